This is an optimization exercise on Yosys and OpenROAD, whose aim is small area and a short achievable clock period, not a production implementation. In this exercise RTL edits were held to simulation tests only and were not proved equivalent to the original. Runs are listed by start time; runs that overlapped did not see each other's results, and the first one shown may already differ from the original design. Some runs may be left out. An edit can pass the tests and still lose a function that they never use. Power figures rest on the tool's default switching activity, not on a simulated workload.

[run.sh]
#!/bin/bash
# synth_recipe.tcl (not shown) runs the flow's synth.tcl, then flattens the netlist and writes it again
# the make line also repeats each setting of config.mk as NAME=value (left out here)
make -C /OpenROAD-flow-scripts/flow DESIGN_CONFIG=/design/flow/config.mk WORK_HOME=/design/flow/orfs CLKGATE_MAP_FILE= SYNTH_SCRIPT=/design/flow/synth_recipe.tcl finish
[config.mk]
export PLATFORM = sky130hd
export DESIGN_NAME = mem_responder
export DESIGN_NICKNAME = mem_responder
export VERILOG_FILES = /design/flow/design.v
export SDC_FILE = /design/flow/constraint.sdc
export NUM_CORES = 4
export LEC_CHECK = 0
export CAP_MARGIN = 20
export CORE_MARGIN = 2
export CORE_UTILIZATION = 40
export SLEW_MARGIN = 20
[constraint.sdc]
create_clock -name core_clock -period 6.0 [get_ports {clk}]
set_input_delay 1.2000 -clock core_clock [delete_from_list [all_inputs] [get_ports {clk}]]
set_output_delay 1.2000 -clock core_clock [all_outputs]
set_load 0.01 [all_outputs]
[design.v]
package mem_responder_pkg;
   localparam int WORD_W     = 16;
   localparam int DEF_LAT    = 2;
   localparam int DEF_ADDR_W = 8;
   localparam int RING_L     = 4;                   
   localparam int N_RING     = 2**DEF_ADDR_W / RING_L;
endpackage
module mem_responder_array (
   input  logic        clk,
   input  logic [7:0]  hi,       
   input  logic [7:0]  lo,       
   input  logic        wc,       
   input  logic        cln3,     
   input  logic        rs1,      
   input  logic        rs3,      
   input  logic [mem_responder_pkg::WORD_W-1:0] wdata,
   output logic [mem_responder_pkg::WORD_W-1:0] rdata
);
   localparam int W = mem_responder_pkg::WORD_W;
   localparam int N = mem_responder_pkg::N_RING;
   logic [N*W-1:0] r0, r1, r2, r3;
   logic [N*W-1:0] tap;
   genvar g, b;
   generate
      for (g = 0; g < N; g++) begin : ring
         wire sel  = hi[g/8] & lo[g%8];
         wire wsel = wc & sel;
         wire keep = cln3 & ~wsel;
         wire s1   = rs1 & sel;
         wire s3   = rs3 & sel;
         always_ff @(posedge clk) begin
            r0[g*W +: W] <= ({W{wsel}} & wdata) | ({W{keep}} & r3[g*W +: W]);
            r1[g*W +: W] <= r0[g*W +: W];
            r2[g*W +: W] <= r1[g*W +: W];
            r3[g*W +: W] <= r2[g*W +: W];
         end
         assign tap[g*W +: W] = ({W{s1}} & r1[g*W +: W]) | ({W{s3}} & r3[g*W +: W]);
      end
      for (b = 0; b < W; b++) begin : bit_or
         logic [N-1:0] v;
         for (g = 0; g < N; g++) begin : c
            assign v[g] = tap[g*W + b];
         end
         assign rdata[b] = |v;
      end
   endgenerate
endmodule
module mem_responder #(
   parameter int LAT    = mem_responder_pkg::DEF_LAT,
   parameter int ADDR_W = mem_responder_pkg::DEF_ADDR_W
) (
   input  logic              clk,
   input  logic              rst,
   input  logic              enable,
   input  logic              wr,
   input  logic [mem_responder_pkg::WORD_W-1:0] addr,
   input  logic [mem_responder_pkg::WORD_W-1:0] data_in,
   output logic [mem_responder_pkg::WORD_W-1:0] data_out,
   output logic              stall,
   output logic              done,
   output logic              err
);
   localparam int W = mem_responder_pkg::WORD_W;
   logic        b1, b2, dn;          
   logic        idle, accept;
   logic [1:0]  ph;                  
   logic [1:0]  p, p_nxt;            
   logic        cw;                  
   logic [7:0]  hi, lo;              
   logic [W-1:0] cdata;              
   logic        wpend, wpend_nxt;    
   logic        wc;                  
   logic        rd_nxt;              
   logic        rs1, rs3, hit;       
   logic [3:0]  cln;                 
   logic [W-1:0] rdata, dreg;
   logic        done_rd;
   assign idle   = ~(b1 | b2 | dn);
   assign accept = enable & idle;
   assign stall  = b1 | b2 | (enable & ~dn);
   always_ff @(posedge clk or negedge rst) begin
      if (!rst) begin
         b1 <= 1'b0;
         b2 <= 1'b0;
         dn <= 1'b0;
      end else begin
         b1 <= accept;
         b2 <= b1;
         dn <= b2;
      end
   end
   always_comb begin
      p_nxt     = accept ? addr[2:1] + ph + 2'd1 : p + 2'd1;
      wpend_nxt = accept ? wr : (wpend & ~wc);
      rd_nxt    = accept ? ~wr : (b1 & ~cw);
   end
   always_ff @(posedge clk or negedge rst) begin
      if (!rst) begin
         ph      <= 2'd0;
         p       <= 2'd0;
         cln     <= 4'd0;
         wpend   <= 1'b0;
         wc      <= 1'b0;
         rs1     <= 1'b0;
         rs3     <= 1'b0;
         hit     <= 1'b0;
         done_rd <= 1'b0;
      end else begin
         ph      <= ph + 2'd1;
         p       <= p_nxt;
         cln     <= {cln[2:0], 1'b1};
         wpend   <= wpend_nxt;
         wc      <= wpend_nxt & (p_nxt == 2'd3);
         rs1     <= rd_nxt & (p_nxt == 2'd1) & cln[0];
         rs3     <= rd_nxt & (p_nxt == 2'd3) & cln[2];
         hit     <= rd_nxt & p_nxt[0];
         done_rd <= b2 & ~cw;
      end
   end
   always_ff @(posedge clk) begin
      if (accept) begin
         cw    <= wr;
         hi    <= 8'd1 << addr[8:6];
         lo    <= 8'd1 << addr[5:3];
         cdata <= data_in;
      end
   end
   mem_responder_array u_array (
      .clk   (clk),
      .hi    (hi),
      .lo    (lo),
      .wc    (wc),
      .cln3  (cln[3]),
      .rs1   (rs1),
      .rs3   (rs3),
      .wdata (cdata),
      .rdata (rdata)
   );
   always_ff @(posedge clk) begin
      if (hit) dreg <= rdata;
   end
   assign data_out = {W{done_rd}} & dreg;
   assign done     = dn;
   assign err      = 1'b0;
endmodule
==> flow_summary.ini, run 1 <==
[run_status]
status = complete, no violations

[sta]
relSlewSlack_pct = 15.9
min_period_over_period_pct = 72.2
fin_worst_skew_ps = 69.9
fin_crit_ps = 4330
tns_ps = 0
grt_setup_unrepaired = false
setup_viol = 0
worstMarginPinSlew_ps = 1260
fmax_mhz = 231
finalHoldViolCount = 0
maxSlewViolCount = 0

[detailed_routing]
ant_nets = 0
viasPerCell = 5.40
drt-initial-drc-count = 9138
via_count = 75403
dr.pass1.iters = 7
drc_errors = 0
wl_per_cell_um = 26.4
drt-total-wl_um = 368000

[clock_network]
post-cts-setup-buffers = 0
path_clk_slew_ps = 60
ctsHtreeMaxLevel = 5
root_buffer = clkbuf_16
clk_latency_ps = 910
cts_num_sinks = 4162
cts_made_buffers = 391
cts_tree = done
cts_resized = 0
cts_max_path_buffers = 4
holdBufCountCts = 0

[critical_path]
end_kind = flip-flop
worst_ep_required_time_ps = 6630
critical_path_class = reg2reg
crit_chain = buf_4 > buf_12 > nand2_1 > o22ai_1 > nor4_1 > nand4_1 > or4_1
cp_max_fo = 110
critPathArrivalTime_ps = 4970
slowest_stage = nor4_1
start_kind = flip-flop
max_stage_delay_ps = 800

[power]
seq_power_share_pct = 52.2
p_leak_nw = 47.4
p_clk_share_pct = 43.3
power_density_nw_per_um2 = 449
swShare_pct = 23.4
power_frac_comb_pct = 4.5
p_int_mw = 45.1
p_sw_mw = 13.8
ir_drop_v = 0.000294

[floorplan]
chipHeight_um = 537
rows = 195
die_area_um2 = 288000
initial_core_util_pct = 40.2
io_pins = 55
die_w_um = 537
core_region_area_um2 = 283000

[synth]
ys.flop_type = dfxtp_1
synth_cell_types = 47
ys_ff_latch = 4162
syn_nets = 10065
synthesis.area_per_instance_um2 = 11.3
async_reset_ff_share_pct = 0.408
yosysWarnings = 2
seq_area_frac_synth_pct = 73.8
synthCells = 10028
synth_area_um2 = 114000
synth_edf_count = 49

[global_routing]
grt_max_degree = 203
track_usage_pct = 24.7
grt-ovfl-total = 0
grt_pass1_vias = 72663
grt_antenna_before_repair = 21
grt_pass1_wl_um = 523000

[place]
placed_area_um2 = 118000
place.gp.congestion = 1.02
portBuffers = 45
dpl.hpwl_um = 236000

[min_path]
hold_class = reg2reg

[run]
cap_viol_max_count = 0

[layout]
area_growth_pct = 15.4
postLayoutCellArea_um2 = 131000
nFillCells = 25292
drive_gt1_share_pct = 9.19
nets = 9921
## layout make-up
class	count	area, µm²	share of cell area [%]
flip-flops and latches	4162	83900	64.0
clock inverters	148	1940	1.48
clock buffers	562	11500	8.74
repair buffers	301	2600	1.98
diodes	9	22.5	0.0172
multi-input cells	5025	26600	20.2
well taps	3743	4680	3.57
inverters	3	11.3	0.00858
## final timing paths
kind                                         startpoint                      end  slack, ps  cells past startpoint
max in group asynchronous                           rst            rs3$_DFF_PN0_       4720                      1
worst max register to register            rs3$_DFF_PN0_       dreg[11]$_DFFE_PP_       1670                      7
min in group asynchronous                           rst          ph[0]$_DFF_PN0_        730                      1
worst min register to register  u_array.r0[322]$_DFF_P_  u_array.r1[322]$_DFF_P_        300                      0
worst min-delay path            u_array.r0[322]$_DFF_P_  u_array.r1[322]$_DFF_P_        300                      0
worst max-delay path                      rs3$_DFF_PN0_       dreg[11]$_DFFE_PP_       1670                      7
## power by group through the flow
| stage | clock [mW] | sequential, mW | combinational, mW |
|---|---|---|---|
| finish | 25.5 | 30.7 | 2.65 |
| global placement | 0 | 31.1 | 2.55 |
| floorplan | 0 | 30.7 | 1.47 |
| CTS | 25.7 | 30.6 | 2.60 |
| detailed placement | 0 | 31.2 | 2.59 |
| global route | 26.9 | 30.8 | 2.76 |
## routing by layer
layer	up-vias	part of all wire, %	track usage (%)
met2	3574	42	36.0
met3	766	9.3	5.58
met5	-	0.031	0
met4	18	6.0	13.3
li1	34076	-	-
met1	36969	43	34.1
## state kept, by name, indices dropped and copies added (netlist names)
register	count
lo	8
b2	1
rs3	1
dn	1
u_array.r1	1024
hi	8
dreg	16
p	2
wc	1
cln	4
cw	1
done_rd	1
cdata	16
ph	2
u_array.r0	1024
rs1	1
hit	1
u_array.r2	1024
wpend	1
b1	1
u_array.r3	1024
## stage by stage
step	std cells	hold WS [ps]	worst slack, ps	utilization, %	power [mW]
after detailed placement	13233	312	1770	41.7	33.8
after floorplan	10028	310	1070	-	32.2
after CTS	13943	295	1720	46.4	58.9
after global routing	13946	297	1720	46.4	60.4
final	13953	298	1670	46.4	58.8
after global placement	13232	310	1800	41.7	33.7
## synth_stat cells, types with 16 or more instances
cell type / instances / area share, %
nand2_1: 2117 / 7.0
dfxtp_1: 4096 / 72
and3_1: 109 / 0.60
buf_6: 20 / 0.20
nor2_1: 81 / 0.27
o2bb2ai_1: 87 / 0.67
a22oi_1: 629 / 4.2
o22ai_1: 230 / 1.3
dfrtp_1: 17 / 0.37
buf_1: 46 / 0.15
o21ai_1: 27 / 0.12
buf_2: 66 / 0.29
and2_1: 16 / 0.088
a221oi_1: 51 / 0.39
clkbuf_1: 701 / 2.3
nand4_1: 275 / 1.5
o21ai_0: 1018 / 4.5
nor4_1: 78 / 0.43
a22o_1: 145 / 1.1
or4_1: 16 / 0.11
a2111oi_0: 35 / 0.27
edfxtp_1: 49 / 1.3
nor3_1: 19 / 0.084
## cells by family (layout without fill, tap and decap cells)
group           Yosys count  in the layout  synth area share, %
other cells               2             11              0.00661
compound gates         2273           2273                 12.9
simple gates           2744           2744                 10.3
mux                       1              1              0.00881
xor+xnor                  4              4               0.0308
fa+ha+maj                 1              1               0.0110
buf+inv                 841           1014                 3.00
flops                  4162           4162                 73.8
## worst max-delay path, delay by kind of cell, from the launching register on
family	cells	cell delay, ps
buffers and inverters	2	550
flip-flops	1	660
AO/OA/AOI/OAI	1	200
AND/OR/NAND/NOR	4	2510
## cells in the final DEF (no fill, tap or decap), types with 7 or more instances in the layout
cell,synthesis,routed
a2111oi_0,35,22
a2111oi_1,10,22
a221oi_1,51,51
a222oi_1,15,15
a22o_1,145,145
a22oi_1,629,629
and2_1,16,16
and3_1,109,88
and3_2,0,21
buf_12,0,16
buf_4,4,238
bufinv_16,0,36
clkbuf_1,701,78
clkbuf_16,0,401
clkbuf_8,0,83
clkdlybuf4s50_1,0,45
clkinv_2,0,66
clkinv_4,0,7
clkinvlp_4,0,18
dfrtp_1,17,12
dfxtp_1,4096,4096
diode_2,0,9
edfxtp_1,49,49
inv_6,0,10
nand2_1,2117,2116
nand3_1,15,15
nand4_1,275,275
nor2_1,81,81
nor3_1,19,18
nor3b_1,7,7
nor4_1,78,59
nor4_2,0,19
o2111ai_1,15,15
o21ai_0,1018,1018
o21ai_1,27,27
o22ai_1,230,230
o2bb2ai_1,87,87
or4_1,16,16
==> inputs of run 2 (changes only) <==
--- a/design.v
+++ b/design.v
@@ -13,8 +13,8 @@
    input  logic        cln3,     
    input  logic        rs1,      
    input  logic        rs3,      
-   input  logic [mem_responder_pkg::WORD_W-1:0] wdata,
-   output logic [mem_responder_pkg::WORD_W-1:0] rdata
+   input  logic [mem_responder_pkg::WORD_W-1:0] wdn,    
+   output logic [mem_responder_pkg::WORD_W-1:0] rdata   
 );
    localparam int W = mem_responder_pkg::WORD_W;
    localparam int N = mem_responder_pkg::N_RING;
@@ -25,16 +25,15 @@
       for (g = 0; g < N; g++) begin : ring
          wire sel  = hi[g/8] & lo[g%8];
          wire wsel = wc & sel;
-         wire keep = cln3 & ~wsel;
-         wire s1   = rs1 & sel;
-         wire s3   = rs3 & sel;
+         wire ia   = wsel | ~cln3;    
+         wire ib   = ~wsel;           
          always_ff @(posedge clk) begin
-            r0[g*W +: W] <= ({W{wsel}} & wdata) | ({W{keep}} & r3[g*W +: W]);
+            r0[g*W +: W] <= ~(({W{ia}} | r3[g*W +: W]) & ({W{ib}} | wdn));
             r1[g*W +: W] <= r0[g*W +: W];
             r2[g*W +: W] <= r1[g*W +: W];
             r3[g*W +: W] <= r2[g*W +: W];
          end
-         assign tap[g*W +: W] = ({W{s1}} & r1[g*W +: W]) | ({W{s3}} & r3[g*W +: W]);
+         assign tap[g*W +: W] = ({W{rs1 & sel}} & r1[g*W +: W]) | ({W{rs3 & sel}} & r3[g*W +: W]);
       end
       for (b = 0; b < W; b++) begin : bit_or
          logic [N-1:0] v;
@@ -62,6 +61,8 @@
 );
    localparam int W = mem_responder_pkg::WORD_W;
    logic        b1, b2, dn;          
+   logic        bz;                  
+   logic        idl;                 
    logic        idle, accept;
    logic [1:0]  ph;                  
    logic [1:0]  p, p_nxt;            
@@ -73,48 +74,63 @@
    logic        rd_nxt;              
    logic        rs1, rs3, hit;       
    logic [3:0]  cln;                 
+   logic [3:0]  pol;                 
+   logic        pol_in;              
+   logic        ppol;                
+   logic [W-1:0] wdn;
    logic [W-1:0] rdata, dreg;
-   logic        done_rd;
-   assign idle   = ~(b1 | b2 | dn);
+   logic        rd_done;             
+   assign idle   = idl;
    assign accept = enable & idle;
-   assign stall  = b1 | b2 | (enable & ~dn);
+   assign stall  = bz | (enable & ~dn);
    always_ff @(posedge clk or negedge rst) begin
       if (!rst) begin
          b1 <= 1'b0;
          b2 <= 1'b0;
+         bz <= 1'b0;
          dn <= 1'b0;
+         idl <= 1'b1;
       end else begin
          b1 <= accept;
          b2 <= b1;
+         bz <= accept | b1;
          dn <= b2;
+         idl <= ~(accept | b1 | b2);
       end
    end
+   assign rd_done = b2 & ~cw;
    always_comb begin
       p_nxt     = accept ? addr[2:1] + ph + 2'd1 : p + 2'd1;
       wpend_nxt = accept ? wr : (wpend & ~wc);
       rd_nxt    = accept ? ~wr : (b1 & ~cw);
    end
+   assign pol_in = cln[3] & ~pol[3];
+   assign wdn    = ~cdata ^ {W{pol_in}};
    always_ff @(posedge clk or negedge rst) begin
       if (!rst) begin
          ph      <= 2'd0;
          p       <= 2'd0;
          cln     <= 4'd0;
+         pol     <= 4'd0;
+         ppol    <= 1'b0;
          wpend   <= 1'b0;
          wc      <= 1'b0;
          rs1     <= 1'b0;
          rs3     <= 1'b0;
          hit     <= 1'b0;
-         done_rd <= 1'b0;
+         data_out <= '0;
       end else begin
          ph      <= ph + 2'd1;
          p       <= p_nxt;
          cln     <= {cln[2:0], 1'b1};
+         pol     <= {pol[2:0], pol_in};
+         ppol    <= rd_nxt & ((p_nxt == 2'd1) & cln[0] & pol[0] | (p_nxt == 2'd3) & cln[2] & pol[2]);
          wpend   <= wpend_nxt;
          wc      <= wpend_nxt & (p_nxt == 2'd3);
          rs1     <= rd_nxt & (p_nxt == 2'd1) & cln[0];
          rs3     <= rd_nxt & (p_nxt == 2'd3) & cln[2];
          hit     <= rd_nxt & p_nxt[0];
-         done_rd <= b2 & ~cw;
+         data_out <= rd_done ? ((rdata ^ {W{ppol}}) | (dreg & {W{~hit}})) : '0;
       end
    end
    always_ff @(posedge clk) begin
@@ -133,13 +149,12 @@
       .cln3  (cln[3]),
       .rs1   (rs1),
       .rs3   (rs3),
-      .wdata (cdata),
+      .wdn   (wdn),
       .rdata (rdata)
    );
    always_ff @(posedge clk) begin
-      if (hit) dreg <= rdata;
+      dreg <= (rdata ^ {W{ppol}}) | (dreg & {W{~hit}});
    end
-   assign data_out = {W{done_rd}} & dreg;
    assign done     = dn;
    assign err      = 1'b0;
 endmodule
--- a/config.mk
+++ b/config.mk
@@ -5,7 +5,11 @@
 export SDC_FILE = /design/flow/constraint.sdc
 export NUM_CORES = 4
 export LEC_CHECK = 0
+export ABC_AREA = 1
 export CAP_MARGIN = 20
 export CORE_MARGIN = 2
 export CORE_UTILIZATION = 40
+export CTS_CLUSTER_DIAMETER = 80
+export CTS_CLUSTER_SIZE = 30
+export SETUP_SLACK_MARGIN = 3.3
 export SLEW_MARGIN = 20
==> flow_summary.ini, run 2 <==
[min_path]
worstHoldPathCells = 0
worst_hold_path.endpoint = u_array.r1[189]$_DFF_P_
hold_class = reg2reg
min_from = u_array.r0[189]$_DFF_P_

[sta]
min_period_over_period_pct = 46.9
fin_worst_skew_ps = 34.8
relSlewSlack_pct = 26.8
layout_setup_ws_ps = 3190
grt_setup_unrepaired = true
hold_slack_ps = 311
setup_viol = 0
finalHoldViolCount = 0
fin_crit_ps = 2810
maxSlewViolCount = 0
worstMarginPinSlew_ps = 1100
fmax_mhz = 356
tns_ps = 0

[detailed_routing]
drt-initial-drc-count = 6534
dr.pass1.iters = 6
ant_nets = 0
wl_per_cell_um = 21.9
via_count = 70793
drc_errors = 0
drt-total-wl_um = 307000
viasPerCell = 5.05

[layout]
layout_common_cells = dfxtp_1, nand2_1, o22ai_1
postLayoutCellArea_um2 = 125000
sequential_cell_area_um2 = 84300
multi_input_area_um2 = 27100
layout_commonest_cell = dfxtp_1
nFillCells = 25129
final_cells = 14010
area_growth_pct = 12.1
nets = 10286
drive_gt1_share_pct = 10.8
final_util_pct = 45.1

[place]
dpl.hpwl_um = 170000
placed_area_um2 = 116000
pre_cts_ws_ps = 1700
dp_cells = 13652
place.gp.congestion = 0.883
portBuffers = 45

[global_routing]
grt_use_met2_pct = 33.3
grt_antenna_before_repair = 11
grt_pass1_wl_um = 448000
use_met1_pct = 28.6
use_met3_pct = 2.41
grt-ovfl-total = 0
busiest_layer = met2
grt_max_degree = 65
grt_pass1_vias = 68469
track_usage_pct = 20.9

[floorplan]
die_w_um = 531
io_pins = 55
rows = 193
core_region_area_um2 = 276000
chipHeight_um = 531
initial_core_util_pct = 40.2
die_area_um2 = 282000

[synth]
synthCells = 10251
synth_top_cell_area_share_pct = 74.0
syn_nets = 10288
ys_ff_latch = 4184
synth_area_um2 = 111000
synthesis.area_per_instance_um2 = 10.9
synth_cell_types = 32
async_reset_ff_share_pct = 0.932
seq_area_frac_synth_pct = 75.8
synth_edf_count = 33
synth_commonest_cells = dfxtp_1, nand2_1, o22ai_1, nor2_1, nand4_1
ys.flop_type = dfxtp_1
synth_top_area_cell = dfxtp_1
yosysWarnings = 2
synth_most_common_cell = dfxtp_1
synth_area_leaders = dfxtp_1, nand2_1, o22ai_1, nor2_1, nand4_1

[power]
power_density_nw_per_um2 = 423
ir_drop_v = 0.000283
p_leak_nw = 53.9
total_power_mw = 52.7

[clock_network]
cts_tree = done
cts_made_buffers = 161
ctsHtreeMaxLevel = 4
cts_max_path_buffers = 3
clk_latency_ps = 880
path_clk_slew_ps = 110
cts_num_sinks = 4184
root_buffer = clkbuf_16

[critical_path]
start_kind = flip-flop
ff2ff_setup_slack_ps = 3190
r2r-start = lo[0]$_SDFFCE_PP0P_
critPathArrivalTime_ps = 3580
end_kind = flip-flop
critical_path_class = reg2reg
r2r_cells = 17
r2r-end = data_out[15]$_DFF_PN0_
cp_max_fo = 11
worst_ep_required_time_ps = 6770

[run_status]
status = complete, no violations

[run]
cap_viol_max_count = 0
==> run 2: cell types whose count changed in the layout (fill, tap and decap cells not counted), moves of 144 or more <==
cell,delta
o22ai_1,+794
clkbuf_16,-229
o21ai_0,-1003
nand2_2,+176
a22o_1,-144
nor2_2,+195
a22oi_1,-629
nor2_4,+149
nand2_1,+940
nor2_1,+369
==> run 2: repair_timing <==
action                     in CTS  in global routing
resized for setup             593                300
pin swaps                      58                 92
gates cloned                   17                 14
setup buffers                  82                 26
setup endpoints to repair    1074                209
hold endpoints to repair        0                  0
hold buffers                    0                  0
==> run 2: per-layer routing <==
metal	routed length (µm)	part of all wire, %
met1	135000	44
met3	17600	5.7
met5	23	0.0075
met2	141000	46
met4	13300	4.3
==> run 2: report_power, final <==
group	leakage (nW)	internal (mW)	switching, mW
Sequential	35.3	32.2	1.72
Combinational	16.4	1.53	3.70
Clock	2.26	5.31	8.25
Total	53.9	39.0	13.7
==> run 2: how the worst max path moves through the flow <==
stage	startpoint	cells past startpoint	slack, ps	end
6_report	lo[0]$_SDFFCE_PP0P_	17	3190	data_out[15]$_DFF_PN0_
2_1_floorplan	enable	9	3260	ppol$_DFF_PN0_
3_5_place_dp	rs3$_DFF_PN0_	15	1700	data_out[12]$_DFF_PN0_
5_1_grt	hi[6]$_SDFFCE_PN0P_	15	3120	data_out[15]$_DFF_PN0_
4_1_cts	rs3$_DFF_PN0_	17	3200	data_out[14]$_DFF_PN0_
3_3_place_gp	rs3$_DFF_PN0_	15	1640	data_out[12]$_DFF_PN0_
==> run 2: final cells by class <==
class / instances / share of cell area (%)
flip-flops and latches: 4184 / 67.6
repair buffers: 312 / 2.97
repair inverters: 4 / 0.0652
clock buffers: 194 / 3.46
diodes: 2 / 0.00401
inverters: 52 / 0.186
multi-input cells: 5534 / 21.7
clock inverters: 23 / 0.268
well taps: 3705 / 3.72
==> run 2: worst max-delay path: stages (launching register included) <==
cell      delay [ps]
edfxtp_1         470
buf_6            220
buf_4            230
nand2_2          180
nor2_4            80
buf_4            190
nand2_1           70
nand2_1           50
nor2_1           240
nand2_1          120
nor2_1           120
nand2_1           60
nor2_1           130
nand2_1           70
nand2_1          110
nand3_4          180
nand2_1          100
inv_1             40
==> run 2: kinds of logic after synthesis <==
family,count (synthesis),share of synthesized area (%)
buf+inv,541,2.17
xor+xnor,20,0.157
flops,4184,75.8
other cells,2,0.00675
simple gates,4458,16.0
compound gates,1045,5.86
fa+ha+maj,1,0.0112
==> inputs of run 3 (changes only) <==
--- a/design.v
+++ b/design.v
@@ -18,31 +18,59 @@
 );
    localparam int W = mem_responder_pkg::WORD_W;
    localparam int N = mem_responder_pkg::N_RING;
-   logic [N*W-1:0] r0, r1, r2, r3;
-   logic [N*W-1:0] tap;
-   genvar g, b;
+   logic [W*N-1:0] r0, r1, r2, r3, r0_nxt;
+   logic [N-1:0]   ia, ib;      
+   logic [N-1:0]   s1, s3;      
+   logic [W*16-1:0] l1;         
+   genvar g, b, k;
    generate
       for (g = 0; g < N; g++) begin : ring
          wire sel  = hi[g/8] & lo[g%8];
          wire wsel = wc & sel;
-         wire ia   = wsel | ~cln3;    
-         wire ib   = ~wsel;           
-         always_ff @(posedge clk) begin
-            r0[g*W +: W] <= ~(({W{ia}} | r3[g*W +: W]) & ({W{ib}} | wdn));
-            r1[g*W +: W] <= r0[g*W +: W];
-            r2[g*W +: W] <= r1[g*W +: W];
-            r3[g*W +: W] <= r2[g*W +: W];
+         assign ia[g] = wsel | ~cln3;
+         assign ib[g] = ~wsel;
+         assign s1[g] = rs1 & sel;
+         assign s3[g] = rs3 & sel;
+      end
+      for (b = 0; b < W; b++) begin : bt
+         for (g = 0; g < N; g++) begin : ins
+            mem_responder_ins u (
+               .a(ia[g]), .r(r3[b*N + g]), .b(ib[g]), .w(wdn[b]), .y(r0_nxt[b*N + g])
+            );
          end
-         assign tap[g*W +: W] = ({W{rs1 & sel}} & r1[g*W +: W]) | ({W{rs3 & sel}} & r3[g*W +: W]);
-      end
-      for (b = 0; b < W; b++) begin : bit_or
-         logic [N-1:0] v;
-         for (g = 0; g < N; g++) begin : c
-            assign v[g] = tap[g*W + b];
+         for (k = 0; k < 16; k++) begin : rd
+            mem_responder_rd8 u (
+               .s1(s1[4*k +: 4]), .d1(r1[b*N + 4*k +: 4]), .s3(s3[4*k +: 4]),
+               .d3(r3[b*N + 4*k +: 4]), .y(l1[b*16 + k])
+            );
          end
-         assign rdata[b] = |v;
+         mem_responder_or16 u_or (.a(l1[b*16 +: 16]), .y(rdata[b]));
       end
    endgenerate
+   always_ff @(posedge clk) begin
+      r0 <= r0_nxt;
+      r1 <= r0;
+      r2 <= r1;
+      r3 <= r2;
+   end
+endmodule
+module mem_responder_ins (
+   input  logic a, r, b, w,
+   output logic y
+);
+   assign y = ~((a | r) & (b | w));
+endmodule
+module mem_responder_rd8 (
+   input  logic [3:0] s1, d1, s3, d3,
+   output logic       y
+);
+   assign y = |((s1 & d1) | (s3 & d3));
+endmodule
+module mem_responder_or16 (
+   input  logic [15:0] a,
+   output logic        y
+);
+   assign y = |a;
 endmodule
 module mem_responder #(
    parameter int LAT    = mem_responder_pkg::DEF_LAT,
--- a/config.mk
+++ b/config.mk
@@ -5,7 +5,6 @@
 export SDC_FILE = /design/flow/constraint.sdc
 export NUM_CORES = 4
 export LEC_CHECK = 0
-export ABC_AREA = 1
 export CAP_MARGIN = 20
 export CORE_MARGIN = 2
 export CORE_UTILIZATION = 40
@@ -13,3 +12,4 @@
 export CTS_CLUSTER_SIZE = 30
 export SETUP_SLACK_MARGIN = 3.3
 export SLEW_MARGIN = 20
+export SYNTH_HIERARCHICAL = 1
==> flow_summary.ini, run 3 <==
[floorplan]
rows = 186
initial_core_util_pct = 40.3
core_region_area_um2 = 257000
io_pins = 55
die_area_um2 = 263000
chipHeight_um = 513
die_w_um = 513

[critical_path]
worst_ep_required_time_ps = 6730
r2r-end = data_out[5]$_DFF_PN0_
max_stage_delay_ps = 600
cp_max_fo = 10
r2r_cells = 10
r2r-start = rs1$_DFF_PN0_
ff2ff_setup_slack_ps = 2700
crit_family = simple AND/OR/NAND/NOR gates
end_kind = flip-flop
crit_top_cell = nand4_1
crit_chain = buf_16 > and3_4 > buf_4 > a22oi_1 > nand4_1 > nor4_4 > nand4_1 > xnor2_1 > o21ai_1 > nor2b_1
critical_path_class = reg2reg
critPathArrivalTime_ps = 4030
slowest_stage = dfrtp_4
start_kind = flip-flop
cp.buffers_inverters = 2

[layout]
drive_gt1_share_pct = 9.89
layout_commonest_cell = dfxtp_1
layout_common_cells = dfxtp_1, o22ai_1, a22oi_1
area_growth_pct = 11.8
nFillCells = 22505
nets = 7410

[synth]
synthCells = 7021
ys_ff_latch = 4184
synth_commonest_cells = dfxtp_1, a22oi_1, o22ai_1, nand4_1, and3_1
synthesis.area_per_instance_um2 = 14.8
syn_nets = 7058
synth_cell_types = 38
async_reset_ff_share_pct = 0.932
synth_most_common_cell = dfxtp_1
synth_area_um2 = 104000
synth_edf_count = 33
synth_top_cell_area_share_pct = 79.5
seq_area_frac_synth_pct = 81.4
ys.flop_type = dfxtp_1
synth_top_area_cell = dfxtp_1
synth_area_leaders = dfxtp_1, a22oi_1, o22ai_1, nand4_1, edfxtp_1
yosysWarnings = 8

[power]
power_density_nw_per_um2 = 439
p_int_mw = 38.5
power_frac_comb_pct = 7.3
ir_drop_v = 0.000345
total_power_mw = 50.8
p_leak_nw = 44.0
swShare_pct = 24.3
p_clk_share_pct = 25.9
seq_power_share_pct = 66.8
p_sw_mw = 12.4

[sta]
hold_slack_ps = 317
tns_ps = 0
setup_viol = 0
finalHoldViolCount = 0
fin_crit_ps = 3300
fin_worst_skew_ps = 38.3
fmax_mhz = 303
relSlewSlack_pct = 25.1
worstMarginPinSlew_ps = 1120
min_period_over_period_pct = 55.0
maxSlewViolCount = 0
grt_setup_unrepaired = true

[run_status]
status = complete, no violations

[clock_network]
root_buffer = clkbuf_16
clk_latency_ps = 870
path_clk_slew_ps = 110
cts_tree = done
ctsHtreeMaxLevel = 4
cts_max_path_buffers = 3
holdBufCountCts = 0
cts_num_sinks = 4184
cts_made_buffers = 160

[detailed_routing]
dr.pass1.iters = 6
ant_nets = 0
wl_per_cell_um = 25.7
viasPerCell = 5.55
drt-initial-drc-count = 5920
via_count = 59887
drt-total-wl_um = 278000
drc_errors = 0

[global_routing]
grt_pass1_wl_um = 398000
track_usage_pct = 20.1
grt-ovfl-total = 0
grt_pass1_vias = 58880
grt_antenna_before_repair = 3
grt_max_degree = 45

[min_path]
worst_hold_path.endpoint = u_array.r1[349]$_DFF_P_
worstHoldPathCells = 0
min_from = u_array.r0[349]$_DFF_P_
hold_class = reg2reg

[run]
cap_viol_max_count = 0

[place]
dpl.hpwl_um = 166000
portBuffers = 45
place.gp.congestion = 0.821
-- run 3: changes by cell type after synthesis, moves of 119 or more --
cell / delta
nand2_1: -3180
and3_1: +132
clkbuf_1: -273
a22oi_1: +1024
buf_2: -119
nor2_1: -741
-- run 3: worst register-to-register path, cell delays in order (launching register included) --
cell	delay, ps
dfrtp_4	600
buf_16	220
and3_4	240
buf_4	200
a22oi_1	180
nand4_1	380
nor4_4	520
nand4_1	290
xnor2_1	250
o21ai_1	110
nor2b_1	160
-- run 3: worst max-delay path by stage --
stage / slack, ps / end / startpoint / cells after the start
3_5_place_dp: 1650 / data_out[5]$_DFF_PN0_ / rs3$_DFF_PN0_ / 9
5_1_grt: 2620 / data_out[1]$_DFF_PN0_ / rs1$_DFF_PN0_ / 11
2_1_floorplan: 2190 / u_array.r0[384]$_DFF_P_ / cln[3]$_DFF_PN0_ / 5
6_report: 2700 / data_out[5]$_DFF_PN0_ / rs1$_DFF_PN0_ / 10
3_3_place_gp: 1640 / data_out[4]$_DFF_PN0_ / lo[6]$_SDFFCE_PN0N_ / 8
4_1_cts: 2680 / data_out[1]$_DFF_PN0_ / rs1$_DFF_PN0_ / 10
-- run 3: per-module statistics from Yosys, one instance, submodules excluded --
module / flops+latches / cell area (µm²) / copies in the design / cells inside
mem_responder: 88 / 3180 / 1 / 226
mem_responder_array: 4096 / 84200 / 1 / 4411
mem_responder_ins: 0 / 6.26 / 1024 / 1
mem_responder_or16: 0 / 31.3 / 16 / 5
mem_responder_rd8: 0 / 36.3 / 256 / 5
-- run 3: through the flow --
step	cells	util, %	instance area, µm²	setup slack (ps)
after global routing	10800	45.0	116000	2620
after global placement	10490	42.3	109000	1640
final	10800	45.0	116000	2700
after CTS	10765	44.6	115000	2680
after detailed placement	10493	42.3	109000	1650
after floorplan	7021	-	104000	2190
-- run 3: repair_timing --
action	in CTS	in global routing
endpoints found under the setup margin	1051	385
gates cloned	0	13
setup buffers	68	21
pin swaps	47	46
gates resized for setup	346	172
endpoints found under the hold margin	0	0
-- run 3: power by group through the flow --
stage	Sequential, mW	Clock, mW	Combinational (mW)
finish	34.0	13.2	3.72
global route	34.4	14.3	3.86
CTS	33.9	13.4	3.54
detailed placement	34.6	0	3.26
global placement	34.4	0	3.20
floorplan	33.9	0	1.89
-- run 3: logic make-up (layout without fill, tap and decap cells) --
kind of cell,Yosys count,after routing,synth area share [%]
flops,4184,4184,81.4
fa+ha+maj,1,1,0.0121
simple gates,642,648,3.99
xor+xnor,36,36,0.304
compound gates,2068,2068,13.7
mux,2,2,0.0193
buf+inv,86,474,0.595
other cells,2,3,0.00725
-- run 3: layout make-up --
| class | instances | area (µm²) | area share [%] |
|---|---|---|---|
| flip-flops and latches | 4184 | 84300 | 72.8 |
| multi-input cells | 2757 | 20000 | 17.3 |
| well taps | 3384 | 4230 | 3.66 |
| clock buffers | 178 | 4070 | 3.52 |
| repair buffers | 250 | 2680 | 2.32 |
| clock inverters | 26 | 384 | 0.332 |
| inverters | 20 | 75.1 | 0.0648 |
| diodes | 1 | 2.50 | 0.00216 |
-- run 3: layer usage --
metal,part of all wire [%],up-vias,wire length [µm],global-route usage (%)
met5,0,-,0,0
met4,3.1,0,8600,6.75
met3,6.6,369,18200,2.85
met2,45,2265,125000,31.2
met1,45,30147,126000,28.7
li1,-,27106,-,-
==> inputs of run 4 (changes only) <==
--- a/config.mk
+++ b/config.mk
@@ -7,7 +7,7 @@
 export LEC_CHECK = 0
 export CAP_MARGIN = 20
 export CORE_MARGIN = 2
-export CORE_UTILIZATION = 40
+export CORE_UTILIZATION = 55
 export CTS_CLUSTER_DIAMETER = 80
 export CTS_CLUSTER_SIZE = 30
 export SETUP_SLACK_MARGIN = 3.3
==> flow_summary.ini, run 4 <==
[floorplan]
die_area_um2 = 192000
io_pins = 55
die_w_um = 438
initial_core_util_pct = 55.3
rows = 159
core_region_area_um2 = 187000
chipHeight_um = 438

[clock_network]
cts_made_buffers = 158
holdBufCountCts = 0
path_clk_slew_ps = 110
cts_max_path_buffers = 3
cts_num_sinks = 4184
cts_tree = done
ctsHtreeMaxLevel = 4
root_buffer = clkbuf_16
clk_latency_ps = 860

[global_routing]
grt_pass1_vias = 58238
track_usage_pct = 28.6
grt_antenna_before_repair = 8
grt-ovfl-total = 0
grt_pass1_wl_um = 404000
grt_max_degree = 65

[sta]
grt_setup_unrepaired = true
worstMarginPinSlew_ps = 1130
fin_worst_skew_ps = 53.7
layout_setup_ws_ps = 2690
maxSlewViolCount = 0
setup_viol = 0
fin_crit_ps = 3310
min_period_over_period_pct = 55.2
finalHoldViolCount = 0
fmax_mhz = 302
hold_slack_ps = 300
relSlewSlack_pct = 24.9
tns_ps = 0

[synth]
seq_area_frac_synth_pct = 81.4
async_reset_ff_share_pct = 0.932
synthCells = 7021
synth_area_um2 = 104000
synth_most_common_cell = dfxtp_1
syn_nets = 7058
ys_ff_latch = 4184
synth_top_cell_area_share_pct = 79.5
synth_top_area_cell = dfxtp_1
yosysWarnings = 8
ys.flop_type = dfxtp_1
synthesis.area_per_instance_um2 = 14.8
synth_edf_count = 33
synth_cell_types = 38
synth_area_leaders = dfxtp_1, a22oi_1, o22ai_1, nand4_1, edfxtp_1
synth_commonest_cells = dfxtp_1, a22oi_1, o22ai_1, nand4_1, and3_1

[critical_path]
crit_top_cell = nand4_1
start_kind = flip-flop
slowest_stage = nor4_4
critPathArrivalTime_ps = 4030
worst_ep_required_time_ps = 6720
critical_path_class = reg2reg
crit_chain = buf_16 > and3_1 > buf_6 > a22oi_1 > nand4_1 > nor4_4 > nand4_1 > xnor2_1 > o21ai_1 > nor2b_1
end_kind = flip-flop
cp_max_fo = 16
max_stage_delay_ps = 670
r2r_cells = 10

[power]
seq_power_share_pct = 66.7
p_int_mw = 38.7
ir_drop_v = 0.000348
p_clk_share_pct = 26.0
p_sw_mw = 12.3
swShare_pct = 24.1
p_leak_nw = 43.9
power_density_nw_per_um2 = 444
power_frac_comb_pct = 7.3

[detailed_routing]
wl_per_cell_um = 28.4
via_count = 60235
drt-total-wl_um = 282000
drt-initial-drc-count = 6916
dr.pass1.iters = 8
viasPerCell = 6.08
ant_nets = 0
drc_errors = 0

[place]
pre_cts_ws_ps = 1600
dpl.hpwl_um = 164000
dp_cells = 9605
placed_area_um2 = 108000
portBuffers = 45
place.gp.congestion = 0.839

[run_status]
status = complete, no violations

[layout]
layout_commonest_cell = dfxtp_1
nets = 7393
drive_gt1_share_pct = 10.2
final_cells = 9908
layout_common_cells = dfxtp_1, o22ai_1, a22oi_1
postLayoutCellArea_um2 = 115000
nFillCells = 14535
area_growth_pct = 10.8

[min_path]
worstHoldPathCells = 0
hold_class = reg2reg

[run]
cap_viol_max_count = 0
run 4: cell counts after synthesis:
No cell type changed its count.
run 4: power by group through the flow:
stage          sequential, mW  clock [mW]  combinational (mW)
2_1_floorplan            33.9           0                1.89
3_3_place_gp             34.4           0                3.22
3_5_place_dp             34.6           0                3.25
4_1_cts                  33.9        13.4                3.59
5_1_grt                  34.4        14.4                3.86
6_report                 34.0        13.2                3.72
run 4: repair_timing:
item | 4_1_cts | 5_1_grt
pin swaps | 74 | 53
hold endpoints to repair | 0 | 0
setup buffers | 49 | 14
endpoints found under the setup margin | 910 | 363
gates cloned | 20 | 3
resized for setup | 439 | 97
run 4: modules after synthesis (local to each module, per instance):
module               cells inside  copies in the design
mem_responder_rd8               5                   256
mem_responder                 226                     1
mem_responder_ins               1                  1024
mem_responder_or16              5                    16
mem_responder_array          4411                     1
run 4: final timing paths:
| check | from | endpoint | slack, ps |
|---|---|---|---|
| worst max-delay path | rs3$_DFF_PN0_ | data_out[13]$_DFF_PN0_ | 2690 |
| worst min-delay path | u_array.r0[673]$_DFF_P_ | u_array.r1[673]$_DFF_P_ | 300 |
| worst max register to register | rs3$_DFF_PN0_ | data_out[13]$_DFF_PN0_ | 2690 |
| worst min register to register | u_array.r0[673]$_DFF_P_ | u_array.r1[673]$_DFF_P_ | 300 |
| max in group asynchronous | rst | data_out[12]$_DFF_PN0_ | 4980 |
| min in group asynchronous | rst | ph[1]$_DFF_PN0_ | 440 |
run 4: per-layer routing:
metal / up-vias / share of wire [%] / track usage (%)
met3: 386 / 6.7 / 4.63
met4: 2 / 2.8 / 8.40
met1: 30613 / 47 / 42.9
met2: 2123 / 44 / 42.8
met5: - / 0.0071 / 0
li1: 27111 / - / -
run 4: area by class of cell:
cell class / instances / area (µm²) / area share (%)
antenna: 12 / 30.0 / 0.0262
clock buffer: 197 / 4350 / 3.79
clock inverter: 8 / 114 / 0.0992
inverter: 20 / 75.1 / 0.0654
multi-input combinational: 2766 / 20500 / 17.8
sequential: 4184 / 84300 / 73.5
tap: 2495 / 3120 / 2.72
timing repair buffer: 226 / 2260 / 1.97
run 4: kinds of logic (layout without fill, tap and decap cells):
logic type	Yosys count	after routing	synth area share, %
flops	4184	4184	81.4
compound gates	2068	2068	13.7
simple gates	642	657	3.99
buf+inv	86	451	0.595
xor+xnor	36	36	0.304
other cells	2	14	0.00725
mux	2	2	0.0193
fa+ha+maj	1	1	0.0121
run 4: critical path: cells and delay by family, from the launching register on:
family                    cells  cell delay (ps)
AOI/OAI and AO/OA             2              310
and+or+nand+nor               5             1660
buffers and inverters         2              370
DFF                           1              580
xor gates and xnor gates      1              190
run 4: metrics by stage:
step | total power, mW | utilization, %
5_1_grt | 52.6 | 61.2
3_3_place_gp | 37.6 | 57.4
2_1_floorplan | 35.8 | -
3_5_place_dp | 37.8 | 57.4
6_report | 50.9 | 61.2
4_1_cts | 51.0 | 60.9
==> inputs of run 5 (changes only) <==
--- a/design.v
+++ b/design.v
@@ -7,12 +7,10 @@
 endpackage
 module mem_responder_array (
    input  logic        clk,
-   input  logic [7:0]  hi,       
-   input  logic [7:0]  lo,       
-   input  logic        wc,       
+   input  logic [7:0]  hw, lw,
+   input  logic [7:0]  hi_nxt, lo_nxt,
+   input  logic        rs1_nxt, rs3_nxt,
    input  logic        cln3,     
-   input  logic        rs1,      
-   input  logic        rs3,      
    input  logic [mem_responder_pkg::WORD_W-1:0] wdn,    
    output logic [mem_responder_pkg::WORD_W-1:0] rdata   
 );
@@ -25,12 +23,14 @@
    genvar g, b, k;
    generate
       for (g = 0; g < N; g++) begin : ring
-         wire sel  = hi[g/8] & lo[g%8];
-         wire wsel = wc & sel;
+         wire wsel = hw[g/8] & lw[g%8];
          assign ia[g] = wsel | ~cln3;
          assign ib[g] = ~wsel;
-         assign s1[g] = rs1 & sel;
-         assign s3[g] = rs3 & sel;
+         wire sel_nxt = hi_nxt[g/8] & lo_nxt[g%8];
+         always_ff @(posedge clk) begin
+            s1[g] <= rs1_nxt & sel_nxt;
+            s3[g] <= rs3_nxt & sel_nxt;
+         end
       end
       for (b = 0; b < W; b++) begin : bt
          for (g = 0; g < N; g++) begin : ins
@@ -100,7 +100,11 @@
    logic        wpend, wpend_nxt;    
    logic        wc;                  
    logic        rd_nxt;              
-   logic        rs1, rs3, hit;       
+   logic        rs1_nxt, rs3_nxt;    
+   logic        wc_nxt;              
+   logic [7:0]  hi_nxt, lo_nxt;
+   logic [7:0]  hw, lw;              
+   logic        hit;                 
    logic [3:0]  cln;                 
    logic [3:0]  pol;                 
    logic        pol_in;              
@@ -131,6 +135,11 @@
       p_nxt     = accept ? addr[2:1] + ph + 2'd1 : p + 2'd1;
       wpend_nxt = accept ? wr : (wpend & ~wc);
       rd_nxt    = accept ? ~wr : (b1 & ~cw);
+      hi_nxt    = accept ? 8'd1 << addr[8:6] : hi;
+      lo_nxt    = accept ? 8'd1 << addr[5:3] : lo;
+      rs1_nxt   = rd_nxt & (p_nxt == 2'd1) & cln[0];
+      rs3_nxt   = rd_nxt & (p_nxt == 2'd3) & cln[2];
+      wc_nxt    = wpend_nxt & (p_nxt == 2'd3);
    end
    assign pol_in = cln[3] & ~pol[3];
    assign wdn    = ~cdata ^ {W{pol_in}};
@@ -143,8 +152,8 @@
          ppol    <= 1'b0;
          wpend   <= 1'b0;
          wc      <= 1'b0;
-         rs1     <= 1'b0;
-         rs3     <= 1'b0;
+         hw      <= 8'd0;
+         lw      <= 8'd0;
          hit     <= 1'b0;
          data_out <= '0;
       end else begin
@@ -154,9 +163,9 @@
          pol     <= {pol[2:0], pol_in};
          ppol    <= rd_nxt & ((p_nxt == 2'd1) & cln[0] & pol[0] | (p_nxt == 2'd3) & cln[2] & pol[2]);
          wpend   <= wpend_nxt;
-         wc      <= wpend_nxt & (p_nxt == 2'd3);
-         rs1     <= rd_nxt & (p_nxt == 2'd1) & cln[0];
-         rs3     <= rd_nxt & (p_nxt == 2'd3) & cln[2];
+         wc      <= wc_nxt;
+         hw      <= {8{wc_nxt}} & hi_nxt;
+         lw      <= {8{wc_nxt}} & lo_nxt;
          hit     <= rd_nxt & p_nxt[0];
          data_out <= rd_done ? ((rdata ^ {W{ppol}}) | (dreg & {W{~hit}})) : '0;
       end
@@ -164,19 +173,20 @@
    always_ff @(posedge clk) begin
       if (accept) begin
          cw    <= wr;
-         hi    <= 8'd1 << addr[8:6];
-         lo    <= 8'd1 << addr[5:3];
+         hi    <= hi_nxt;
+         lo    <= lo_nxt;
          cdata <= data_in;
       end
    end
    mem_responder_array u_array (
       .clk   (clk),
-      .hi    (hi),
-      .lo    (lo),
-      .wc    (wc),
+      .hw    (hw),
+      .lw    (lw),
+      .hi_nxt  (hi_nxt),
+      .lo_nxt  (lo_nxt),
+      .rs1_nxt (rs1_nxt),
+      .rs3_nxt (rs3_nxt),
       .cln3  (cln[3]),
-      .rs1   (rs1),
-      .rs3   (rs3),
       .wdn   (wdn),
       .rdata (rdata)
    );
--- a/config.mk
+++ b/config.mk
@@ -7,7 +7,7 @@
 export LEC_CHECK = 0
 export CAP_MARGIN = 20
 export CORE_MARGIN = 2
-export CORE_UTILIZATION = 55
+export CORE_UTILIZATION = 40
 export CTS_CLUSTER_DIAMETER = 80
 export CTS_CLUSTER_SIZE = 30
 export SETUP_SLACK_MARGIN = 3.3
==> flow_summary.ini, run 5 <==
[run_status]
status = complete, no violations

[sta]
fin_worst_skew_ps = 42.3
fin_crit_ps = 2790
setup_viol = 0
fmax_mhz = 359
finalHoldViolCount = 0
grt_setup_unrepaired = true
maxSlewViolCount = 0
layout_setup_ws_ps = 3210
worstMarginPinSlew_ps = 1090
relSlewSlack_pct = 27.1
tns_ps = 0
min_period_over_period_pct = 46.4

[floorplan]
initial_core_util_pct = 40.2
die_w_um = 520
chipHeight_um = 520
rows = 189
core_region_area_um2 = 265000
die_area_um2 = 270000
io_pins = 55

[layout]
drive_gt1_share_pct = 7.86
area_growth_pct = 10.6
layout_commonest_cell = dfxtp_1
final_cells = 11046
layout_common_cells = dfxtp_1, o22ai_1, a22oi_1
nets = 7493

[detailed_routing]
via_count = 61134
wl_per_cell_um = 26.5
drc_errors = 0
dr.pass1.iters = 5
ant_nets = 0
drt-total-wl_um = 292000
viasPerCell = 5.53
drt-initial-drc-count = 6327

[clock_network]
cts_made_buffers = 164
cts_num_sinks = 4326
root_buffer = clkbuf_16
clk_latency_ps = 880
ctsHtreeMaxLevel = 4
cts_tree = done
path_clk_slew_ps = 100
holdBufCountCts = 0
cts_max_path_buffers = 3

[synth]
synth_cell_types = 42
syn_nets = 7241
synth_area_leaders = dfxtp_1, a22oi_1, o22ai_1, nand4_1, dfrtp_1
synthesis.area_per_instance_um2 = 14.8
yosys.area_share.simple_pct = 3.28
ys.flop_type = dfxtp_1
async_reset_ff_share_pct = 1.23
synth_commonest_cells = dfxtp_1, a22oi_1, o22ai_1, nand4_1, and3_1
synthCells = 7204
ys_ff_latch = 4326
synth_comb_area_leader = compound AO/OA/AOI/OAI gates
synth_compound_area_share_pct = 14.1
synth_most_common_cell = dfxtp_1
seq_area_frac_synth_pct = 81.9
yosysWarnings = 8
synthAdderAreaFrac_pct = 0.0117
synth_top_cell_area_share_pct = 79.7
synth_area_um2 = 107000
synth_edf_count = 33
synth_xor_area_share_pct = 0.302
synth_top_area_cell = dfxtp_1
synth_mux_area_share_pct = 0.0235

[global_routing]
grt_max_degree = 65
busiest_layer = met2
grt-ovfl-total = 0
grt_pass1_wl_um = 419000
use_met1_pct = 28.5
grt_antenna_before_repair = 22
use_met3_pct = 3.49
grt_pass1_vias = 60496
grt_use_met2_pct = 33.3
track_usage_pct = 20.8

[place]
pre_cts_ws_ps = 1880
place.gp.congestion = 0.820
dpl.hpwl_um = 173000
dp_cells = 10792
portBuffers = 45

[critical_path]
critical_path_class = in2out
cp_max_fo = 2
critPathArrivalTime_ps = 1590
end_kind = primary output
worst_ep_required_time_ps = 4800
start_kind = primary input

[min_path]
hold_class = reg2reg

[power]
ir_drop_v = 0.000308
p_leak_nw = 45.0
power_density_nw_per_um2 = 413

[run]
cap_viol_max_count = 0
## run 5: changes by cell type after synthesis, moves of 7 or more
cell / before / now
dfxtp_1: 4112 / 4240
a21bo_2: 0 / 64
nand3_2: 52 / 0
buf_2: 18 / 35
nor2b_1: 17 / 33
a22o_1: 0 / 14
dfrtp_1: 38 / 52
clkbuf_2: 11 / 23
buf_4: 13 / 2
clkbuf_1: 6 / 17
nand3_4: 9 / 0
buf_12: 7 / 0
## run 5: layout make-up
class,count,area [µm²]
fillers,23230,147000
multi-input cells,2779,19800
diodes,16,40.0
clock buffers,187,4320
clock inverters,20,285
flip-flops and latches,4326,87400
well taps,3533,4420
repair buffers,161,1520
inverters,24,95.1
## run 5: per-stage QoR
stage	cell area [µm²]	hold slack, ps	util, %	total power, mW
5_1_grt	118000	311	44.4	50.2
2_1_floorplan	107000	310	-	33.7
3_5_place_dp	112000	312	42.2	35.5
4_1_cts	117000	315	44.3	48.8
3_3_place_gp	112000	309	42.2	35.3
6_report	118000	313	44.4	48.7
## run 5: what timing repair did
item,in CTS,in global routing
resized for setup,233,79
setup buffers,12,16
endpoints found under the setup margin,604,89
cloned,3,0
pin swaps,12,40
## run 5: layer usage
metal  vias to the layer above  share of wire (%)
li1                      27411                  -
met1                     30921                 44
met2                      2319                 46
met3                       471                7.0
met4                        12                3.6
met5                         -              0.028
## run 5: path summary, 6_finish.rpt
check | startpoint | to | slack, ps | cells past startpoint
worst max-delay path | enable | stall | 3210 | 3
max in group asynchronous | rst | lw[1]$_DFF_PN0_ | 4950 | 2
worst min register to register | u_array.r0[997]$_DFF_P_ | u_array.r1[997]$_DFF_P_ | 310 | 0
worst max register to register | u_array.s3[33]$_DFF_P_ | data_out[10]$_DFF_PN0_ | 3250 | 8
worst min-delay path | u_array.r0[997]$_DFF_P_ | u_array.r1[997]$_DFF_P_ | 310 | 0
min in group asynchronous | rst | bz$_DFF_PN0_ | 440 | 2
## run 5: power by group
part	internal (mW)	leakage, nW	switching (mW)	total (mW)
registers	31.1	36.6	1.06	32.1
logic	0.905	6.16	2.01	2.91
clock network	5.36	2.26	8.32	13.7
total	37.3	45.0	11.4	48.7
## run 5: critical path: stages
cell and delay (ps):
buf_12 100, a21o_1 160, buf_2 130
## run 5: logic make-up (layout without fill, tap and decap cells)
logic type,after synthesis,after routing
DFF,4326,4326
other,2,18
muxes,2,2
xor gates and xnor gates,35,35
and+or+nand+nor,587,590
adders and majority gates,1,1
buffers and inverters,102,392
AOI/OAI and AO/OA,2149,2149
## run 5: Yosys stat by module (local to each module, per instance)
module	copies in the design	area, µm²	flops+latches	cells inside
mem_responder_array	1	86600	4224	4547
mem_responder	1	3770	102	273
mem_responder_rd8	256	36.3	0	5
mem_responder_or16	16	31.3	0	5
mem_responder_ins	1024	6.26	0	1
==> inputs of run 6 (changes only) <==
--- a/design.v
+++ b/design.v
@@ -7,7 +7,8 @@
 endpackage
 module mem_responder_array (
    input  logic        clk,
-   input  logic [7:0]  hw, lw,
+   input  logic [7:0]  hi, lo,
+   input  logic        wc,
    input  logic [7:0]  hi_nxt, lo_nxt,
    input  logic        rs1_nxt, rs3_nxt,
    input  logic        cln3,     
@@ -23,7 +24,7 @@
    genvar g, b, k;
    generate
       for (g = 0; g < N; g++) begin : ring
-         wire wsel = hw[g/8] & lw[g%8];
+         wire wsel = wc & hi[g/8] & lo[g%8];
          assign ia[g] = wsel | ~cln3;
          assign ib[g] = ~wsel;
          wire sel_nxt = hi_nxt[g/8] & lo_nxt[g%8];
@@ -103,7 +104,6 @@
    logic        rs1_nxt, rs3_nxt;    
    logic        wc_nxt;              
    logic [7:0]  hi_nxt, lo_nxt;
-   logic [7:0]  hw, lw;              
    logic        hit;                 
    logic [3:0]  cln;                 
    logic [3:0]  pol;                 
@@ -152,8 +152,6 @@
          ppol    <= 1'b0;
          wpend   <= 1'b0;
          wc      <= 1'b0;
-         hw      <= 8'd0;
-         lw      <= 8'd0;
          hit     <= 1'b0;
          data_out <= '0;
       end else begin
@@ -164,8 +162,6 @@
          ppol    <= rd_nxt & ((p_nxt == 2'd1) & cln[0] & pol[0] | (p_nxt == 2'd3) & cln[2] & pol[2]);
          wpend   <= wpend_nxt;
          wc      <= wc_nxt;
-         hw      <= {8{wc_nxt}} & hi_nxt;
-         lw      <= {8{wc_nxt}} & lo_nxt;
          hit     <= rd_nxt & p_nxt[0];
          data_out <= rd_done ? ((rdata ^ {W{ppol}}) | (dreg & {W{~hit}})) : '0;
       end
@@ -180,8 +176,9 @@
    end
    mem_responder_array u_array (
       .clk   (clk),
-      .hw    (hw),
-      .lw    (lw),
+      .hi    (hi),
+      .lo    (lo),
+      .wc    (wc),
       .hi_nxt  (hi_nxt),
       .lo_nxt  (lo_nxt),
       .rs1_nxt (rs1_nxt),
==> flow_summary.ini, run 6 <==
[run_status]
status = complete, no violations

[critical_path]
r2r-start = lo[3]$_DFFE_PN_
crit_family = simple AND/OR/NAND/NOR gates
max_stage_delay_ps = 750
r2r-end = u_array.r0[691]$_DFF_P_
crit_cells = 4
slowest_stage = nand3_1
start_kind = flip-flop
end_kind = flip-flop
worst_ep_required_time_ps = 6710
critPathArrivalTime_ps = 3610
r2r_cells = 4
critical_path_class = reg2reg
cp.buffers_inverters = 1
crit_start = lo[3]$_DFFE_PN_
cp_max_fo = 17
crit_path_end = u_array.r0[691]$_DFF_P_
crit_chain = buf_4 > nand3_1 > nand2_2 > o22ai_1
ff2ff_setup_slack_ps = 3100

[detailed_routing]
dr.pass1.iters = 6
met1_length_um = 126000
wl_per_cell_um = 26.5
ant_nets = 0
dr_wl_met3_um = 20100
route.met2.wl_um = 139000
drt-initial-drc-count = 5924
via_count = 61565
viasPerCell = 5.55
drt-total-wl_um = 295000
drc_errors = 0
route.top_layer_used = met5

[sta]
maxSlewViolCount = 0
hold_slack_ps = 214
fmax_mhz = 345
grt_setup_unrepaired = true
finalHoldViolCount = 0
fin_worst_skew_ps = 38.6
tns_ps = 0
worstMarginPinSlew_ps = 1270
setup_viol = 0
min_period_over_period_pct = 48.3
fin_crit_ps = 2900
relSlewSlack_pct = 15.6

[synth]
synth_top_area_cell = dfxtp_1
ys.flop_type = dfxtp_1
synth_cell_types = 38
async_reset_ff_share_pct = 0.858
synth_area_um2 = 106000
synthesis.area_per_instance_um2 = 14.8
syn_nets = 7199
synth_most_common_cell = dfxtp_1
synth_commonest_cells = dfxtp_1, a22oi_1, o22ai_1, nand4_1, and3_2
synth_area_leaders = dfxtp_1, a22oi_1, o22ai_1, nand4_1, edfxtp_1
synth_top_cell_area_share_pct = 80.2
seq_area_frac_synth_pct = 82.1
synth_edf_count = 33
ys_ff_latch = 4310
yosysWarnings = 8
synthCells = 7162

[floorplan]
rows = 188
die_area_um2 = 269000
core_region_area_um2 = 263000
io_pins = 55
initial_core_util_pct = 40.3
chipHeight_um = 518
die_w_um = 518

[layout]
layout_commonest_cell = dfxtp_1
final_util_pct = 45.1
nFillCells = 23082
multi_input_area_um2 = 19900
sequential_cell_area_um2 = 87000
area_growth_pct = 12.1
drive_gt1_share_pct = 11.3
nets = 7571
layout_common_cells = dfxtp_1, o22ai_1, a22oi_1
final_cells = 11097

[global_routing]
grt_pass1_vias = 61509
grt_antenna_before_repair = 16
grt-ovfl-total = 0
grt_pass1_wl_um = 422000
grt_max_degree = 65
track_usage_pct = 21.0

[clock_network]
cts_tree = done
clk_latency_ps = 890
holdBufCountCts = 0
cts_max_path_buffers = 3
ctsHtreeMaxLevel = 4
root_buffer = clkbuf_16
path_clk_slew_ps = 110
cts_made_buffers = 163
cts_num_sinks = 4310

[place]
place.gp.congestion = 0.835
dpl.hpwl_um = 171000
portBuffers = 45
dp_cells = 10793

[min_path]
hold_class = in2async

[run]
cap_viol_max_count = 0

[power]
p_leak_nw = 45.2
power_density_nw_per_um2 = 447
ir_drop_v = 0.000348
==> run 6: cell count changes in the layout (fill, tap and decap cells not counted), sizes merged, moves of 2 or more <==
cell / delta
diode: -6
nand3: +64
clkbuf: -7
nand2: +4
o21ai: +2
nor3b: -2
buf: +111
o31ai: -3
clkinv: +5
dfrtp: -16
a21bo: -64
nor2b: -16
nand2b: -2
==> run 6: worst reg2reg max path, stage by stage (launching register included) <==
cell	delay, ps
edfxtp_1	700
buf_4	370
nand3_1	750
nand2_2	720
o22ai_1	170
==> run 6: final cells by class <==
class	instances	area share, %
flip-flops and latches	4310	73.4
multi-input cells	2764	16.8
well taps	3515	3.71
clock buffers	180	3.52
repair buffers	271	2.18
clock inverters	23	0.313
inverters	23	0.0833
diodes	10	0.0211
repair inverters	1	0.00738
==> run 6: report_power, final <==
group | leakage, nW | internal, mW | switching (mW) | total [mW]
registers | 36.4 | 33.5 | 2.09 | 35.6
logic | 6.66 | 1.29 | 2.62 | 3.91
clock network | 2.21 | 5.18 | 8.37 | 13.6
total | 45.2 | 40.0 | 13.1 | 53.1
==> run 6: cells by family (layout without fill, tap and decap cells) <==
family,Yosys count,count (layout),synth area share (%)
fa+ha+maj,1,1,0.0118
flops,4310,4310,82.1
other cells,2,12,0.00710
compound gates,2084,2084,13.5
mux,2,2,0.0189
buf+inv,91,498,0.435
simple gates,636,639,3.63
xor+xnor,36,36,0.298
==> run 6: worst min path at each step <==
stage	slack (ps)	start	cells after the start	end
6_report	210	rst	1	data_out[0]$_DFF_PN0_
5_1_grt	190	rst	1	data_out[0]$_DFF_PN0_
4_1_cts	310	u_array.r2[242]$_DFF_P_	0	u_array.r3[242]$_DFF_P_
2_1_floorplan	310	u_array.r0[0]$_DFF_P_	0	u_array.r1[0]$_DFF_P_
3_5_place_dp	310	u_array.r0[159]$_DFF_P_	0	u_array.r1[159]$_DFF_P_
3_3_place_gp	310	u_array.r0[177]$_DFF_P_	0	u_array.r1[177]$_DFF_P_
==> run 6: per-module statistics from Yosys (local to each module, per instance) <==
module / cells / flip-flops and latches / times used / area [µm²]
mem_responder_rd8: 5 / 0 / 256 / 36.3
mem_responder_or16: 5 / 0 / 16 / 31.3
mem_responder: 239 / 86 / 1 / 3220
mem_responder_array: 4539 / 4224 / 1 / 86400
mem_responder_ins: 1 / 0 / 1024 / 6.26
==> run 6: repair_timing <==
action | CTS | global route
setup endpoints to repair | 545 | 528
gates cloned | 3 | 1
pin swaps | 109 | 92
resized for setup | 401 | 88
setup buffers | 72 | 14
hold endpoints to repair | 0 | 0
==> run 6: routing by layer <==
metal | vias up | GRT usage [%]
met1 | 31340 | 28.3
li1 | 27538 | -
met2 | 2232 | 34.6
met3 | 451 | 3.40
met4 | 4 | 6.62
met5 | - | 0
==> run 6: stage by stage <==
stage               power [mW]  cell area (µm²)  setup slack, ps
finish                    53.1           119000             3100
global route              54.8           119000             3050
CTS                       53.1           118000             2980
detailed placement        39.7           112000             1570
global placement          39.4           112000             1610
floorplan                 37.2           106000             2200
==> inputs of run 7 (changes only) <==
--- a/design.v
+++ b/design.v
@@ -7,8 +7,7 @@
 endpackage
 module mem_responder_array (
    input  logic        clk,
-   input  logic [7:0]  hi, lo,
-   input  logic        wc,
+   input  logic [7:0]  hw, lw,
    input  logic [7:0]  hi_nxt, lo_nxt,
    input  logic        rs1_nxt, rs3_nxt,
    input  logic        cln3,     
@@ -24,7 +23,7 @@
    genvar g, b, k;
    generate
       for (g = 0; g < N; g++) begin : ring
-         wire wsel = wc & hi[g/8] & lo[g%8];
+         wire wsel = hw[g/8] & lw[g%8];
          assign ia[g] = wsel | ~cln3;
          assign ib[g] = ~wsel;
          wire sel_nxt = hi_nxt[g/8] & lo_nxt[g%8];
@@ -90,7 +89,8 @@
 );
    localparam int W = mem_responder_pkg::WORD_W;
    logic        b1, b2, dn;          
-   logic        bz;                  
+   logic        nbz;                 
+   logic        ndn;                 
    logic        idl;                 
    logic        idle, accept;
    logic [1:0]  ph;                  
@@ -104,6 +104,7 @@
    logic        rs1_nxt, rs3_nxt;    
    logic        wc_nxt;              
    logic [7:0]  hi_nxt, lo_nxt;
+   logic [7:0]  hw, lw;              
    logic        hit;                 
    logic [3:0]  cln;                 
    logic [3:0]  pol;                 
@@ -114,19 +115,21 @@
    logic        rd_done;             
    assign idle   = idl;
    assign accept = enable & idle;
-   assign stall  = bz | (enable & ~dn);
+   assign stall  = ~(nbz & ~(enable & ndn));
    always_ff @(posedge clk or negedge rst) begin
       if (!rst) begin
          b1 <= 1'b0;
          b2 <= 1'b0;
-         bz <= 1'b0;
+         nbz <= 1'b1;
          dn <= 1'b0;
+         ndn <= 1'b1;
          idl <= 1'b1;
       end else begin
          b1 <= accept;
          b2 <= b1;
-         bz <= accept | b1;
+         nbz <= ~(accept | b1);
          dn <= b2;
+         ndn <= ~b2;
          idl <= ~(accept | b1 | b2);
       end
    end
@@ -152,6 +155,8 @@
          ppol    <= 1'b0;
          wpend   <= 1'b0;
          wc      <= 1'b0;
+         hw      <= 8'd0;
+         lw      <= 8'd0;
          hit     <= 1'b0;
          data_out <= '0;
       end else begin
@@ -162,6 +167,8 @@
          ppol    <= rd_nxt & ((p_nxt == 2'd1) & cln[0] & pol[0] | (p_nxt == 2'd3) & cln[2] & pol[2]);
          wpend   <= wpend_nxt;
          wc      <= wc_nxt;
+         hw      <= {8{wc_nxt}} & hi_nxt;
+         lw      <= {8{wc_nxt}} & lo_nxt;
          hit     <= rd_nxt & p_nxt[0];
          data_out <= rd_done ? ((rdata ^ {W{ppol}}) | (dreg & {W{~hit}})) : '0;
       end
@@ -176,9 +183,8 @@
    end
    mem_responder_array u_array (
       .clk   (clk),
-      .hi    (hi),
-      .lo    (lo),
-      .wc    (wc),
+      .hw    (hw),
+      .lw    (lw),
       .hi_nxt  (hi_nxt),
       .lo_nxt  (lo_nxt),
       .rs1_nxt (rs1_nxt),
--- a/config.mk
+++ b/config.mk
@@ -8,7 +8,7 @@
 export CAP_MARGIN = 20
 export CORE_MARGIN = 2
 export CORE_UTILIZATION = 40
-export CTS_CLUSTER_DIAMETER = 80
+export CTS_CLUSTER_DIAMETER = 110
 export CTS_CLUSTER_SIZE = 30
 export SETUP_SLACK_MARGIN = 3.3
 export SLEW_MARGIN = 20
==> flow_summary.ini, run 7 <==
[critical_path]
critPathArrivalTime_ps = 1650
crit_top_cell = nand2_1
slowest_stage = buf_4
start_kind = primary input
cp_max_fo = 3
end_kind = primary output
ff2ff_setup_slack_ps = 3290
r2r_cells = 9
max_stage_delay_ps = 190
r2r-start = u_array.s1[20]$_DFF_P_
r2r-end = data_out[10]$_DFF_PN0_
worst_ep_required_time_ps = 4800
crit_chain = buf_4 > nand2_1 > nand2_1 > buf_2
critical_path_class = in2out

[layout]
area_growth_pct = 10.5
drive_gt1_share_pct = 8.10
layout_commonest_cell = dfxtp_1
nets = 7502
layout_common_cells = dfxtp_1, o22ai_1, a22oi_1
final_cells = 11039

[place]
dp_cells = 10815
portBuffers = 45
place.gp.congestion = 0.816
dpl.hpwl_um = 173000

[clock_network]
cts_max_path_buffers = 3
cts_made_buffers = 162
ctsHtreeMaxLevel = 4
cts_tree = done
cts_num_sinks = 4327
clk_latency_ps = 860
path_clk_slew_ps = 110
root_buffer = clkbuf_16

[min_path]
min_from = u_array.r0[687]$_DFF_P_
worst_hold_path.endpoint = u_array.r1[687]$_DFF_P_
hold_class = reg2reg
worstHoldPathCells = 0

[global_routing]
track_usage_pct = 20.5
grt_pass1_wl_um = 414000
grt-ovfl-total = 0
grt_pass1_vias = 60965
grt_antenna_before_repair = 18
grt_max_degree = 65

[detailed_routing]
via_count = 60893
ant_nets = 0
dr.pass1.iters = 6
viasPerCell = 5.52
wl_per_cell_um = 26.1
drt-initial-drc-count = 5873
drt-total-wl_um = 288000
drc_errors = 0

[synth]
ys_ff_latch = 4327
async_reset_ff_share_pct = 1.25
yosysWarnings = 8
synth_most_common_cell = dfxtp_1
ys.flop_type = dfxtp_1
synth_top_area_cell = dfxtp_1
synth_commonest_cells = dfxtp_1, a22oi_1, o22ai_1, nand4_1, and3_1
synthCells = 7206
synth_area_leaders = dfxtp_1, a22oi_1, o22ai_1, nand4_1, dfrtp_1
synth_area_um2 = 107000
synth_edf_count = 33
seq_area_frac_synth_pct = 81.8
synthesis.area_per_instance_um2 = 14.8
synth_cell_types = 44
synth_top_cell_area_share_pct = 79.6
syn_nets = 7243

[sta]
tns_ps = 0
fin_worst_skew_ps = 32.0
grt_setup_unrepaired = true
relSlewSlack_pct = 23.5
min_period_over_period_pct = 47.5
hold_slack_ps = 321
fmax_mhz = 351
fin_crit_ps = 2850
finalHoldViolCount = 0
setup_viol = 0
maxSlewViolCount = 0
worstMarginPinSlew_ps = 1150

[run_status]
status = complete, no violations

[floorplan]
initial_core_util_pct = 40.2
rows = 189
chipHeight_um = 520
die_w_um = 520
core_region_area_um2 = 265000
die_area_um2 = 271000
io_pins = 55

[run]
cap_viol_max_count = 0

[power]
ir_drop_v = 0.000261
p_leak_nw = 44.9
power_density_nw_per_um2 = 411
==> run 7: where the power goes <==
part,switching [mW],internal [mW]
Sequential,1.07,31.1
Clock,8.18,5.12
Combinational,1.97,0.934
==> run 7: how the worst max path moves through the flow <==
| stage | start | cells after the start | end |
|---|---|---|---|
| after global placement | enable | 4 | stall |
| final | enable | 4 | stall |
| after floorplan | cln[3]$_DFF_PN0_ | 4 | u_array.r0[0]$_DFF_P_ |
| after global routing | ndn$_DFF_PN1_ | 3 | stall |
| after detailed placement | enable | 7 | u_array.s3[38]$_DFF_P_ |
| after CTS | ndn$_DFF_PN1_ | 3 | stall |
==> run 7: timing repair <==
item                                    in CTS  in global routing
pin swaps                                   33                 52
cloned                                       0                  0
setup buffers                               15                  4
hold buffers                                 0                  0
gates resized for setup                    276                 73
endpoints found under the setup margin     603                129
==> run 7: per-layer routing <==
| metal | vias to the layer above | routed length (µm) | track usage [%] |
|---|---|---|---|
| met1 | 30807 | 124000 | 27.6 |
| met3 | 455 | 19700 | 3.15 |
| met4 | 2 | 10700 | 7.68 |
| met2 | 2230 | 133000 | 33.3 |
| met5 | - | 13 | 0 |
| li1 | 27399 | - | - |
==> run 7: per-stage QoR <==
stage / cell area (µm²) / util [%] / worst slack (ps) / power [mW]
after floorplan: 107000 / - / 2300 / 33.7
after global placement: 112000 / 42.3 / 1970 / 35.3
after detailed placement: 112000 / 42.3 / 1940 / 35.5
after CTS: 117000 / 44.3 / 3110 / 48.5
after global routing: 118000 / 44.4 / 3110 / 49.9
final: 118000 / 44.4 / 3150 / 48.3
==> run 7: layout make-up <==
class,count,area (µm²)
Sequential cell,4327,87400
Antenna cell,11,27.5
Clock inverter,6,67.6
Inverter,24,98.8
Clock buffer,188,4280
Multi-Input combinational cell,2777,19900
Fill cell,23380,147000
Timing Repair Buffer,173,1560
Tap cell,3533,4420
==> run 7: kinds of logic after synthesis <==
family | synth area share (%)
xor+xnor | 0.303
fa+ha+maj | 0.0117
buf+inv | 0.454
other cells | 0.00704
compound gates | 14.1
simple gates | 3.32
flops | 81.8
mux | 0.0235
==> run 7: critical path: cells and delay by family <==
| family | cells | cell delay (ps) |
|---|---|---|
| buf+inv | 2 | 310 |
| simple gates | 2 | 130 |
==> run 7: modules after synthesis (local to each module, per instance) <==
module               times used  flops+latches
mem_responder_array           1           4224
mem_responder                 1            103
mem_responder_or16           16              0
mem_responder_ins          1024              0
mem_responder_rd8           256              0
==> inputs of run 8 (changes only) <==
--- a/design.v
+++ b/design.v
@@ -89,8 +89,7 @@
 );
    localparam int W = mem_responder_pkg::WORD_W;
    logic        b1, b2, dn;          
-   logic        nbz;                 
-   logic        ndn;                 
+   logic        bz;                  
    logic        idl;                 
    logic        idle, accept;
    logic [1:0]  ph;                  
@@ -115,21 +114,19 @@
    logic        rd_done;             
    assign idle   = idl;
    assign accept = enable & idle;
-   assign stall  = ~(nbz & ~(enable & ndn));
+   assign stall  = bz | (enable & ~dn);
    always_ff @(posedge clk or negedge rst) begin
       if (!rst) begin
          b1 <= 1'b0;
          b2 <= 1'b0;
-         nbz <= 1'b1;
+         bz <= 1'b0;
          dn <= 1'b0;
-         ndn <= 1'b1;
          idl <= 1'b1;
       end else begin
          b1 <= accept;
          b2 <= b1;
-         nbz <= ~(accept | b1);
+         bz <= accept | b1;
          dn <= b2;
-         ndn <= ~b2;
          idl <= ~(accept | b1 | b2);
       end
    end
--- a/config.mk
+++ b/config.mk
@@ -5,11 +5,11 @@
 export SDC_FILE = /design/flow/constraint.sdc
 export NUM_CORES = 4
 export LEC_CHECK = 0
+export ABC_AREA = 1
 export CAP_MARGIN = 20
 export CORE_MARGIN = 2
 export CORE_UTILIZATION = 40
-export CTS_CLUSTER_DIAMETER = 110
+export CTS_CLUSTER_DIAMETER = 80
 export CTS_CLUSTER_SIZE = 30
 export SETUP_SLACK_MARGIN = 3.3
 export SLEW_MARGIN = 20
-export SYNTH_HIERARCHICAL = 1
==> flow_summary.ini, run 8 <==
[synth]
synthCells = 10508
synth_most_common_cell = dfxtp_1
syn_nets = 10545
synthesis.area_per_instance_um2 = 10.8
synth_cell_types = 31
synth_commonest_cells = dfxtp_1, nand2_1, o22ai_1, nor2_1, clkbuf_1
synth_top_area_cell = dfxtp_1
synth_top_cell_area_share_pct = 74.8
synth_edf_count = 33
synth_area_leaders = dfxtp_1, nand2_1, o22ai_1, nor2_1, clkbuf_1
synth_area_um2 = 114000
seq_area_frac_synth_pct = 76.8
yosysWarnings = 2
ys_ff_latch = 4326
async_reset_ff_share_pct = 1.23
ys.flop_type = dfxtp_1

[layout]
layout_common_cells = dfxtp_1, nand2_1, o22ai_1
sequential_cell_area_um2 = 87200
nFillCells = 26068
multi_input_area_um2 = 24200
layout_commonest_cell = dfxtp_1
drive_gt1_share_pct = 3.44
nets = 10293
area_growth_pct = 7.40

[critical_path]
crit_chain = buf_6
cp_max_fo = 1
r2r-start = lw[0]$_DFF_PN0_
crit_cells = 1
crit_path_end = data_out[6]
critical_path_class = reg2out
crit_family = flip-flops
start_kind = flip-flop
r2r-end = u_array.r0[840]$_DFF_P_
max_stage_delay_ps = 560
worst_ep_required_time_ps = 4800
r2r_cells = 4
slowest_stage = dfrtp_2
cp.buffers_inverters = 1
crit_start = data_out[6]$_DFF_PN0_
critPathArrivalTime_ps = 1580
ff2ff_setup_slack_ps = 3310
end_kind = primary output

[power]
p_leak_nw = 53.5
ir_drop_v = 0.000235
power_density_nw_per_um2 = 402

[detailed_routing]
viasPerCell = 4.82
wl_per_cell_um = 20.1
drt-total-wl_um = 282000
via_count = 67565
drc_errors = 0
ant_nets = 0
drt-initial-drc-count = 5340
dr.pass1.iters = 6

[sta]
grt_setup_unrepaired = true
fin_worst_skew_ps = 37.0
worstMarginPinSlew_ps = 919
finalHoldViolCount = 0
relSlewSlack_pct = 38.6
min_period_over_period_pct = 46.4
tns_ps = 0
fmax_mhz = 359
fin_crit_ps = 2780
hold_slack_ps = 309
maxSlewViolCount = 0
setup_viol = 0

[floorplan]
io_pins = 55
initial_core_util_pct = 40.2
chipHeight_um = 537
core_region_area_um2 = 282000
rows = 195
die_w_um = 537
die_area_um2 = 288000

[clock_network]
root_buffer = clkbuf_16
clk_latency_ps = 870
ctsHtreeMaxLevel = 4
path_clk_slew_ps = 110
cts_num_sinks = 4326
cts_tree = done
cts_max_path_buffers = 4
cts_made_buffers = 173

[global_routing]
grt_pass1_vias = 66320
grt_antenna_before_repair = 9
grt-ovfl-total = 0
grt_max_degree = 66
track_usage_pct = 19.1
grt_pass1_wl_um = 420000

[min_path]
worstHoldPathCells = 0
hold_class = reg2reg

[place]
dpl.hpwl_um = 171000
portBuffers = 45
place.gp.congestion = 0.829

[run]
cap_viol_max_count = 0

[run_status]
status = complete, no violations
## run 8: worst min-delay path by stage
stage / from / end / slack (ps)
6_report: u_array.r2[194]$_DFF_P_ / u_array.r3[194]$_DFF_P_ / 310
3_3_place_gp: u_array.r0[368]$_DFF_P_ / u_array.r1[368]$_DFF_P_ / 310
2_1_floorplan: u_array.r0[0]$_DFF_P_ / u_array.r1[0]$_DFF_P_ / 310
4_1_cts: u_array.r0[66]$_DFF_P_ / u_array.r1[66]$_DFF_P_ / 300
3_5_place_dp: u_array.r0[194]$_DFF_P_ / u_array.r1[194]$_DFF_P_ / 310
5_1_grt: u_array.r2[192]$_DFF_P_ / u_array.r3[192]$_DFF_P_ / 300
## run 8: layout make-up
cell class | instances | share of cell area [%]
diodes | 4 | 0.00821
clock buffers | 186 | 3.63
clock inverters | 13 | 0.164
inverters | 56 | 0.181
multi-input cells | 5600 | 19.9
flip-flops and latches | 4326 | 71.5
well taps | 3743 | 3.84
repair buffers | 99 | 0.794
## run 8: what timing repair did
| item | CTS | global route |
|---|---|---|
| resized for setup | 124 | 35 |
| setup buffers | 5 | 2 |
| hold buffers | 0 | 0 |
| setup endpoints to repair | 1010 | 228 |
| pin swaps | 3 | 1 |
| gates cloned | 1 | 0 |
## run 8: layer usage
metal | vias to the layer above | share of wire (%) | wire length [µm] | GRT usage, %
met4 | 0 | 3.7 | 10400 | 6.66
met1 | 32664 | 46 | 130000 | 26.7
met3 | 382 | 5.2 | 14600 | 2.41
met5 | - | 0 | 0 | 0
li1 | 32891 | - | - | -
met2 | 1628 | 45 | 127000 | 30.3
## run 8: power by group
part           internal, mW  switching, mW
Combinational         0.804           2.40
Sequential             31.0           1.03
Clock                  5.42           8.34
Total                  37.3           11.8
## run 8: worst register-to-register path, delay by kind of cell, from the launching register on
kind	cells	cell delay [ps]
buffers and inverters	1	370
AOI/OAI and AO/OA	1	180
and+or+nand+nor	2	1360
DFF	1	640
## run 8: cells by family (layout without fill, tap and decap cells)
kind of cell / after synthesis / count (layout) / share of synthesized area [%]
compound gates: 1046 / 1046 / 5.78
xor+xnor: 20 / 20 / 0.207
fa+ha+maj: 1 / 1 / 0.0110
buf+inv: 583 / 354 / 2.17
flops: 4326 / 4326 / 76.8
other cells: 2 / 6 / 0.00661
simple gates: 4530 / 4531 / 15.0
## run 8: metrics by stage
stage / std cells / setup WS, ps / area, µm² / utilization, % / total power, mW
final: 14027 / 3220 / 122000 / 43.2 / 49.0
after global routing: 14025 / 3140 / 122000 / 43.2 / 50.7
after CTS: 14021 / 3120 / 122000 / 43.2 / 49.3
after detailed placement: 13816 / 1860 / 117000 / 41.5 / 35.8
after global placement: 13814 / 1800 / 117000 / 41.5 / 35.6
after floorplan: 10508 / 3380 / 114000 / - / 33.8
==> inputs of run 9 (changes only) <==
--- a/config.mk
+++ b/config.mk
@@ -5,11 +5,11 @@
 export SDC_FILE = /design/flow/constraint.sdc
 export NUM_CORES = 4
 export LEC_CHECK = 0
-export ABC_AREA = 1
 export CAP_MARGIN = 20
 export CORE_MARGIN = 2
 export CORE_UTILIZATION = 40
-export CTS_CLUSTER_DIAMETER = 80
+export CTS_CLUSTER_DIAMETER = 110
 export CTS_CLUSTER_SIZE = 30
 export SETUP_SLACK_MARGIN = 3.3
 export SLEW_MARGIN = 20
+export SYNTH_HIERARCHICAL = 1
==> flow_summary.ini, run 9 <==
[run_status]
status = complete, no violations

[sta]
fmax_mhz = 359
worstMarginPinSlew_ps = 1060
finalHoldViolCount = 0
min_period_over_period_pct = 46.4
maxSlewViolCount = 0
fin_crit_ps = 2790
tns_ps = 0
setup_viol = 0
fin_worst_skew_ps = 51.1
layout_setup_ws_ps = 3210
grt_setup_unrepaired = true
relSlewSlack_pct = 29.4

[synth]
synth_edf_count = 33
synthCells = 7204
syn_nets = 7241
synth_comb_area_leader = compound AO/OA/AOI/OAI gates
seq_area_frac_synth_pct = 81.9
synth_area_leaders = dfxtp_1, a22oi_1, o22ai_1, nand4_1, dfrtp_1
synth_most_common_cell = dfxtp_1
synthesis.area_per_instance_um2 = 14.8
synth_cell_types = 42
synth_top_area_cell = dfxtp_1
yosysWarnings = 8
ys.flop_type = dfxtp_1
synth_compound_area_share_pct = 14.1
synth_commonest_cells = dfxtp_1, a22oi_1, o22ai_1, nand4_1, and3_1
async_reset_ff_share_pct = 1.23
synth_top_cell_area_share_pct = 79.7
synth_xor_area_share_pct = 0.302
yosys.area_share.simple_pct = 3.28
synthAdderAreaFrac_pct = 0.0117
synth_mux_area_share_pct = 0.0235
synth_area_um2 = 107000
ys_ff_latch = 4326

[global_routing]
grt_pass1_wl_um = 420000
grt-ovfl-total = 0
grt_antenna_before_repair = 15
grt_pass1_vias = 60499
track_usage_pct = 20.9
grt_max_degree = 65

[power]
p_leak_nw = 44.8
p_sw_mw = 11.3
p_clk_share_pct = 27.6
power_density_nw_per_um2 = 412
seq_power_share_pct = 66.4
ir_drop_v = 0.000252
p_int_mw = 37.1
total_power_mw = 48.4
swShare_pct = 23.3
power_frac_comb_pct = 6.0

[clock_network]
path_clk_slew_ps = 110
clk_latency_ps = 880
cts_num_sinks = 4326
ctsHtreeMaxLevel = 4
cts_made_buffers = 162
holdBufCountCts = 0
cts_tree = done
cts_max_path_buffers = 3
root_buffer = clkbuf_16

[layout]
layout_common_cells = dfxtp_1, o22ai_1, a22oi_1
layout_commonest_cell = dfxtp_1
nets = 7483
area_growth_pct = 10.3
drive_gt1_share_pct = 7.63
postLayoutCellArea_um2 = 118000

[floorplan]
core_region_area_um2 = 265000
initial_core_util_pct = 40.2
io_pins = 55
chipHeight_um = 520
rows = 189
die_w_um = 520
die_area_um2 = 270000

[critical_path]
crit_chain = buf_12 > a21o_1 > buf_2
cp_max_fo = 2
max_stage_delay_ps = 160
critPathArrivalTime_ps = 1590
slowest_stage = a21o_1
start_kind = primary input
critical_path_class = in2out
ff2ff_setup_slack_ps = 3280
end_kind = primary output
worst_ep_required_time_ps = 4800

[detailed_routing]
drc_errors = 0
wl_per_cell_um = 26.5
drt-total-wl_um = 292000
via_count = 61153
dr.pass1.iters = 6
ant_nets = 0
viasPerCell = 5.55
drt-initial-drc-count = 6524

[place]
placed_area_um2 = 112000
pre_cts_ws_ps = 1880
portBuffers = 45
place.gp.congestion = 0.820
dpl.hpwl_um = 173000

[min_path]
hold_class = reg2reg

[run]
cap_viol_max_count = 0
[run 9: cell types whose count changed in the layout (fill, tap and decap cells not counted), sizes merged, moves of 15 or more]
cell,previous run,this run
nand2,3663,68
clkinv,20,3
inv,47,24
and3,0,134
o21ai,3,18
nor4,0,64
nor2,831,4
buf,74,127
nor2b,0,33
xnor2,17,33
nand3,35,4
nand4,1,272
a21bo,0,64
a22oi,8,1024
[run 9: kinds of logic (layout without fill, tap and decap cells)]
group | count (synthesis) | in the layout
AOI/OAI and AO/OA | 2149 | 2149
muxes | 2 | 2
buffers and inverters | 102 | 369
and+or+nand+nor | 587 | 590
other | 2 | 10
adders and majority gates | 1 | 1
xor gates and xnor gates | 35 | 35
DFF | 4326 | 4326
[run 9: power by group through the flow]
stage | Combinational, mW | Clock [mW] | Sequential, mW
after global routing | 2.99 | 14.5 | 32.3
after detailed placement | 2.73 | 0 | 32.7
after floorplan | 1.37 | 0 | 32.3
after global placement | 2.69 | 0 | 32.6
after CTS | 2.83 | 13.6 | 32.1
final | 2.91 | 13.4 | 32.1
[run 9: path summary, 6_finish.rpt]
| path | startpoint | to | depth (start not counted) |
|---|---|---|---|
| worst max-delay path | enable | stall | 3 |
| max in group asynchronous | rst | lw[1]$_DFF_PN0_ | 2 |
| worst min-delay path | u_array.r0[262]$_DFF_P_ | u_array.r1[262]$_DFF_P_ | 0 |
| min in group asynchronous | rst | bz$_DFF_PN0_ | 2 |
| worst max register to register | cln[3]$_DFF_PN0_ | u_array.r0[406]$_DFF_P_ | 6 |
| worst min register to register | u_array.r0[262]$_DFF_P_ | u_array.r1[262]$_DFF_P_ | 0 |
[run 9: layout make-up]
type,count,area (µm²)
repair buffers,153,1440
fillers,23260,148000
diodes,8,20.0
clock buffers,187,4300
well taps,3533,4420
inverters,24,95.1
clock inverters,5,91.3
flip-flops and latches,4326,87400
multi-input cells,2779,19800
[run 9: layer usage]
metal / share of wire, % / wire (µm) / track usage, % / vias up
li1: - / - / - / 27378
met1: 44 / 129000 / 28.7 / 31069
met2: 46 / 135000 / 33.6 / 2282
met3: 6.7 / 19500 / 3.28 / 422
met4: 3.2 / 9400 / 6.92 / 2
met5: 0.0062 / 18 / 0 / -
[run 9: repair_timing]
action	CTS	global route
setup buffers	9	11
cloned	3	0
resized for setup	231	88
endpoints found under the setup margin	604	87
pin swaps	12	39
[run 9: critical path, delay by kind of cell]
kind / cells / cell delay (ps)
compound gates: 1 / 160
buf+inv: 2 / 230
[run 9: stage by stage]
step / hold slack [ps] / utilization (%) / instances
detailed placement: 312 / 42.2 / 10792
floorplan: 310 / - / 7204
finish: 313 / 44.3 / 11015
global placement: 309 / 42.2 / 10791
CTS: 315 / 44.1 / 10996
global route: 314 / 44.3 / 11009
[run 9: per-module statistics from Yosys, one instance, submodules excluded]
module               copies in the design  cells  cell area [µm²]  flip-flops and latches
mem_responder_rd8                     256      5             36.3                       0
mem_responder_or16                     16      5             31.3                       0
mem_responder                           1    273             3770                     102
mem_responder_ins                    1024      1             6.26                       0
mem_responder_array                     1   4547            86600                    4224

what the ideal ports hide:
Ports are ideal in the flow. The routed layouts listed here were re-timed in OpenROAD.
Step 1 assumes that a clkbuf_16 drives the clock port and a buf_2 every other input.
Step 2 times the ports against the registers' clock, not the clock port: input delays grow and output delays shrink by t, the midpoint of the rising clock arrivals with the driver on.
Slacks: no drivers / after step 1 / after step 2; pairs: no drivers / after step 1.
| run | t (ns) | slack for setup (ns) | worst setup path after step 2 | worst data-port slew with drivers (ns) |
|---|---|---|---|---|
| run 1 | 0.977 | 1.668 / 1.668 / 1.668 | register to register | 0.04 |
| run 2 | 0.960 | 3.188 / 3.170 / 2.555 | input to register | 0.10 |
| run 3 | 0.943 | 2.699 / 2.699 / 2.699 | register to register | 0.14 |
| run 4 | 0.918 | 2.686 / 2.686 / 2.686 | register to register | 0.11 |
| run 5 | 0.947 | 3.214 / 3.166 / 2.552 | input to register | 0.20 |
| run 6 | 0.968 | 3.104 / 3.104 / 2.404 | input to register | 0.14 |
| run 7 | 0.939 | 3.153 / 3.097 / 2.541 | input to register | 0.19 |
| run 8 | 0.952 | 3.216 / 3.118 / 2.499 | input to register | 0.16 |
| run 9 | 0.939 | 3.214 / 3.166 / 2.473 | input to register | 0.20 |
After both steps every run listed still meets setup and hold. The setup slack of run 9, which loses most, moves by -0.048 ns with the drivers and by -0.741 ns with both steps.
